Background: an optimization exercise with open tools, aiming at small area, a short achievable clock period and few clock cycles. Do not read the settings as production practice.
Where RTL was checked, it was by simulation tests only, not by an equivalence proof against the original.
Order is by start time. A run may have started before the one above it ended, and the first run may already hold edits.
The series may have gaps, and a smaller design here may also do less where the tests do not look.
The RTL of run 2 was laid out without a check of its function.

==> flow/config.mk <==
export PLATFORM = sky130hd
export DESIGN_NAME = mp_seq_core
export DESIGN_NICKNAME = mp_seq_core
export VERILOG_FILES = /design/flow/design.v
export SDC_FILE = /design/flow/constraint.sdc
export NUM_CORES = 4
export LEC_CHECK = 0
export CAP_MARGIN = 20
export CORE_MARGIN = 2
export CORE_UTILIZATION = 25
export GPL_ROUTABILITY_DRIVEN = 1
export PLACE_DENSITY = 0.35
export SLEW_MARGIN = 20
==> flow/constraint.sdc <==
create_clock -name core_clock -period 9.0 [get_ports {clk}]
set_input_delay 1.8000 -clock core_clock [delete_from_list [all_inputs] [get_ports {clk}]]
set_output_delay 1.8000 -clock core_clock [all_outputs]
set_load 0.01 [all_outputs]
==> flow/design.v <==
`default_nettype none
module mp_seq_core #(
  parameter int DATA_W     = 32,
  parameter int DATA_DEPTH = 16,
  parameter int INST_DEPTH = 16
) (
  input  wire logic          clk,
  input  wire logic          rst,
  input  wire logic          bus_sel,
  input  wire logic          bus_wr,
  input  wire logic [15:0]   bus_addr,
  input  wire logic [31:0]   bus_din,
  output logic [DATA_W-1:0]  bus_dout,
  output logic               o_interrupt_out
);
  localparam int c_da_w  = $clog2(DATA_DEPTH);
  localparam int c_ia_w  = $clog2(INST_DEPTH);
  localparam int c_cnt_w = $clog2(DATA_W);
  localparam logic [3:0] c_op_nop  = 4'h0;
  localparam logic [3:0] c_op_add  = 4'h1;
  localparam logic [3:0] c_op_sub  = 4'h2;
  localparam logic [3:0] c_op_and  = 4'h3;
  localparam logic [3:0] c_op_or   = 4'h4;
  localparam logic [3:0] c_op_xor  = 4'h5;
  localparam logic [3:0] c_op_mul  = 4'h6;
  localparam logic [3:0] c_op_halt = 4'hF;
  typedef enum logic [2:0] {
    S_IDLE    = 3'd0,
    S_FETCH   = 3'd1,
    S_EXEC    = 3'd2,
    S_MUL_RUN = 3'd3,
    S_DONE    = 3'd4
  } state_t;
  state_t r_state;
  state_t w_state_nxt;
  logic [31:0]       r_inst [INST_DEPTH];
  logic [DATA_W-1:0] r_data [DATA_DEPTH];
  logic [c_ia_w-1:0] r_pc;
  logic [31:0]       r_ir;
  logic              r_int_en;
  logic              r_done;
  logic              r_err;
  logic              r_busy;
  logic              r_n;
  logic              r_z;
  logic [2*DATA_W-1:0] r_prod;
  logic [DATA_W-1:0]   r_mcand;
  logic [c_cnt_w-1:0]  r_mul_cnt;
  logic w_bus_wr;
  logic w_bus_rd;
  logic w_inst_hit;
  logic w_data_hit;
  logic w_start;
  logic w_status_clr;
  logic [DATA_W-1:0] w_rd_data;
  logic [3:0]        w_op;
  logic [c_da_w-1:0] w_dst;
  logic [c_da_w-1:0] w_dst_hi;
  logic [DATA_W-1:0] w_s1;
  logic [DATA_W-1:0] w_s2;
  logic [DATA_W-1:0] w_alu_res;
  logic              w_pc_last;
  logic [DATA_W:0]     w_mul_sum;
  logic [2*DATA_W-1:0] w_prod_nxt;
  logic                w_mul_last;
  logic w_fetch;
  logic w_alu_wr;
  logic w_mul_load;
  logic w_mul_step;
  logic w_mul_wr;
  logic w_pc_inc;
  logic w_err_set;
  logic w_done_set;
  logic w_unused_ok;
  assign w_bus_wr   = bus_sel & bus_wr;
  assign w_bus_rd   = bus_sel & ~bus_wr;
  assign w_inst_hit = (bus_addr[15:8] == 8'h01) && ((bus_addr[7:0] >> c_ia_w) == 8'd0);
  assign w_data_hit = (bus_addr[15:8] == 8'h02) && ((bus_addr[7:0] >> c_da_w) == 8'd0);
  assign w_start      = w_bus_wr && (bus_addr == 16'h0000) && bus_din[0] && !r_busy
                        && (r_state == S_IDLE);
  assign w_status_clr = w_bus_wr && (bus_addr == 16'h0002) && bus_din[0];
  always_comb begin
    w_rd_data = '0;
    if (bus_addr == 16'h0001) begin
      w_rd_data = DATA_W'(r_int_en);
    end else if (bus_addr == 16'h0002) begin
      w_rd_data = DATA_W'({r_n, r_z, r_err, r_busy, r_done});
    end else if (bus_addr == 16'h0003) begin
      w_rd_data = DATA_W'(r_pc);
    end else if (w_inst_hit) begin
      w_rd_data = r_inst[bus_addr[c_ia_w-1:0]][DATA_W-1:0];
    end else if (w_data_hit) begin
      w_rd_data = r_data[bus_addr[c_da_w-1:0]];
    end
  end
  assign o_interrupt_out = r_done & r_int_en;
  assign w_op      = r_ir[31:28];
  assign w_dst     = r_ir[16 +: c_da_w];
  assign w_dst_hi  = w_dst + c_da_w'(1);
  assign w_s1      = r_data[r_ir[8 +: c_da_w]];
  assign w_s2      = r_data[r_ir[0 +: c_da_w]];
  assign w_pc_last = (r_pc == c_ia_w'(INST_DEPTH - 1));
  always_comb begin
    w_alu_res = '0;
    case (w_op)
      c_op_add: w_alu_res = w_s1 + w_s2;
      c_op_sub: w_alu_res = w_s1 - w_s2;
      c_op_and: w_alu_res = w_s1 & w_s2;
      c_op_or:  w_alu_res = w_s1 | w_s2;
      c_op_xor: w_alu_res = w_s1 ^ w_s2;
      default:  w_alu_res = '0;
    endcase
  end
  assign w_mul_sum  = {1'b0, r_prod[2*DATA_W-1:DATA_W]}
                    + {1'b0, (r_prod[0] ? r_mcand : {DATA_W{1'b0}})};
  assign w_prod_nxt = {w_mul_sum, r_prod[DATA_W-1:1]};
  assign w_mul_last = (r_mul_cnt == c_cnt_w'(DATA_W - 1));
  always_ff @(posedge clk or posedge rst) begin
    if (rst) begin
      r_state <= S_IDLE;
    end else begin
      r_state <= w_state_nxt;
    end
  end
  always_comb begin
    w_state_nxt = r_state;
    w_fetch     = 1'b0;
    w_alu_wr    = 1'b0;
    w_mul_load  = 1'b0;
    w_mul_step  = 1'b0;
    w_mul_wr    = 1'b0;
    w_pc_inc    = 1'b0;
    w_err_set   = 1'b0;
    w_done_set  = 1'b0;
    case (r_state)
      S_IDLE: begin
        if (w_start) begin
          w_state_nxt = S_FETCH;
        end
      end
      S_FETCH: begin
        w_fetch     = 1'b1;
        w_state_nxt = S_EXEC;
      end
      S_EXEC: begin
        case (w_op)
          c_op_nop, c_op_add, c_op_sub, c_op_and, c_op_or, c_op_xor: begin
            w_alu_wr    = (w_op != c_op_nop);
            w_pc_inc    = 1'b1;
            w_state_nxt = w_pc_last ? S_DONE : S_FETCH;
          end
          c_op_mul: begin
            w_mul_load  = 1'b1;
            w_state_nxt = S_MUL_RUN;
          end
          c_op_halt: begin
            w_state_nxt = S_DONE;
          end
          default: begin
            w_err_set   = 1'b1;
            w_state_nxt = S_DONE;
          end
        endcase
      end
      S_MUL_RUN: begin
        w_mul_step = 1'b1;
        if (w_mul_last) begin
          w_mul_wr    = 1'b1;
          w_pc_inc    = 1'b1;
          w_state_nxt = w_pc_last ? S_DONE : S_FETCH;
        end
      end
      S_DONE: begin
        w_done_set  = 1'b1;
        w_state_nxt = S_IDLE;
      end
      default: begin
        w_state_nxt = S_IDLE;
      end
    endcase
  end
  always_ff @(posedge clk or posedge rst) begin
    if (rst) begin
      for (int i = 0; i < INST_DEPTH; i++) begin
        r_inst[i] <= '0;
      end
      for (int i = 0; i < DATA_DEPTH; i++) begin
        r_data[i] <= '0;
      end
      r_pc      <= '0;
      r_ir      <= '0;
      r_int_en  <= 1'b0;
      r_done    <= 1'b0;
      r_err     <= 1'b0;
      r_busy    <= 1'b0;
      r_n       <= 1'b0;
      r_z       <= 1'b0;
      r_prod    <= '0;
      r_mcand   <= '0;
      r_mul_cnt <= '0;
      bus_dout  <= '0;
    end else begin
      if (w_bus_rd) begin
        bus_dout <= w_rd_data;
      end
      if (w_bus_wr && (bus_addr == 16'h0001)) begin
        r_int_en <= bus_din[0];
      end
      if (w_bus_wr && !r_busy && w_inst_hit) begin
        r_inst[bus_addr[c_ia_w-1:0]] <= bus_din;
      end
      if (w_bus_wr && !r_busy && w_data_hit) begin
        r_data[bus_addr[c_da_w-1:0]] <= bus_din[DATA_W-1:0];
      end
      if (w_status_clr) begin
        r_done <= 1'b0;
        r_err  <= 1'b0;
      end
      if (w_done_set) begin
        r_done <= 1'b1;
      end
      if (w_err_set) begin
        r_err <= 1'b1;
      end
      if (w_start) begin
        r_busy <= 1'b1;
        r_pc   <= '0;
      end else if (w_done_set) begin
        r_busy <= 1'b0;
      end
      if (w_pc_inc) begin
        r_pc <= r_pc + c_ia_w'(1);
      end
      if (w_fetch) begin
        r_ir <= r_inst[r_pc];
      end
      if (w_alu_wr) begin
        r_data[w_dst] <= w_alu_res;
        r_n           <= w_alu_res[DATA_W-1];
        r_z           <= (w_alu_res == '0);
      end
      if (w_mul_load) begin
        r_mcand   <= w_s1;
        r_prod    <= {{DATA_W{1'b0}}, w_s2};
        r_mul_cnt <= '0;
      end else if (w_mul_step) begin
        r_prod    <= w_prod_nxt;
        r_mul_cnt <= r_mul_cnt + c_cnt_w'(1);
      end
      if (w_mul_wr) begin
        r_data[w_dst]    <= w_prod_nxt[DATA_W-1:0];
        r_data[w_dst_hi] <= w_prod_nxt[2*DATA_W-1:DATA_W];
        r_n              <= w_prod_nxt[2*DATA_W-1];
        r_z              <= (w_prod_nxt == '0);
      end
    end
  end
  assign w_unused_ok = ^{r_ir, bus_din};
endmodule
`default_nettype wire
==> flow/run.sh <==
#!/bin/bash
# synth_recipe.tcl (not shown) runs the flow's synth.tcl, then flattens the netlist and writes it again
# the make line also repeats each setting of config.mk as NAME=value (left out here)
make -C /OpenROAD-flow-scripts/flow DESIGN_CONFIG=/design/flow/config.mk WORK_HOME=/design/flow/orfs CLKGATE_MAP_FILE= SYNTH_SCRIPT=/design/flow/synth_recipe.tcl finish
==> results of run 1 <==
==> worst paths after layout <==
check | depth (start not counted) | to | from | slack, ps
max | 24 | r_data[15][29] | r_ir[0] | 700
min | 2 | r_mcand[18] | r_mcand[18] | 470
max reg2reg | 24 | r_data[15][29] | r_ir[0] | 700
min reg2reg | 2 | r_mcand[18] | r_mcand[18] | 470
max in group asynchronous | 4 | r_inst[6][20] | rst | 5920
min in group asynchronous | 2 | r_data[10][5] | rst | 1200
==> layer usage <==
metal | wire length [um] | GRT usage | up-vias
li1 | - | - | 36480
met5 | 170 | 0 | -
met3 | 63010 | 0.1013 | 1661
met2 | 259800 | 0.5084 | 6307
met1 | 245600 | 0.4317 | 46950
met4 | 35550 | 0.1753 | 26
==> through the flow <==
stage,utilization,setup slack (ps),hold slack (ps),cells
3_5_place_dp,0.2713,1017,462.4,13860
5_1_grt,0.2885,656.1,490.7,14160
2_1_floorplan,-,-9180,441.8,9944
6_report,0.2887,696.4,468.7,14190
3_3_place_gp,0.2712,1073,454.0,13860
4_1_cts,0.2882,958.2,474.6,14160
==> synth_stat cells (all sizes together), types with 124 or more instances <==
cell and count:
dfrtp 1186, a21oi 960, clkbuf 925, nand2 881, nor2 707, a22oi 694, o21ai 678, mux2 669
mux2i 576, a211oi 501, nand3 289, buf 214, nand4 169, a22o 152, ha 134, a221oi 124
==> flip-flops by register name, indices dropped and copies added, names as in the netlist, 3 cells and up <==
| register | cells |
|---|---|
| bus_dout | 32 |
| r_ir | 16 |
| r_state | 3 |
| r_mul_cnt | 5 |
| r_data | 512 |
| r_pc | 4 |
| r_inst | 512 |
| r_prod | 64 |
| r_mcand | 32 |
==> cell type report <==
type | count | area [um^2] | share of cell area
flip-flops and latches | 1186 | 29700 | 0.3032
well taps | 4536 | 5675 | 0.05795
diodes | 28 | 70.07 | 0.0007155
multi-input cells | 7525 | 51760 | 0.5286
inverters | 94 | 356.6 | 0.003641
clock buffers | 252 | 5036 | 0.05143
repair buffers | 520 | 4643 | 0.04741
clock inverters | 49 | 686.9 | 0.007014
==> worst max-delay path: cells and delay by family, from the launching register on <==
family          cells  cell delay [ps]
compound gates     11             3190
xor+xnor            1              180
fa+ha+maj           1              400
buf+inv             3             1230
flops               1              770
simple gates        8             2290
==> cells by family after synthesis <==
family | count (synthesis)
AOI/OAI and AO/OA | 3650
xor gates and xnor gates | 81
adders and majority gates | 136
buffers and inverters | 1233
DFF | 1186
muxes | 1249
and+or+nand+nor | 2409
==> impl_metrics.csv, run 1 <==
group,metric,value,unit
detailed_routing,vias,91420,
final_layout,design_area,0.09793,mm^2
clock_tree,cts_sinks,1186,
final_layout,area_growth,15.15,%
logic_synthesis,syn_nets,10130,
logic_synthesis,synth_comb_area_leader,"compound AO/OA/AOI/OAI gates",
logic_synthesis,synthAdderAreaFrac,0.02018,
sta,rsz0062_at_grt,"false",
placed_design,globalplace.congestion,1.004,
sta,worst_pin_slew,1344,ps
logic_synthesis,ys_warn_count,3,
detailed_routing,drtPass1Iterations,8,
clock_tree,cts.repair.resized,0,
logic_synthesis,synth-compound-area-share,0.2809,
clock_tree,cts_tree,"built",
final_layout,layout.nets,9684,
grt,grt_pass1_vias,87050,
detailed_routing,ant_nets,0,
setup_path,slowest_delay,990,ps
floorplan,core_area,0.3392,mm^2
logic_synthesis,synthFlopType,"dfrtp_1",
detailed_routing,viasPerCell,6.443,
final_layout,drive_gt1_frac,0.1687,
logic_synthesis,synth.top_cell.area_share,0.3490,
clock_tree,cts.clk_slew.worst_paths,70,ps
sta,drv_slew,0,
setup_path,crit_path_start_kind,"flip-flop",
final_layout,layout_commonest_cell,"dfrtp_1",
floorplan,rows,214,
sta,hold_viol,0,
clock_tree,cts_root_buffer,"clkbuf_16",
job,cap_viol_max_count,0,
logic_synthesis,synth_area_leader_cell,"dfrtp_1",
setup_path,crit_slowest_cell,"nor2b_1",
sta,relSlewSlack,0.1038,
grt,grt_max_degree,200,
floorplan,die_area,0.3449,mm^2
logic_synthesis,ys_seq_elements,1186,
clock_tree,insertion_delay,910,ps
detailed_routing,routed_wl,604.1,mm
placed_design,io_buffers,84,
clock_tree,post_cts.repair.setup_buffers,0,
grt,grt_pass1_wl,806.0,mm
logic_synthesis,synthArstFlopShare,1.000,
final_layout,fill_cells,35780,
detailed_routing,first_iter_violations,12970,
setup_path,crit_top_cell,"o21ai_0",
logic_synthesis,synth_edf_count,0,
clock_tree,htreeDepth,4,
min_path,hp-class,"reg -> reg",
logic_synthesis,netlist_area,0.08505,mm^2
sta,period_needed,8304,ps
placed_design,postPlaceCellArea,0.09203,mm^2
clock_tree,hold_buffers,0,
placed_design,place_hpwl,390.2,mm
setup_path,critPathArrivalTime,9080,ps
floorplan,dieHeight,587.3,um
final_layout,final_cell_mix,"dfrtp_1, a21oi_1, nand2_1, a22oi_1, o21ai_0",
grt,grt_usage,0.3369,
logic_synthesis,synth_cell_type_count,89,
logic_synthesis,syn_inst,9944,
detailed_routing,wl_per_cell,42.57,um
sta,setup_viol,0,
sta,clock_skew,48.95,ps
setup_path,crit_fanout,28,
logic_synthesis,synth_seq_area_share,0.3490,
setup_path,crit_path_end_kind,"flip-flop",
grt,grt-ovfl-total,0,
setup_path,critical_path_class,"reg -> reg",
logic_synthesis,synthXorXnorAreaFrac,0.008342,
status,status,"complete, no violations",
sta,setup_tns,0,ps
clock_tree,clock_path_buffers,4,
detailed_routing,drc,0,
grt,antenna_found_initial,68,
clock_tree,numCtsBuffers,169,
setup_path,crit_path_cell_trace,"buf_4 -> nor2b_1 -> o21ai_0 -> o2111a_1 -> a31oi_1 -> inv_1 -> nand4_1 -> nor3_4 -> nand2_1 -> o21ai_0 -> xnor2_1 -> ha_1 -> and2_0 -> nand3_1 -> a211o_1 -> and2_1 -> a311oi_1 -> o21bai_1 -> a21boi_0 -> o21ai_0 -> a31oi_2 -> buf_4 -> nand3_1 -> a31o_2",
setup_path,required,9770,ps
sta,fmax,0.1204,GHz
sta,post-route-period-util,0.9226,
logic_synthesis,ys_top_cells_by_area,"dfrtp_1, mux2_2, mux2i_1",
logic_synthesis,synth.avg_cell_area,8.553,um^2
floorplan,die_w,587.3,um
logic_synthesis,synthMuxAreaShare,0.1574,
floorplan,io_pins,85,
logic_synthesis,synth-simple-area-share,0.1277,
floorplan,start_util,0.2507,
Testbench counts, summed over its fixed seeds: cycles 74,951.
Power of run 1 is not shown: the default activity estimate is doubtful for this run.
==> inputs of run 2 (changes only) <==
==> flow/design.v (replaced) <==
`default_nettype none
module mp_seq_core (
  input  wire logic          clk,
  input  wire logic          rst,
  input  wire logic          bus_sel,
  input  wire logic          bus_wr,
  input  wire logic [15:0]   bus_addr,
  input  wire logic [31:0]   bus_din,
  output logic [31:0]        bus_dout,
  output logic               o_interrupt_out
);
  localparam logic [3:0] c_op_nop  = 4'h0;
  localparam logic [3:0] c_op_add  = 4'h1;
  localparam logic [3:0] c_op_sub  = 4'h2;
  localparam logic [3:0] c_op_and  = 4'h3;
  localparam logic [3:0] c_op_or   = 4'h4;
  localparam logic [3:0] c_op_xor  = 4'h5;
  localparam logic [3:0] c_op_mul  = 4'h6;
  localparam logic [3:0] c_op_halt = 4'hF;
  logic [31:0] r_inst [16];
  logic [31:0] r_data [16];
  logic [15:0] r_iv;           
  logic [15:0] r_dv;           
  logic [3:0]  r_pc;
  logic        r_int_en;
  logic        r_done;
  logic        r_err;
  logic        r_busy;
  logic        r_n;
  logic        r_z;
  logic [3:0]  r_fidx;         
  logic        r_fstop;        
  logic        r_rv;           
  logic [15:0] r_ir;           
  logic        r_e_alu;        
  logic        r_e_mul;        
  logic        r_e_sub, r_e_and, r_e_or, r_e_xor;
  logic        r_wr_now;       
  logic [15:0] r_we1h;         
  logic [3:0]  r_edst;
  logic [31:0] r_oa;
  logic [31:0] r_ob;           
  logic [1:0]  r_mph;          
  logic [31:0] r_acc_s;
  logic [31:0] r_acc_c;
  logic [10:0] r_low_s;        
  logic [10:0] r_low_c;
  logic        r_acc_ci;
  logic [21:0] r_plo;          
  logic w_bus_wr, w_bus_rd;
  logic w_inst_hit, w_data_hit;
  logic w_start, w_status_clr;
  logic [31:0] w_rd_data;
  logic [31:0] w_inst_rd, w_data_rd;
  assign w_bus_wr   = bus_sel & bus_wr;
  assign w_bus_rd   = bus_sel & ~bus_wr;
  assign w_inst_hit = (bus_addr[15:4] == 12'h010);
  assign w_data_hit = (bus_addr[15:4] == 12'h020);
  assign w_start      = w_bus_wr && (bus_addr == 16'h0000) && bus_din[0] && !r_busy;
  assign w_status_clr = w_bus_wr && (bus_addr == 16'h0002) && bus_din[0];
  assign w_inst_rd = r_iv[bus_addr[3:0]] ? r_inst[bus_addr[3:0]] : 32'd0;
  assign w_data_rd = r_dv[bus_addr[3:0]] ? r_data[bus_addr[3:0]] : 32'd0;
  always_comb begin
    w_rd_data = '0;
    if (bus_addr == 16'h0001) begin
      w_rd_data = {31'd0, r_int_en};
    end else if (bus_addr == 16'h0002) begin
      w_rd_data = {27'd0, r_n, r_z, r_err, r_busy, r_done};
    end else if (bus_addr == 16'h0003) begin
      w_rd_data = {28'd0, r_pc};
    end else if (w_inst_hit) begin
      w_rd_data = w_inst_rd;
    end else if (w_data_hit) begin
      w_rd_data = w_data_rd;
    end
  end
  assign o_interrupt_out = r_done & r_int_en;
  logic        w_e_alu, w_e_mul;
  logic        w_mul_acc, w_mul_wr;
  logic        w_e_free;       
  logic [31:0] w_addsub;
  logic [31:0] w_alu_res;
  assign w_e_alu   = r_e_alu;
  assign w_e_mul   = r_e_mul;
  assign w_mul_acc = r_e_mul && !r_wr_now;
  assign w_mul_wr  = r_e_mul && r_wr_now;
  assign w_e_free  = !w_e_mul || w_mul_wr;
  assign w_addsub = r_oa + (r_e_sub ? ~r_ob : r_ob) + {31'd0, r_e_sub};
  always_comb begin
    if (r_e_and)      w_alu_res = r_oa & r_ob;
    else if (r_e_or)  w_alu_res = r_oa | r_ob;
    else if (r_e_xor) w_alu_res = r_oa ^ r_ob;
    else              w_alu_res = w_addsub;
  end
  logic [42:0] pp [11];
  logic [42:0] r11, r12;
  logic [42:0] a0s, a0c, a1s, a1c, a2s, a2c, a3s, a3c;
  logic [42:0] b0s, b0c, b1s, b1c, b2s, b2c;
  logic [42:0] c0s, c0c, c1s, c1c;
  logic [42:0] d0s, d0c;
  logic [42:0] e0s, e0c;
  logic [11:0] w_low;
  logic [42:0] w_fin;
  logic [31:0] w_lo, w_hi;
  always_comb begin
    for (int i = 0; i < 11; i++) begin
      pp[i] = {11'd0, r_oa & {32{r_ob[i]}}} << i;
    end
  end
  assign r11 = {11'd0, r_acc_s};
  assign r12 = {11'd0, r_acc_c};
  assign a0s = pp[0] ^ pp[1] ^ pp[2];
  assign a0c = {((pp[0] & pp[1]) | (pp[0] & pp[2]) | (pp[1] & pp[2])), 1'b0};
  assign a1s = pp[3] ^ pp[4] ^ pp[5];
  assign a1c = {((pp[3] & pp[4]) | (pp[3] & pp[5]) | (pp[4] & pp[5])), 1'b0};
  assign a2s = pp[6] ^ pp[7] ^ pp[8];
  assign a2c = {((pp[6] & pp[7]) | (pp[6] & pp[8]) | (pp[7] & pp[8])), 1'b0};
  assign a3s = pp[9] ^ pp[10] ^ r11;
  assign a3c = {((pp[9] & pp[10]) | (pp[9] & r11) | (pp[10] & r11)), 1'b0};
  assign b0s = a0s ^ a0c ^ a1s;
  assign b0c = {((a0s & a0c) | (a0s & a1s) | (a0c & a1s)), 1'b0};
  assign b1s = a1c ^ a2s ^ a2c;
  assign b1c = {((a1c & a2s) | (a1c & a2c) | (a2s & a2c)), 1'b0};
  assign b2s = a3s ^ a3c ^ r12;
  assign b2c = {((a3s & a3c) | (a3s & r12) | (a3c & r12)), 1'b0};
  assign c0s = b0s ^ b0c ^ b1s;
  assign c0c = {((b0s & b0c) | (b0s & b1s) | (b0c & b1s)), 1'b0};
  assign c1s = b1c ^ b2s ^ b2c;
  assign c1c = {((b1c & b2s) | (b1c & b2c) | (b2s & b2c)), 1'b0};
  assign d0s = c0s ^ c0c ^ c1s;
  assign d0c = {((c0s & c0c) | (c0s & c1s) | (c0c & c1s)), 1'b0};
  assign e0s = d0s ^ d0c ^ c1c;
  assign e0c = {((d0s & d0c) | (d0s & c1c) | (d0c & c1c)), 1'b0};
  assign w_low = {1'b0, r_low_s} + {1'b0, r_low_c} + {11'd0, r_acc_ci};
  assign w_fin = {r_acc_s, r_low_s} + {r_acc_c, r_low_c} + {42'd0, r_acc_ci};
  assign w_lo  = {w_fin[9:0], r_plo};
  assign w_hi  = w_fin[41:10];
  logic        w_e_we;
  logic [15:0] w_core_we;
  logic [31:0] w_lo_hi_e, w_lo_hi_o;
  logic [15:0] w_inst_we, w_data_we;
  logic [31:0] w_wdata_e, w_wdata_o;
  always_comb begin
    for (int i = 0; i < 16; i++) begin
      w_core_we[i] = r_wr_now && r_we1h[i];
      w_inst_we[i] = w_bus_wr && !r_busy && w_inst_hit && (bus_addr[3:0] == 4'(i));
      w_data_we[i] = r_busy ? w_core_we[i]
                            : (w_bus_wr && w_data_hit && (bus_addr[3:0] == 4'(i)));
    end
  end
  assign w_lo_hi_e = r_edst[0] ? w_hi : w_lo;
  assign w_lo_hi_o = r_edst[0] ? w_lo : w_hi;
  assign w_wdata_e = !r_busy ? bus_din : (w_mul_wr ? w_lo_hi_e : w_alu_res);
  assign w_wdata_o = !r_busy ? bus_din : (w_mul_wr ? w_lo_hi_o : w_alu_res);
  logic [3:0]  w_rop, w_rs1, w_rs2;
  logic [31:0] w_s1, w_s2;
  logic [3:0]  w_rdst;
  logic        w_r_alu;
  assign w_rop   = r_ir[15:12];
  assign w_rdst  = r_ir[11:8];
  assign w_r_alu = (w_rop >= c_op_add) && (w_rop <= c_op_xor);
  assign w_rs1 = r_ir[7:4];
  assign w_rs2 = r_ir[3:0];
  assign w_s1 = w_core_we[w_rs1] ? (w_rs1[0] ? w_wdata_o : w_wdata_e) :
                (r_dv[w_rs1] ? r_data[w_rs1] : 32'd0);
  assign w_s2 = w_core_we[w_rs2] ? (w_rs2[0] ? w_wdata_o : w_wdata_e) :
                (r_dv[w_rs2] ? r_data[w_rs2] : 32'd0);
  logic [31:0] w_fword;
  logic [15:0] w_fir;
  logic [3:0]  w_fop;
  logic        w_f_term, w_f_ill;
  logic        w_r_move;       
  logic        w_f_load;       
  logic        w_end_now;
  assign w_fword  = r_iv[r_fidx] ? r_inst[r_fidx] : 32'd0;
  assign w_fir    = {w_fword[31:28], w_fword[19:16], w_fword[11:8], w_fword[3:0]};
  assign w_fop    = w_fir[15:12];
  assign w_f_term = (w_fop > c_op_mul);
  assign w_f_ill  = w_f_term && (w_fop != c_op_halt);
  assign w_r_move  = r_busy && w_e_free;
  assign w_f_load  = w_start || (r_busy && !r_fstop && (w_e_free || !r_rv));
  assign w_end_now = r_busy && r_fstop && !r_rv && w_e_free;
  always_ff @(posedge clk or posedge rst) begin
    if (rst) begin
      r_iv      <= '0;
      r_dv      <= '0;
      r_pc      <= '0;
      r_int_en  <= 1'b0;
      r_done    <= 1'b0;
      r_err     <= 1'b0;
      r_busy    <= 1'b0;
      r_n       <= 1'b0;
      r_z       <= 1'b0;
      r_fidx    <= '0;
      r_fstop   <= 1'b0;
      r_rv      <= 1'b0;
      r_e_alu   <= 1'b0;
      r_e_mul   <= 1'b0;
      r_wr_now  <= 1'b0;
      r_mph     <= '0;
      r_acc_s   <= '0;
      r_acc_c   <= '0;
      r_acc_ci  <= 1'b0;
      bus_dout  <= '0;
    end else begin
      if (w_bus_rd) begin
        bus_dout <= w_rd_data;
      end
      if (w_bus_wr && (bus_addr == 16'h0001)) begin
        r_int_en <= bus_din[0];
      end
      r_iv <= r_iv | w_inst_we;
      r_dv <= r_dv | w_data_we;
      if (w_status_clr) begin
        r_done <= 1'b0;
        r_err  <= 1'b0;
      end
      if (w_start) begin
        r_busy  <= 1'b1;
        r_fstop <= 1'b0;
      end else if (w_end_now) begin
        r_busy  <= 1'b0;
        r_done  <= 1'b1;
      end
      if (w_f_load) begin
        if (w_f_term) begin
          r_fstop <= 1'b1;
          r_rv    <= 1'b0;
          r_pc    <= w_start ? 4'd0 : r_fidx;
          r_fidx  <= '0;
          if (w_f_ill) begin
            r_err <= 1'b1;
          end
        end else begin
          r_rv   <= 1'b1;
          r_fidx <= w_start ? 4'd1 : r_fidx + 4'd1;
          if (!w_start && r_fidx == 4'hF) begin
            r_fstop <= 1'b1;
            r_pc    <= 4'd0;
            r_fidx  <= '0;
          end
        end
      end else if (w_r_move) begin
        r_rv <= 1'b0;
      end
      if (w_r_move) begin
        r_e_alu  <= r_rv && w_r_alu;
        r_e_mul  <= r_rv && (w_rop == c_op_mul);
        r_wr_now <= r_rv && w_r_alu;
      end else if (w_mul_acc && r_mph == 2'd2) begin
        r_wr_now <= 1'b1;
      end
      if (w_e_alu) begin
        r_n <= w_alu_res[31];
        r_z <= (w_alu_res == 32'd0);
      end
      if (w_mul_acc) begin
        r_acc_s  <= e0s[42:11];
        r_acc_c  <= e0c[42:11];
        r_acc_ci <= (r_mph == 2'd0) ? 1'b0 : w_low[11];
        if (r_mph == 2'd0) begin
          r_z <= (r_oa == 32'd0) || (r_ob == 32'd0);
        end
      end
      if (w_mul_wr) begin
        r_acc_s  <= '0;
        r_acc_c  <= '0;
        r_acc_ci <= 1'b0;
        r_n      <= w_hi[31];
      end
      if (w_e_mul) begin
        r_mph <= r_mph + 2'd1;
      end
    end
  end
  always_ff @(posedge clk) begin
    if (w_f_load && !w_f_term) begin
      r_ir <= w_fir;
    end
    if (w_r_move) begin
      r_e_sub <= (w_rop == c_op_sub);
      r_e_and <= (w_rop == c_op_and);
      r_e_or  <= (w_rop == c_op_or);
      r_e_xor <= (w_rop == c_op_xor);
      r_edst  <= r_ir[11:8];
      for (int i = 0; i < 16; i++) begin
        r_we1h[i] <= (w_rdst == 4'(i)) || ((w_rop == c_op_mul) && (w_rdst + 4'd1 == 4'(i)));
      end
      r_oa   <= w_s1;
      r_ob   <= w_s2;
    end else if (w_mul_acc) begin
      r_ob   <= {11'd0, r_ob[31:11]};
    end
    if (w_mul_acc) begin
      r_low_s <= e0s[10:0];
      r_low_c <= e0c[10:0];
      if (r_mph != 2'd0) begin
        r_plo <= {w_low[10:0], r_plo[21:11]};
      end
    end
    for (int i = 0; i < 16; i++) begin
      if (w_inst_we[i]) begin
        r_inst[i] <= bus_din;
      end
      if (w_data_we[i]) begin
        r_data[i] <= i[0] ? w_wdata_o : w_wdata_e;
      end
    end
  end
endmodule
`default_nettype wire
--- a/flow/config.mk
+++ b/flow/config.mk
@@ -8,6 +8,8 @@
 export CAP_MARGIN = 20
 export CORE_MARGIN = 2
-export CORE_UTILIZATION = 25
+export CORE_UTILIZATION = 40
 export GPL_ROUTABILITY_DRIVEN = 1
-export PLACE_DENSITY = 0.35
+export GPL_TIMING_DRIVEN = 1
+export PLACE_DENSITY = 0.55
+export SETUP_SLACK_MARGIN = 5.0
 export SLEW_MARGIN = 20
==> run 2 against run 1 <==
Final cell count fell by 34%. Global-route usage rose by 4.2 points. Die area fell by 44%. Final area fell by 8.1%.
==> impl_metrics.csv, run 2 <==
group,metric,value,unit
sta,fmax,0.2423,GHz
placed_design,place_hpwl,223.2,mm
setup_path,critPathArrivalTime,4820,ps
sta,setup_viol,0,
logic_synthesis,synth_cell_type_count,98,
logic_synthesis,synth.avg_cell_area,11.54,um^2
grt,grt_max_degree,115,
grt,top_usage_layer,"met2",
logic_synthesis,synthFlopType,"edfxtp_1",
sta,clock_skew,57.18,ps
final_layout,layout.nets,7357,
grt,grt_pass1_wl,508.8,mm
grt,antenna_found_initial,26,
detailed_routing,drtPass1Iterations,16,
setup_path,crit_slowest_cell,"o22ai_1",
final_layout,multiInputGateArea,0.03539,mm^2
setup_path,crit_path_end_kind,"flip-flop",
setup_path,path_buf_inv,2,
logic_synthesis,synth_seq_area_share,0.5148,
logic_synthesis,synth.top_cell.area_share,0.4650,
final_layout,fill_cells,16770,
sta,rsz0062_at_grt,"true",
logic_synthesis,ys_warn_count,4,
grt,gr-usage-met2,0.5404,
floorplan,die_w,438.1,um
setup_path,slowest_delay,560,ps
setup_path,required,9690,ps
setup_path,crit_path_start_kind,"input pin",
logic_synthesis,synthArstFlopShare,0.1139,
sta,relSlewSlack,0.1448,
sta,hold_viol,0,
sta,period_needed,4128,ps
logic_synthesis,ys_seq_elements,1317,
floorplan,start_util,0.4022,
final_layout,drive_gt1_frac,0.1799,
logic_synthesis,synth_area_leader_cell,"edfxtp_1",
detailed_routing,viasPerCell,7.085,
logic_synthesis,ys_top_cells_by_area,"edfxtp_1, fa_1, a22oi_1",
sta,post-route-period-util,0.4586,
clock_tree,htreeDepth,4,
setup_path,path_delay_family,"compound AO/OA/AOI/OAI gates",
grt,grt-ovfl-total,0,
setup_path,crit_fanout,34,
clock_tree,numCtsBuffers,146,
floorplan,rows,159,
detailed_routing,drc,0,
logic_synthesis,netlist_area,0.07536,mm^2
floorplan,dieHeight,438.1,um
clock_tree,cts_sinks,1317,
clock_tree,cts_root_buffer,"clkbuf_16",
clock_tree,insertion_delay,830,ps
clock_tree,clock_path_buffers,3,
detailed_routing,ant_nets,0,
setup_path,crit_path_cell_trace,"clkdlybuf4s15_2 -> nand2_2 -> nor3_2 -> clkbuf_8 -> a22o_1 -> a221oi_1 -> nand3_1 -> o22ai_1 -> o22ai_1 -> a22o_1",
detailed_routing,wl_per_cell,39.89,um
sta,hold_ws,464.7,ps
sta,setup_tns,0,ps
final_layout,layout_commonest_cell,"edfxtp_1",
detailed_routing,vias,66630,
sta,worst_pin_slew,1279,ps
final_layout,top_regs,"r_data: 512 flops, r_inst: 512 flops",
floorplan,die_area,0.1919,mm^2
detailed_routing,first_iter_violations,12970,
setup_path,critical_path_class,"in -> reg",
grt,use_met3,0.1555,
min_path,hp-class,"reg -> reg",
logic_synthesis,synth_edf_count,1167,
clock_tree,cts.clk_slew.worst_paths,60,ps
floorplan,core_area,0.1874,mm^2
logic_synthesis,post-synth-top-count-cell,"edfxtp_1",
logic_synthesis,synth_common_cells,"edfxtp_1, a22oi_1, inv_1, nor2_1, clkbuf_1",
detailed_routing,routed_wl,375.1,mm
grt,grt_use_met1,0.4787,
placed_design,globalplace.congestion,0.9956,
status,status,"complete, no violations",
final_layout,area_growth,19.41,%
logic_synthesis,syn_inst,6532,
grt,grt_pass1_vias,63400,
clock_tree,cts_tree,"built",
sta,drv_slew,0,
job,cap_viol_max_count,0,
placed_design,io_buffers,84,
floorplan,io_pins,85,
final_layout,seq_area,0.03880,mm^2
final_layout,final_cell_mix,"edfxtp_1, a22oi_1, inv_1, nor2_1, buf_4",
clock_tree,hold_buffers,0,
grt,grt_usage,0.3788,
logic_synthesis,syn_nets,7114,
[run 2: cell types whose count changed after synthesis, moves of 490 or more]
cell and delta:
clkbuf_1 -562, edfxtp_1 +1167, a21oi_1 -659, o21ai_0 -520
mux2i_1 -553, mux2_2 -656, nand2_1 -548, inv_1 +490
dfrtp_1 -1036
[run 2: final cells by class]
cell class	instances	area share
clock buffers	178	0.04317
clock inverters	95	0.01191
flip-flops and latches	1317	0.4312
well taps	2495	0.03469
multi-input cells	4182	0.3933
repair buffers	532	0.05925
inverters	596	0.02632
diodes	9	0.0002503
[run 2: metal layers]
layer / share of wire / up-vias
li1: - / 25470
met1: 0.36 / 33150
met2: 0.41 / 6289
met3: 0.15 / 1688
met4: 0.080 / 34
met5: 0.0012 / -
[run 2: path summary, 6_finish.rpt]
path                       slack (ps)  cells past startpoint            to         from
min                               460                      1      r_mph[0]     r_mph[0]
max in group asynchronous        6160                      3   r_acc_c[28]          rst
max                              4870                     10  bus_dout[31]  bus_addr[2]
min in group asynchronous        1490                      2      r_iv[11]          rst
min reg2reg                       460                      1      r_mph[0]     r_mph[0]
max reg2reg                      4910                     17           r_z      r_e_sub
[run 2: kinds of logic after synthesis]
| kind of cell | synth area share |
|---|---|
| xor+xnor | 0.01069 |
| simple gates | 0.08743 |
| mux | 0.01486 |
| compound gates | 0.1980 |
| flops | 0.5148 |
| buf+inv | 0.05250 |
| fa+ha+maj | 0.1218 |
[run 2: stage by stage]
step                utilization  std cells  instance area (um^2)  setup WS, ps
finish                   0.4802       9404                 90000          4872
global route             0.4801       9396                 89980          4848
CTS                      0.4703       9308                 88130          4765
detailed placement       0.4275       8871                 80110          2994
global placement         0.4274       8869                 80100          3117
floorplan                     -       6532                 75610          3624
[run 2: repair_timing]
item / 4_1_cts / 5_1_grt
pin swaps: 53 / 77
setup buffers: 143 / 83
setup endpoints to repair: 1255 / 711
cloned: 21 / 2
resized for setup: 289 / 257
Power of run 2 is not shown: the default activity estimate is doubtful for this run.
==> inputs of run 3 (changes only) <==
--- a/flow/design.v
+++ b/flow/design.v
@@ -75,5 +75,5 @@
     end
   end
-  assign o_interrupt_out = r_done & r_int_en;
+  logic w_done_nxt, w_int_en_nxt;
   logic        w_e_alu, w_e_mul;
   logic        w_mul_acc, w_mul_wr;
@@ -93,43 +93,68 @@
     else              w_alu_res = w_addsub;
   end
-  logic [42:0] pp [11];
-  logic [42:0] r11, r12;
-  logic [42:0] a0s, a0c, a1s, a1c, a2s, a2c, a3s, a3c;
-  logic [42:0] b0s, b0c, b1s, b1c, b2s, b2c;
-  logic [42:0] c0s, c0c, c1s, c1c;
-  logic [42:0] d0s, d0c;
+  logic [42:0] pp0;
+  assign pp0 = {11'd0, r_oa & {32{r_ob[0]}}} << 0;
+  logic [42:0] pp1;
+  assign pp1 = {11'd0, r_oa & {32{r_ob[1]}}} << 1;
+  logic [42:0] pp2;
+  assign pp2 = {11'd0, r_oa & {32{r_ob[2]}}} << 2;
+  logic [42:0] pp3;
+  assign pp3 = {11'd0, r_oa & {32{r_ob[3]}}} << 3;
+  logic [42:0] pp4;
+  assign pp4 = {11'd0, r_oa & {32{r_ob[4]}}} << 4;
+  logic [42:0] pp5;
+  assign pp5 = {11'd0, r_oa & {32{r_ob[5]}}} << 5;
+  logic [42:0] pp6;
+  assign pp6 = {11'd0, r_oa & {32{r_ob[6]}}} << 6;
+  logic [42:0] pp7;
+  assign pp7 = {11'd0, r_oa & {32{r_ob[7]}}} << 7;
+  logic [42:0] pp8;
+  assign pp8 = {11'd0, r_oa & {32{r_ob[8]}}} << 8;
+  logic [42:0] pp9;
+  assign pp9 = {11'd0, r_oa & {32{r_ob[9]}}} << 9;
+  logic [42:0] pp10;
+  assign pp10 = {11'd0, r_oa & {32{r_ob[10]}}} << 10;
+  logic [42:0] ra, rc;
+  assign ra = {11'd0, r_acc_s};
+  assign rc = {11'd0, r_acc_c};
+  logic [42:0] t0s, t0c;
+  assign t0s = ra ^ rc ^ pp0;
+  assign t0c = {((ra & rc) | (ra & pp0) | (rc & pp0)), 1'b0};
+  logic [42:0] t1s, t1c;
+  assign t1s = pp1 ^ pp2 ^ pp3;
+  assign t1c = {((pp1 & pp2) | (pp1 & pp3) | (pp2 & pp3)), 1'b0};
+  logic [42:0] t2s, t2c;
+  assign t2s = pp4 ^ pp5 ^ pp6;
+  assign t2c = {((pp4 & pp5) | (pp4 & pp6) | (pp5 & pp6)), 1'b0};
+  logic [42:0] t3s, t3c;
+  assign t3s = pp7 ^ pp8 ^ pp9;
+  assign t3c = {((pp7 & pp8) | (pp7 & pp9) | (pp8 & pp9)), 1'b0};
+  logic [42:0] t4s, t4c;
+  assign t4s = t0s ^ t0c ^ t1s;
+  assign t4c = {((t0s & t0c) | (t0s & t1s) | (t0c & t1s)), 1'b0};
+  logic [42:0] t5s, t5c;
+  assign t5s = t1c ^ t2s ^ t2c;
+  assign t5c = {((t1c & t2s) | (t1c & t2c) | (t2s & t2c)), 1'b0};
+  logic [42:0] t6s, t6c;
+  assign t6s = t3s ^ t3c ^ pp10;
+  assign t6c = {((t3s & t3c) | (t3s & pp10) | (t3c & pp10)), 1'b0};
+  logic [42:0] t7s, t7c;
+  assign t7s = t4s ^ t4c ^ t5s;
+  assign t7c = {((t4s & t4c) | (t4s & t5s) | (t4c & t5s)), 1'b0};
+  logic [42:0] t8s, t8c;
+  assign t8s = t5c ^ t6s ^ t6c;
+  assign t8c = {((t5c & t6s) | (t5c & t6c) | (t6s & t6c)), 1'b0};
+  logic [42:0] t9s, t9c;
+  assign t9s = t7s ^ t7c ^ t8s;
+  assign t9c = {((t7s & t7c) | (t7s & t8s) | (t7c & t8s)), 1'b0};
+  logic [42:0] t10s, t10c;
+  assign t10s = t9s ^ t9c ^ t8c;
+  assign t10c = {((t9s & t9c) | (t9s & t8c) | (t9c & t8c)), 1'b0};
   logic [42:0] e0s, e0c;
+  assign e0s = t10s;
+  assign e0c = t10c;
   logic [11:0] w_low;
   logic [42:0] w_fin;
   logic [31:0] w_lo, w_hi;
-  always_comb begin
-    for (int i = 0; i < 11; i++) begin
-      pp[i] = {11'd0, r_oa & {32{r_ob[i]}}} << i;
-    end
-  end
-  assign r11 = {11'd0, r_acc_s};
-  assign r12 = {11'd0, r_acc_c};
-  assign a0s = pp[0] ^ pp[1] ^ pp[2];
-  assign a0c = {((pp[0] & pp[1]) | (pp[0] & pp[2]) | (pp[1] & pp[2])), 1'b0};
-  assign a1s = pp[3] ^ pp[4] ^ pp[5];
-  assign a1c = {((pp[3] & pp[4]) | (pp[3] & pp[5]) | (pp[4] & pp[5])), 1'b0};
-  assign a2s = pp[6] ^ pp[7] ^ pp[8];
-  assign a2c = {((pp[6] & pp[7]) | (pp[6] & pp[8]) | (pp[7] & pp[8])), 1'b0};
-  assign a3s = pp[9] ^ pp[10] ^ r11;
-  assign a3c = {((pp[9] & pp[10]) | (pp[9] & r11) | (pp[10] & r11)), 1'b0};
-  assign b0s = a0s ^ a0c ^ a1s;
-  assign b0c = {((a0s & a0c) | (a0s & a1s) | (a0c & a1s)), 1'b0};
-  assign b1s = a1c ^ a2s ^ a2c;
-  assign b1c = {((a1c & a2s) | (a1c & a2c) | (a2s & a2c)), 1'b0};
-  assign b2s = a3s ^ a3c ^ r12;
-  assign b2c = {((a3s & a3c) | (a3s & r12) | (a3c & r12)), 1'b0};
-  assign c0s = b0s ^ b0c ^ b1s;
-  assign c0c = {((b0s & b0c) | (b0s & b1s) | (b0c & b1s)), 1'b0};
-  assign c1s = b1c ^ b2s ^ b2c;
-  assign c1c = {((b1c & b2s) | (b1c & b2c) | (b2s & b2c)), 1'b0};
-  assign d0s = c0s ^ c0c ^ c1s;
-  assign d0c = {((c0s & c0c) | (c0s & c1s) | (c0c & c1s)), 1'b0};
-  assign e0s = d0s ^ d0c ^ c1c;
-  assign e0c = {((d0s & d0c) | (d0s & c1c) | (d0c & c1c)), 1'b0};
   assign w_low = {1'b0, r_low_s} + {1'b0, r_low_c} + {11'd0, r_acc_ci};
   assign w_fin = {r_acc_s, r_low_s} + {r_acc_c, r_low_c} + {42'd0, r_acc_ci};
@@ -170,7 +195,12 @@
   logic [3:0]  w_fop;
   logic        w_f_term, w_f_ill;
+  logic        w_ir_term, w_ir_ill;
+  logic        w_run;          
+  logic        w_rv;           
   logic        w_r_move;       
   logic        w_f_load;       
   logic        w_end_now;
+  logic [31:0] w_inst0;
+  logic [15:0] w_ir_idle;
   assign w_fword  = r_iv[r_fidx] ? r_inst[r_fidx] : 32'd0;
   assign w_fir    = {w_fword[31:28], w_fword[19:16], w_fword[11:8], w_fword[3:0]};
@@ -178,7 +208,15 @@
   assign w_f_term = (w_fop > c_op_mul);
   assign w_f_ill  = w_f_term && (w_fop != c_op_halt);
-  assign w_r_move  = r_busy && w_e_free;
-  assign w_f_load  = w_start || (r_busy && !r_fstop && (w_e_free || !r_rv));
+  assign w_inst0   = w_inst_we[0] ? bus_din : (r_iv[0] ? r_inst[0] : 32'd0);
+  assign w_ir_idle = {w_inst0[31:28], w_inst0[19:16], w_inst0[11:8], w_inst0[3:0]};
+  assign w_ir_term = (w_rop > c_op_mul);
+  assign w_ir_ill  = w_ir_term && (w_rop != c_op_halt);
+  assign w_run     = w_start && !w_ir_term;
+  assign w_rv      = r_busy ? r_rv : 1'b1;
+  assign w_r_move  = w_run || (r_busy && w_e_free);
+  assign w_f_load  = w_run || (r_busy && !r_fstop && (w_e_free || !r_rv));
   assign w_end_now = r_busy && r_fstop && !r_rv && w_e_free;
+  assign w_int_en_nxt = (w_bus_wr && (bus_addr == 16'h0001)) ? bus_din[0] : r_int_en;
+  assign w_done_nxt   = (w_start && w_ir_term) || w_end_now || (r_done && !w_status_clr);
   always_ff @(posedge clk or posedge rst) begin
     if (rst) begin
@@ -192,7 +230,8 @@
       r_n       <= 1'b0;
       r_z       <= 1'b0;
-      r_fidx    <= '0;
+      r_fidx    <= 4'd1;
       r_fstop   <= 1'b0;
       r_rv      <= 1'b0;
+      r_ir      <= '0;
       r_e_alu   <= 1'b0;
       r_e_mul   <= 1'b0;
@@ -203,30 +242,37 @@
       r_acc_ci  <= 1'b0;
       bus_dout  <= '0;
+      o_interrupt_out <= 1'b0;
     end else begin
       if (w_bus_rd) begin
         bus_dout <= w_rd_data;
       end
-      if (w_bus_wr && (bus_addr == 16'h0001)) begin
-        r_int_en <= bus_din[0];
-      end
+      r_int_en        <= w_int_en_nxt;
+      o_interrupt_out <= w_done_nxt & w_int_en_nxt;
       r_iv <= r_iv | w_inst_we;
       r_dv <= r_dv | w_data_we;
+      r_done <= w_done_nxt;
       if (w_status_clr) begin
-        r_done <= 1'b0;
         r_err  <= 1'b0;
       end
-      if (w_start) begin
+      if (w_start && w_ir_term) begin
+        r_pc   <= 4'd0;
+        if (w_ir_ill) begin
+          r_err <= 1'b1;
+        end
+      end
+      if (w_run) begin
         r_busy  <= 1'b1;
         r_fstop <= 1'b0;
       end else if (w_end_now) begin
         r_busy  <= 1'b0;
-        r_done  <= 1'b1;
+        r_fidx  <= 4'd1;
       end
-      if (w_f_load) begin
+      if (!r_busy && !w_run) begin
+        r_ir <= w_ir_idle;
+      end else if (w_f_load) begin
         if (w_f_term) begin
           r_fstop <= 1'b1;
           r_rv    <= 1'b0;
-          r_pc    <= w_start ? 4'd0 : r_fidx;
-          r_fidx  <= '0;
+          r_pc    <= r_fidx;
           if (w_f_ill) begin
             r_err <= 1'b1;
@@ -234,9 +280,9 @@
         end else begin
           r_rv   <= 1'b1;
-          r_fidx <= w_start ? 4'd1 : r_fidx + 4'd1;
-          if (!w_start && r_fidx == 4'hF) begin
+          r_ir   <= w_fir;
+          r_fidx <= r_fidx + 4'd1;
+          if (r_fidx == 4'hF) begin
             r_fstop <= 1'b1;
             r_pc    <= 4'd0;
-            r_fidx  <= '0;
           end
         end
@@ -245,7 +291,7 @@
       end
       if (w_r_move) begin
-        r_e_alu  <= r_rv && w_r_alu;
-        r_e_mul  <= r_rv && (w_rop == c_op_mul);
-        r_wr_now <= r_rv && w_r_alu;
+        r_e_alu  <= w_rv && w_r_alu;
+        r_e_mul  <= w_rv && (w_rop == c_op_mul);
+        r_wr_now <= w_rv && w_r_alu;
       end else if (w_mul_acc && r_mph == 2'd2) begin
         r_wr_now <= 1'b1;
@@ -270,12 +316,9 @@
       end
       if (w_e_mul) begin
-        r_mph <= r_mph + 2'd1;
+        r_mph <= w_mul_wr ? 2'd0 : r_mph + 2'd1;
       end
     end
   end
   always_ff @(posedge clk) begin
-    if (w_f_load && !w_f_term) begin
-      r_ir <= w_fir;
-    end
     if (w_r_move) begin
       r_e_sub <= (w_rop == c_op_sub);
@@ -292,11 +335,7 @@
       r_ob   <= {11'd0, r_ob[31:11]};
     end
-    if (w_mul_acc) begin
-      r_low_s <= e0s[10:0];
-      r_low_c <= e0c[10:0];
-      if (r_mph != 2'd0) begin
-        r_plo <= {w_low[10:0], r_plo[21:11]};
-      end
-    end
+    r_low_s <= e0s[10:0];
+    r_low_c <= e0c[10:0];
+    r_plo   <= {w_low[10:0], r_plo[21:11]};
     for (int i = 0; i < 16; i++) begin
       if (w_inst_we[i]) begin
--- a/flow/config.mk
+++ b/flow/config.mk
@@ -8,8 +8,8 @@
 export CAP_MARGIN = 20
 export CORE_MARGIN = 2
-export CORE_UTILIZATION = 40
+export CORE_UTILIZATION = 30
 export GPL_ROUTABILITY_DRIVEN = 1
 export GPL_TIMING_DRIVEN = 1
-export PLACE_DENSITY = 0.55
+export PLACE_DENSITY = 0.42
 export SETUP_SLACK_MARGIN = 5.0
 export SLEW_MARGIN = 20
==> run 3 against run 2 <==
Still clean on timing, DRC and antenna. Wire length increased by 11%. Synthesized cell count increased by 0.41%. Via count decreased by 0.42%. Fmax decreased by 0.47%. Die area increased by 32%. Sequential share of layout area decreased by 1.1 points. Synthesized area decreased by 0.75%. Highest routed layer unchanged.
==> impl_metrics.csv, run 3 <==
group,metric,value,unit
status,status,"complete, no violations",
min_path,holdPathEnd,"r_plo[6]",
setup_path,cp_num_cells,10,
setup_path,crit_slowest_cell,"o22ai_1",
setup_path,crit_path_end_kind,"flip-flop",
logic_synthesis,netlist_area,0.07480,mm^2
min_path,hp-start,"r_plo[17]",
setup_path,critPathArrivalTime,4690,ps
sta,setup_tns,0,ps
clock_tree,insertion_delay,830,ps
floorplan,die_area,0.2534,mm^2
clock_tree,cts_sinks,1315,
logic_synthesis,ys_warn_count,3,
sta,drv_slew,0,
sta,clock_skew,61.62,ps
logic_synthesis,synth_seq_area_share,0.5115,
min_path,hold_path_depth,0,
setup_path,r2r_setup_slack,4850,ps
logic_synthesis,syn_inst,6559,
detailed_routing,drc,0,
clock_tree,cts_tree,"built",
clock_tree,numCtsBuffers,155,
grt,grt-ovfl-total,0,
placed_design,io_buffers,84,
logic_synthesis,synth.avg_cell_area,11.40,um^2
setup_path,critical_path_class,"reg -> reg",
logic_synthesis,synth.top_cell.area_share,0.4452,
final_layout,final_cell_mix,"edfxtp_1, a22oi_1, inv_1, nor2_1, a21oi_1",
sta,setup_viol,0,
sta,period_needed,4147,ps
setup_path,r2r_start,"r_ir[2]",
final_layout,drive_gt1_frac,0.1794,
sta,rsz0062_at_grt,"true",
detailed_routing,routed_wl,415.3,mm
clock_tree,cts.clk_slew.worst_paths,60,ps
logic_synthesis,synthFlopType,"edfxtp_1",
setup_path,r2r-end,"r_ob[7]",
final_layout,layout_commonest_cell,"edfxtp_1",
floorplan,rows,183,
floorplan,io_pins,85,
clock_tree,cts_root_buffer,"clkbuf_16",
sta,fmax,0.2411,GHz
sta,relSlewSlack,0.1666,
grt,grt_max_degree,104,
floorplan,core_area,0.2482,mm^2
grt,grt_pass1_vias,63340,
logic_synthesis,synth_common_cells,"edfxtp_1, a22oi_1, inv_1, nor2_1, clkbuf_1",
detailed_routing,ant_nets,0,
setup_path,path_buf_inv,2,
logic_synthesis,post-synth-top-count-cell,"edfxtp_1",
logic_synthesis,syn_nets,7118,
sta,hold_viol,0,
logic_synthesis,synth_cell_type_count,98,
setup_path,slowest_delay,820,ps
logic_synthesis,synth_area_leader_cell,"edfxtp_1",
job,cap_viol_max_count,0,
grt,grt_usage,0.3131,
logic_synthesis,synthArstFlopShare,0.1270,
placed_design,globalplace.congestion,0.9362,
setup_path,crit_fanout,27,
detailed_routing,first_iter_violations,12120,
logic_synthesis,ys_top_cells_by_area,"edfxtp_1, fa_1, a22oi_1",
min_path,hp-class,"reg -> reg",
grt,antenna_found_initial,36,
floorplan,die_w,503.3,um
detailed_routing,viasPerCell,6.464,
setup_path,required,9540,ps
floorplan,start_util,0.3014,
setup_path,path_delay_family,"compound AO/OA/AOI/OAI gates",
setup_path,crit_top_cell,"buf_4",
sta,worst_pin_slew,1250,ps
logic_synthesis,synth_edf_count,1109,
placed_design,place_hpwl,242.7,mm
detailed_routing,wl_per_cell,40.46,um
setup_path,ff2ff_path_depth,10,
final_layout,layout.nets,7357,
setup_path,crit_path_start_kind,"flip-flop",
detailed_routing,vias,66350,
clock_tree,htreeDepth,4,
clock_tree,clock_path_buffers,3,
sta,post-route-period-util,0.4608,
final_layout,area_growth,21.66,%
logic_synthesis,ys_seq_elements,1315,
setup_path,crit_path_cell_trace,"buf_4 -> nand2b_1 -> nor3_2 -> buf_4 -> a22oi_1 -> nand4_1 -> o22ai_1 -> nor2_1 -> a221oi_2 -> a21oi_1",
detailed_routing,drtPass1Iterations,10,
floorplan,dieHeight,503.3,um
grt,grt_pass1_wl,546.2,mm
final_layout,top_regs,"r_data: 512 flops, r_inst: 512 flops",
run 3: cell types whose count changed after synthesis, moves of 25 or more:
cell,delta
inv_1,-90
a21oi_1,+71
a22oi_1,-62
edfxtp_1,-58
nor2_1,+49
o21ai_0,+44
dfxtp_1,+39
mux2i_1,+38
a22o_1,+25
run 3: worst max-delay path by stage:
stage / from / to / slack, ps
floorplan: bus_addr[11] / r_inst[10][0] / 3570
global placement: bus_addr[3] / r_ob[6] / 2630
detailed placement: bus_addr[3] / r_ob[6] / 2490
CTS: bus_sel / r_data[2][23] / 4740
global route: r_ob[3] / r_ob[20] / 4810
finish: r_ir[2] / r_ob[7] / 4850
run 3: metal layers:
| layer | routed length (um) | vias up | GRT usage |
|---|---|---|---|
| met5 | 514 | - | 0 |
| met4 | 27080 | 30 | 0.1555 |
| met3 | 54860 | 1348 | 0.1052 |
| met2 | 170400 | 5380 | 0.4485 |
| met1 | 162400 | 33970 | 0.4203 |
| li1 | - | 25630 | - |
run 3: stage by stage:
step | std cells | instance area (um^2) | hold slack, ps | setup WS (ps) | utilization
floorplan | 6559 | 75070 | 344.6 | 3574 | -
global placement | 9741 | 80640 | 365.1 | 2633 | 0.3249
detailed placement | 9743 | 80700 | 361.8 | 2494 | 0.3251
CTS | 10170 | 88960 | 366.4 | 4736 | 0.3584
global route | 10260 | 90990 | 377.2 | 4806 | 0.3666
finish | 10270 | 91010 | 370.3 | 4853 | 0.3667
run 3: logic make-up after synthesis:
| logic type | after synthesis | share of synthesized area |
|---|---|---|
| compound gates | 2132 | 0.2000 |
| xor+xnor | 87 | 0.01019 |
| fa+ha+maj | 507 | 0.1185 |
| buf+inv | 974 | 0.04943 |
| flops | 1315 | 0.5115 |
| mux | 105 | 0.01990 |
| simple gates | 1439 | 0.09044 |
run 3: layout make-up:
class                           instances  area, um^2
Timing Repair Buffer                  511        5122
Inverter                              522        2128
Fill cell                           24270      157200
Clock buffer                          194        4158
Antenna cell                            7       17.52
Timing Repair inverter                  2       20.02
Tap cell                             3330        4167
Clock inverter                         93        1336
Sequential cell                      1315       38270
Multi-Input combinational cell       4291       35790
run 3: timing repair:
| item | CTS | global route |
|---|---|---|
| setup endpoints to repair | 1546 | 941 |
| setup buffers | 115 | 74 |
| pin swaps | 48 | 85 |
| hold buffers | 0 | 0 |
| gates cloned | 24 | 15 |
| resized for setup | 324 | 277 |
Testbench counts for the RTL of run 3, summed over its fixed seeds: cycles 25,985.
Power of run 3 is not shown: the default activity estimate is doubtful for this run.
==> inputs of run 4 (changes only) <==
--- a/flow/design.v
+++ b/flow/design.v
@@ -35,7 +35,7 @@
   logic        r_e_alu;        
   logic        r_e_mul;        
+  logic        r_e_add;        
   logic        r_e_sub, r_e_and, r_e_or, r_e_xor;
   logic        r_wr_now;       
-  logic [15:0] r_we1h;         
   logic [3:0]  r_edst;
   logic [31:0] r_oa;
@@ -53,4 +53,5 @@
   logic [31:0] w_rd_data;
   logic [31:0] w_inst_rd, w_data_rd;
+  logic [31:0] w_dport;        
   assign w_bus_wr   = bus_sel & bus_wr;
   assign w_bus_rd   = bus_sel & ~bus_wr;
@@ -60,5 +61,5 @@
   assign w_status_clr = w_bus_wr && (bus_addr == 16'h0002) && bus_din[0];
   assign w_inst_rd = r_iv[bus_addr[3:0]] ? r_inst[bus_addr[3:0]] : 32'd0;
-  assign w_data_rd = r_dv[bus_addr[3:0]] ? r_data[bus_addr[3:0]] : 32'd0;
+  assign w_data_rd = w_dport;
   always_comb begin
     w_rd_data = '0;
@@ -86,10 +87,17 @@
   assign w_mul_wr  = r_e_mul && r_wr_now;
   assign w_e_free  = !w_e_mul || w_mul_wr;
-  assign w_addsub = r_oa + (r_e_sub ? ~r_ob : r_ob) + {31'd0, r_e_sub};
+  assign w_addsub = r_oa + r_ob + {31'd0, r_e_sub};
+  logic [31:0] w_alu_misc;
+  logic        w_alu_z;
+  assign w_alu_misc = ({32{r_e_and}} & (r_oa & r_ob))
+                    | ({32{r_e_or}}  & (r_oa | r_ob))
+                    | ({32{r_e_xor}} & (r_oa ^ r_ob));
+  assign w_alu_res  = ({32{r_e_add}} & w_addsub) | w_alu_misc;
   always_comb begin
-    if (r_e_and)      w_alu_res = r_oa & r_ob;
-    else if (r_e_or)  w_alu_res = r_oa | r_ob;
-    else if (r_e_xor) w_alu_res = r_oa ^ r_ob;
-    else              w_alu_res = w_addsub;
+    if (r_e_sub)      w_alu_z = &(r_oa ^ r_ob);
+    else if (r_e_and) w_alu_z = ~|(r_oa & r_ob);
+    else if (r_e_or)  w_alu_z = ~|(r_oa | r_ob);
+    else if (r_e_xor) w_alu_z = (r_oa == r_ob);
+    else              w_alu_z = ((r_oa ^ r_ob) == {r_oa[30:0] | r_ob[30:0], 1'b0});
   end
   logic [42:0] pp0;
@@ -168,5 +176,5 @@
   always_comb begin
     for (int i = 0; i < 16; i++) begin
-      w_core_we[i] = r_wr_now && r_we1h[i];
+      w_core_we[i] = r_wr_now && ((r_edst == 4'(i)) || (r_e_mul && (r_edst + 4'd1 == 4'(i))));
       w_inst_we[i] = w_bus_wr && !r_busy && w_inst_hit && (bus_addr[3:0] == 4'(i));
       w_data_we[i] = r_busy ? w_core_we[i]
@@ -176,6 +184,10 @@
   assign w_lo_hi_e = r_edst[0] ? w_hi : w_lo;
   assign w_lo_hi_o = r_edst[0] ? w_lo : w_hi;
-  assign w_wdata_e = !r_busy ? bus_din : (w_mul_wr ? w_lo_hi_e : w_alu_res);
-  assign w_wdata_o = !r_busy ? bus_din : (w_mul_wr ? w_lo_hi_o : w_alu_res);
+  logic [31:0] w_wb_term, w_oth_e, w_oth_o;
+  assign w_wb_term = r_busy ? 32'd0 : bus_din;
+  assign w_oth_e   = w_wb_term | ({32{w_mul_wr}} & w_lo_hi_e) | w_alu_misc;
+  assign w_oth_o   = w_wb_term | ({32{w_mul_wr}} & w_lo_hi_o) | w_alu_misc;
+  assign w_wdata_e = ({32{r_e_add}} & w_addsub) | w_oth_e;
+  assign w_wdata_o = ({32{r_e_add}} & w_addsub) | w_oth_o;
   logic [3:0]  w_rop, w_rs1, w_rs2;
   logic [31:0] w_s1, w_s2;
@@ -187,6 +199,8 @@
   assign w_rs1 = r_ir[7:4];
   assign w_rs2 = r_ir[3:0];
-  assign w_s1 = w_core_we[w_rs1] ? (w_rs1[0] ? w_wdata_o : w_wdata_e) :
-                (r_dv[w_rs1] ? r_data[w_rs1] : 32'd0);
+  logic [3:0]  w_dsel;
+  assign w_dsel  = (!r_busy && w_bus_rd) ? bus_addr[3:0] : w_rs1;
+  assign w_dport = r_dv[w_dsel] ? r_data[w_dsel] : 32'd0;
+  assign w_s1 = w_core_we[w_rs1] ? (w_rs1[0] ? w_wdata_o : w_wdata_e) : w_dport;
   assign w_s2 = w_core_we[w_rs2] ? (w_rs2[0] ? w_wdata_o : w_wdata_e) :
                 (r_dv[w_rs2] ? r_data[w_rs2] : 32'd0);
@@ -235,10 +249,12 @@
       r_ir      <= '0;
       r_e_alu   <= 1'b0;
+      r_e_add   <= 1'b0;
+      r_e_sub   <= 1'b0;
+      r_e_and   <= 1'b0;
+      r_e_or    <= 1'b0;
+      r_e_xor   <= 1'b0;
       r_e_mul   <= 1'b0;
       r_wr_now  <= 1'b0;
       r_mph     <= '0;
-      r_acc_s   <= '0;
-      r_acc_c   <= '0;
-      r_acc_ci  <= 1'b0;
       bus_dout  <= '0;
       o_interrupt_out <= 1'b0;
@@ -292,4 +308,9 @@
       if (w_r_move) begin
         r_e_alu  <= w_rv && w_r_alu;
+        r_e_add  <= w_rv && ((w_rop == c_op_add) || (w_rop == c_op_sub));
+        r_e_sub  <= w_rv && (w_rop == c_op_sub);
+        r_e_and  <= w_rv && (w_rop == c_op_and);
+        r_e_or   <= w_rv && (w_rop == c_op_or);
+        r_e_xor  <= w_rv && (w_rop == c_op_xor);
         r_e_mul  <= w_rv && (w_rop == c_op_mul);
         r_wr_now <= w_rv && w_r_alu;
@@ -299,10 +320,7 @@
       if (w_e_alu) begin
         r_n <= w_alu_res[31];
-        r_z <= (w_alu_res == 32'd0);
+        r_z <= w_alu_z;
       end
       if (w_mul_acc) begin
-        r_acc_s  <= e0s[42:11];
-        r_acc_c  <= e0c[42:11];
-        r_acc_ci <= (r_mph == 2'd0) ? 1'b0 : w_low[11];
         if (r_mph == 2'd0) begin
           r_z <= (r_oa == 32'd0) || (r_ob == 32'd0);
@@ -310,7 +328,4 @@
       end
       if (w_mul_wr) begin
-        r_acc_s  <= '0;
-        r_acc_c  <= '0;
-        r_acc_ci <= 1'b0;
         r_n      <= w_hi[31];
       end
@@ -321,15 +336,17 @@
   end
   always_ff @(posedge clk) begin
+    if (w_mul_acc) begin
+        r_acc_s  <= e0s[42:11];
+        r_acc_c  <= e0c[42:11];
+        r_acc_ci <= (r_mph == 2'd0) ? 1'b0 : w_low[11];
+    end else begin
+      r_acc_s  <= '0;
+      r_acc_c  <= '0;
+      r_acc_ci <= 1'b0;
+    end
     if (w_r_move) begin
-      r_e_sub <= (w_rop == c_op_sub);
-      r_e_and <= (w_rop == c_op_and);
-      r_e_or  <= (w_rop == c_op_or);
-      r_e_xor <= (w_rop == c_op_xor);
       r_edst  <= r_ir[11:8];
-      for (int i = 0; i < 16; i++) begin
-        r_we1h[i] <= (w_rdst == 4'(i)) || ((w_rop == c_op_mul) && (w_rdst + 4'd1 == 4'(i)));
-      end
       r_oa   <= w_s1;
-      r_ob   <= w_s2;
+      r_ob   <= (w_rop == c_op_sub) ? ~w_s2 : w_s2;
     end else if (w_mul_acc) begin
       r_ob   <= {11'd0, r_ob[31:11]};
--- a/flow/config.mk
+++ b/flow/config.mk
@@ -6,5 +6,5 @@
 export NUM_CORES = 4
 export LEC_CHECK = 0
-export CAP_MARGIN = 20
+export CAP_MARGIN = 5
 export CORE_MARGIN = 2
 export CORE_UTILIZATION = 30
@@ -13,3 +13,3 @@
 export PLACE_DENSITY = 0.42
 export SETUP_SLACK_MARGIN = 5.0
-export SLEW_MARGIN = 20
+export SLEW_MARGIN = 5
==> run 4 against run 3 <==
Still clean. Final area fell by 4.5%. Die area is 5.2% lower. Register-to-register slack improved by 120 ps. Fmax increased by 0.68%. Critical path type is now in -> reg. Critical endpoint is now r_data[12][20]. Highest routed layer unchanged.
==> impl_metrics.csv, run 4 <==
group,metric,value,unit
status,status,"complete, no violations",
final_layout,drive_gt1_frac,0.1909,
floorplan,dieHeight,490.1,um
floorplan,start_util,0.3014,
setup_path,ff2ff_path_depth,12,
logic_synthesis,synth_seq_area_share,0.5298,
logic_synthesis,post-synth-top-count-cell,"edfxtp_1",
sta,period_needed,4119,ps
logic_synthesis,synthArstFlopShare,0.08212,
final_layout,final_cell_mix,"edfxtp_1, a22oi_1, inv_1, nor2_1, nand2_1",
sta,relSlewSlack,0.1187,
clock_tree,insertion_delay,840,ps
logic_synthesis,syn_inst,6014,
setup_path,required,9400,ps
setup_path,critical_path_class,"in -> reg",
detailed_routing,drtPass1Iterations,8,
clock_tree,clock_path_buffers,3,
logic_synthesis,synth.avg_cell_area,11.79,um^2
logic_synthesis,synth_area_leader_cell,"edfxtp_1",
detailed_routing,vias,59130,
sta,clock_skew,59.49,ps
final_layout,layout.nets,6871,
floorplan,io_pins,85,
min_path,hp-class,"reg -> reg",
sta,hold_ws,383.3,ps
clock_tree,cts_root_buffer,"clkbuf_16",
setup_path,r2r_start,"r_ir[1]",
clock_tree,htreeDepth,4,
final_layout,top_regs,"r_data: 512 flops, r_inst: 512 flops",
setup_path,crit_fanout,33,
final_layout,layout_commonest_cell,"edfxtp_1",
detailed_routing,drc,0,
logic_synthesis,synth_edf_count,1092,
setup_path,r2r_setup_slack,4970,ps
detailed_routing,first_iter_violations,9287,
sta,drv_slew,0,
sta,rsz0062_at_grt,"true",
logic_synthesis,ys_top_cells_by_area,"edfxtp_1, fa_1, a22oi_1",
floorplan,die_area,0.2402,mm^2
detailed_routing,routed_wl,367.1,mm
grt,antenna_found_initial,25,
logic_synthesis,synth_cell_type_count,109,
setup_path,worstSetupEndpoint,"r_data[12][20]",
detailed_routing,viasPerCell,6.140,
logic_synthesis,synth.top_cell.area_share,0.4626,
setup_path,critPathArrivalTime,4520,ps
final_layout,area_growth,22.67,%
clock_tree,hold_buffers,0,
sta,hold_viol,0,
sta,setup_viol,0,
floorplan,core_area,0.2352,mm^2
clock_tree,cts_tree,"built",
setup_path,crit_path_start,"bus_addr[14]",
sta,worst_pin_slew,1313,ps
grt,grt_max_degree,68,
sta,post-route-period-util,0.4577,
setup_path,crit_path_start_kind,"input pin",
floorplan,rows,178,
grt,grt-ovfl-total,0,
placed_design,place_hpwl,230.1,mm
detailed_routing,wl_per_cell,38.11,um
logic_synthesis,ys_warn_count,3,
logic_synthesis,netlist_area,0.07089,mm^2
grt,grt_usage,0.2958,
final_layout,fill_cells,22970,
sta,setup_tns,0,ps
placed_design,globalplace.congestion,0.9491,
logic_synthesis,ys_seq_elements,1303,
setup_path,r2r-end,"r_ob[6]",
job,cap_viol_max_count,0,
clock_tree,cts.clk_slew.worst_paths,60,ps
logic_synthesis,syn_nets,6544,
sta,fmax,0.2428,GHz
clock_tree,numCtsBuffers,154,
clock_tree,cts_sinks,1303,
grt,grt_pass1_wl,495.4,mm
floorplan,die_w,490.1,um
min_path,hp-start,"r_plo[12]",
logic_synthesis,synth_common_cells,"edfxtp_1, a22oi_1, nor2_1, inv_1, nand2_1",
placed_design,io_buffers,84,
detailed_routing,ant_nets,0,
logic_synthesis,synthFlopType,"edfxtp_1",
setup_path,crit_path_end_kind,"flip-flop",
grt,grt_pass1_vias,57640,
## run 4: timing repair
| action | in CTS | in global routing |
|---|---|---|
| pin swaps | 67 | 57 |
| endpoints found under the setup margin | 1649 | 849 |
| setup buffers | 140 | 93 |
| gates cloned | 23 | 5 |
| gates resized for setup | 409 | 176 |
## run 4: cells by family after synthesis
family / Yosys count / share of synthesized area
buf+inv: 811 / 0.04448
simple gates: 1483 / 0.09959
compound gates: 1723 / 0.1737
mux: 108 / 0.01894
flops: 1303 / 0.5298
fa+ha+maj: 478 / 0.1201
xor+xnor: 108 / 0.01345
## run 4: critical path, cell delays in order
cell,delay (ps)
dlygate4sd2_1,260
nor4_4,330
nand3_4,170
or3b_4,630
nor3_4,280
buf_12,200
a22o_4,770
## run 4: final cells by class
type	count	area (um^2)	area share
flip-flops and latches	1303	37560	0.4320
multi-input cells	3917	33130	0.3810
repair buffers	547	5537	0.06367
clock buffers	201	4174	0.04800
well taps	3150	3941	0.04533
inverters	416	1707	0.01963
clock inverters	84	854.6	0.009828
diodes	11	27.53	0.0003166
repair inverters	2	17.52	0.0002014
## run 4: worst min-delay path by stage
stage / end / cells past startpoint
final: r_plo[1] / 0
after global routing: r_plo[3] / 0
after detailed placement: r_plo[1] / 0
after floorplan: r_plo[6] / 0
after CTS: r_plo[1] / 0
after global placement: r_plo[5] / 0
## run 4: routing by layer
layer | up-vias | GRT usage | wire length, um
met3 | 1085 | 0.07483 | 37920
li1 | 23480 | - | -
met2 | 4200 | 0.4446 | 158700
met5 | - | 0 | 99
met1 | 30350 | 0.3841 | 143900
met4 | 16 | 0.1765 | 26440
## run 4: metrics by stage
step | std cells | worst slack (ps) | util | area (um^2)
2_1_floorplan | 6014 | 4572 | - | 71910
3_3_place_gp | 9074 | 2291 | 0.3267 | 76830
3_5_place_dp | 9074 | 2180 | 0.3267 | 76840
4_1_cts | 9522 | 4810 | 0.3627 | 85310
5_1_grt | 9622 | 4906 | 0.3696 | 86930
6_report | 9631 | 4881 | 0.3697 | 86960
Testbench counts for the RTL of run 4, summed over its fixed seeds: cycles 25,985.
Power of run 4 is not shown: the default activity estimate is doubtful for this run.
==> inputs of run 5 (changes only) <==
--- a/flow/design.v
+++ b/flow/design.v
@@ -38,4 +38,5 @@
   logic        r_e_sub, r_e_and, r_e_or, r_e_xor;
   logic        r_wr_now;       
+  logic [15:0] r_we1h;         
   logic [3:0]  r_edst;
   logic [31:0] r_oa;
@@ -176,5 +177,5 @@
   always_comb begin
     for (int i = 0; i < 16; i++) begin
-      w_core_we[i] = r_wr_now && ((r_edst == 4'(i)) || (r_e_mul && (r_edst + 4'd1 == 4'(i))));
+      w_core_we[i] = r_wr_now && r_we1h[i];
       w_inst_we[i] = w_bus_wr && !r_busy && w_inst_hit && (bus_addr[3:0] == 4'(i));
       w_data_we[i] = r_busy ? w_core_we[i]
@@ -347,4 +348,7 @@
     if (w_r_move) begin
       r_edst  <= r_ir[11:8];
+      for (int i = 0; i < 16; i++) begin
+        r_we1h[i] <= (w_rdst == 4'(i)) || ((w_rop == c_op_mul) && (w_rdst + 4'd1 == 4'(i)));
+      end
       r_oa   <= w_s1;
       r_ob   <= (w_rop == c_op_sub) ? ~w_s2 : w_s2;
==> run 5 against run 4 <==
Wire length shrank 1.9%. Non-clock buffer count fell by 58. Highest routed layer unchanged. First-iteration DRC count shrank 0.22%. Final cell count decreased by 0.86%. Die area up 0.61%. Fmax barely moved. Synthesized area up 0.61%. Hold slack improved by 2.9 ps. Sequential share of layout area rose by 0.52 points. Worst setup slack gained 3.5 ps.
==> impl_metrics.csv, run 5 <==
group,metric,value,unit
status,status,"complete, no violations",
setup_path,required,9440,ps
final_layout,finish.utilization,0.3682,
logic_synthesis,syn_nets,6525,
detailed_routing,first_iter_violations,9267,
logic_synthesis,post-synth-top-count-cell,"edfxtp_1",
setup_path,crit_path_end_kind,"flip-flop",
clock_tree,numCtsBuffers,153,
logic_synthesis,ys_warn_count,3,
logic_synthesis,synth_cell_type_count,103,
grt,grt-ovfl-total,0,
setup_path,path_delay_family,"buffers and inverters",
sta,hold_viol,0,
clock_tree,cts_tree,"built",
logic_synthesis,ys_top_cells_by_area,"edfxtp_1, fa_1, a22oi_1",
sta,fmax,0.2430,GHz
detailed_routing,routed_wl,360.0,mm
setup_path,crit_fanout,33,
logic_synthesis,synthFlopType,"edfxtp_1",
setup_path,slowest_delay,770,ps
clock_tree,insertion_delay,850,ps
floorplan,dieHeight,491.6,um
sta,clock_skew,54.43,ps
logic_synthesis,synth_seq_area_share,0.5320,
final_layout,top_regs,"r_data: 512 flops, r_inst: 512 flops",
floorplan,start_util,0.3024,
detailed_routing,drc,0,
logic_synthesis,netlist_area,0.07132,mm^2
clock_tree,htreeDepth,4,
floorplan,core_area,0.2359,mm^2
final_layout,drive_gt1_frac,0.1826,
placed_design,place_hpwl,225.8,mm
floorplan,rows,178,
logic_synthesis,synthArstFlopShare,0.08131,
floorplan,io_pins,85,
final_layout,design_area,0.08683,mm^2
final_layout,layout.nets,6788,
clock_tree,cts_root_buffer,"clkbuf_16",
placed_design,io_buffers,84,
setup_path,crit_path_start_kind,"input pin",
setup_path,critPathArrivalTime,4560,ps
clock_tree,clock_path_buffers,3,
min_path,hp-class,"reg -> reg",
grt,grt_max_degree,68,
detailed_routing,wl_per_cell,37.71,um
logic_synthesis,synth.top_cell.area_share,0.4653,
final_layout,final_cell_mix,"edfxtp_1, a22oi_1, inv_1, nor2_1, nand2_1",
sta,hold_ws,386.2,ps
grt,antenna_found_initial,31,
setup_path,path_buf_inv,3,
sta,post-route-period-util,0.4573,
final_layout,layout_commonest_cell,"edfxtp_1",
grt,grt_pass1_wl,484.4,mm
grt,grt_usage,0.2881,
clock_tree,cts.clk_slew.worst_paths,60,ps
setup_path,crit_path_cell_trace,"clkdlybuf4s50_1 -> inv_1 -> nor3_2 -> buf_6 -> and2_4 -> a22o_4",
sta,drv_slew,0,
logic_synthesis,synth_area_leader_cell,"edfxtp_1",
sta,rsz0062_at_grt,"true",
detailed_routing,viasPerCell,6.116,
logic_synthesis,syn_inst,5995,
detailed_routing,drtPass1Iterations,9,
final_layout,area_growth,21.76,%
floorplan,die_area,0.2416,mm^2
sta,setup_tns,0,ps
logic_synthesis,ys_seq_elements,1316,
setup_path,crit_slowest_cell,"a22o_4",
sta,period_needed,4116,ps
clock_tree,cts_sinks,1316,
placed_design,globalplace.congestion,0.9703,
job,cap_viol_max_count,0,
detailed_routing,vias,58400,
sta,setup_viol,0,
detailed_routing,ant_nets,0,
sta,worst_pin_slew,1260,ps
grt,grt_pass1_vias,56990,
floorplan,die_w,491.6,um
setup_path,critical_path_class,"in -> reg",
placed_design,postPlaceCellArea,0.07690,mm^2
logic_synthesis,synth_common_cells,"edfxtp_1, a22oi_1, nor2_1, inv_1, nand2_1",
clock_tree,hold_buffers,0,
logic_synthesis,synth.avg_cell_area,11.90,um^2
sta,relSlewSlack,0.1597,
logic_synthesis,synth_edf_count,1105,
run 5: logic make-up (layout without fill, tap and decap cells):
group	Yosys count	count (layout)	share of synthesized area
other	0	11	0
multiplexers	134	134	0.02454
adder cells (fa/ha/maj)	478	478	0.1193
AND/OR/NAND/NOR	1460	1466	0.09833
buffers and inverters	812	1192	0.04507
flip-flops	1316	1316	0.5320
AO/OA/AOI/OAI	1693	1699	0.1682
XOR/XNOR	102	102	0.01253
run 5: worst register-to-register path, stage by stage (launching register included):
cell,delay [ps]
edfxtp_1,610
inv_1,110
ha_2,480
and3_2,280
nor3b_1,210
nand3_1,220
a31oi_4,330
o21ai_2,150
a41oi_2,250
xor2_2,380
a221oi_1,160
o21ai_1,330
mux2i_1,340
run 5: layout make-up:
| cell class | count | area (um^2) |
|---|---|---|
| fill | 22860 | 149000 |
| antenna | 11 | 27.53 |
| inverter | 419 | 1718 |
| sequential | 1316 | 37960 |
| multi-input combinational | 3879 | 32760 |
| clock buffer | 193 | 4090 |
| clock inverter | 91 | 1292 |
| tap | 3150 | 3941 |
| timing repair buffer | 489 | 5042 |
run 5: per-stage QoR:
stage | setup WS (ps) | instances
floorplan | 4517 | 5995
global placement | 2167 | 9021
detailed placement | 2104 | 9021
CTS | 4783 | 9459
global route | 4940 | 9540
finish | 4884 | 9548
run 5: timing repair:
| action | in CTS | in global routing |
|---|---|---|
| resized for setup | 374 | 165 |
| pin swaps | 49 | 32 |
| setup endpoints to repair | 1552 | 709 |
| setup buffers | 141 | 68 |
| cloned | 13 | 10 |
run 5: layer usage:
| layer | wire, um | share of wire | vias up | GRT usage |
|---|---|---|---|---|
| met5 | 178 | 0.00049 | - | 0 |
| met4 | 25070 | 0.070 | 26 | 0.1649 |
| met3 | 37360 | 0.10 | 986 | 0.06856 |
| met2 | 155400 | 0.43 | 3969 | 0.4324 |
| met1 | 142000 | 0.39 | 30190 | 0.3800 |
| li1 | - | - | 23230 | - |
run 5: worst paths after layout:
check	start	end	slack, ps	cells after the start
setup / recovery	bus_addr[9]	r_data[8][13]	4880	6
hold / removal	r_plo[17]	r_plo[6]	390	0
setup reg to reg	r_ob[14]	r_ob[29]	4980	12
hold reg to reg	r_plo[17]	r_plo[6]	390	0
max in group asynchronous	rst	r_e_sub	6330	3
min in group asynchronous	rst	o_interrupt_out	1360	2
Testbench counts for the RTL of run 5, summed over its fixed seeds: cycles 25,985.
Power of run 5 is not shown: the default activity estimate is doubtful for this run.
==> inputs of run 6 (changes only) <==
--- a/flow/design.v
+++ b/flow/design.v
@@ -38,5 +38,4 @@
   logic        r_e_sub, r_e_and, r_e_or, r_e_xor;
   logic        r_wr_now;       
-  logic [15:0] r_we1h;         
   logic [3:0]  r_edst;
   logic [31:0] r_oa;
@@ -177,5 +176,5 @@
   always_comb begin
     for (int i = 0; i < 16; i++) begin
-      w_core_we[i] = r_wr_now && r_we1h[i];
+      w_core_we[i] = r_wr_now && ((r_edst == 4'(i)) || (r_e_mul && (r_edst + 4'd1 == 4'(i))));
       w_inst_we[i] = w_bus_wr && !r_busy && w_inst_hit && (bus_addr[3:0] == 4'(i));
       w_data_we[i] = r_busy ? w_core_we[i]
@@ -348,7 +347,4 @@
     if (w_r_move) begin
       r_edst  <= r_ir[11:8];
-      for (int i = 0; i < 16; i++) begin
-        r_we1h[i] <= (w_rdst == 4'(i)) || ((w_rop == c_op_mul) && (w_rdst + 4'd1 == 4'(i)));
-      end
       r_oa   <= w_s1;
       r_ob   <= (w_rop == c_op_sub) ? ~w_s2 : w_s2;
--- a/flow/config.mk
+++ b/flow/config.mk
@@ -9,4 +9,6 @@
 export CORE_MARGIN = 2
 export CORE_UTILIZATION = 30
+export CTS_CLUSTER_DIAMETER = 60
+export CTS_CLUSTER_SIZE = 25
 export GPL_ROUTABILITY_DRIVEN = 1
 export GPL_TIMING_DRIVEN = 1
==> run 6 against run 5 <==
First-iteration DRC count shrank 3.2%. Fmax rose by 1.2%. Core utilization shrank 0.093 points. Synthesized area down 0.61%. Still clean on timing, DRC and antenna.
==> impl_metrics.csv, run 6 <==
group,metric,value,unit
logic_synthesis,synthFlopType,"edfxtp_1",
sta,fmax,0.2458,GHz
detailed_routing,drc,0,
logic_synthesis,synth_area_leader_cell,"edfxtp_1",
grt,grt-ovfl-total,0,
floorplan,core_area,0.2352,mm^2
clock_tree,numCtsBuffers,121,
detailed_routing,ant_nets,0,
logic_synthesis,synth_seq_area_share,0.5298,
detailed_routing,routed_wl,367.0,mm
logic_synthesis,ys_top_cells_by_area,"edfxtp_1, fa_1, a22oi_1",
logic_synthesis,ys_seq_elements,1303,
final_layout,final_cell_mix,"edfxtp_1, a22oi_1, inv_1, nor2_1, nand2_1",
clock_tree,cts_tree,"built",
sta,drv_slew,0,
setup_path,crit_path_end_kind,"flip-flop",
clock_tree,cts.clk_slew.worst_paths,70,ps
floorplan,die_w,490.1,um
clock_tree,cts_root_buffer,"clkbuf_16",
setup_path,critical_path_class,"in -> reg",
grt,grt_max_degree,68,
setup_path,required,9420,ps
placed_design,io_buffers,84,
sta,clock_skew,100.7,ps
logic_synthesis,ys_warn_count,3,
sta,setup_tns,0,ps
clock_tree,htreeDepth,3,
grt,grt_pass1_vias,57340,
floorplan,rows,178,
detailed_routing,vias,58950,
setup_path,crit_path_start_kind,"input pin",
clock_tree,cts_sinks,1303,
final_layout,top_regs,"r_data: 512 flops, r_inst: 512 flops",
placed_design,globalplace.congestion,0.9491,
clock_tree,insertion_delay,860,ps
min_path,hp-class,"reg -> reg",
status,status,"complete, no violations",
grt,grt_pass1_wl,493.8,mm
setup_path,critPathArrivalTime,4490,ps
sta,period_needed,4068,ps
floorplan,die_area,0.2402,mm^2
detailed_routing,viasPerCell,6.167,
logic_synthesis,syn_inst,6014,
logic_synthesis,synth_common_cells,"edfxtp_1, a22oi_1, nor2_1, inv_1, nand2_1",
setup_path,crit_fanout,33,
floorplan,start_util,0.3014,
logic_synthesis,synth.top_cell.area_share,0.4626,
detailed_routing,wl_per_cell,38.39,um
final_layout,drive_gt1_frac,0.1907,
sta,rsz0062_at_grt,"true",
grt,antenna_found_initial,32,
logic_synthesis,synth.avg_cell_area,11.79,um^2
setup_path,crit_path_start,"bus_addr[11]",
logic_synthesis,synthArstFlopShare,0.08212,
sta,relSlewSlack,0.1370,
floorplan,io_pins,85,
logic_synthesis,syn_nets,6544,
final_layout,area_growth,21.84,%
setup_path,r2r_start,"r_ir[0]",
floorplan,dieHeight,490.1,um
final_layout,layout_commonest_cell,"edfxtp_1",
sta,setup_viol,0,
min_path,hp-start,"r_plo[12]",
sta,post-route-period-util,0.4520,
detailed_routing,first_iter_violations,8973,
final_layout,layout.nets,6825,
logic_synthesis,synth_cell_type_count,109,
logic_synthesis,synth_edf_count,1092,
sta,worst_pin_slew,1292,ps
logic_synthesis,netlist_area,0.07089,mm^2
logic_synthesis,post-synth-top-count-cell,"edfxtp_1",
placed_design,place_hpwl,230.1,mm
sta,hold_viol,0,
grt,grt_usage,0.2946,
clock_tree,clock_path_buffers,3,
clock_tree,hold_buffers,0,
detailed_routing,drtPass1Iterations,7,
job,cap_viol_max_count,0,
-- run 6: changes by cell type in the layout (fill, tap and decap cells not counted), sizes merged, moves of 23 or more --
cell / before / now
buf: 395 / 439
a31oi: 25 / 48
xor2: 58 / 29
inv: 395 / 434
clkbuf: 204 / 137
xnor2: 44 / 79
-- run 6: cell families (layout without fill, tap and decap cells) --
logic type	count (synthesis)	count (layout)	share of synthesized area
compound gates	1723	1728	0.1737
other cells	0	9	0
flops	1303	1303	0.5298
simple gates	1483	1496	0.09959
mux	108	108	0.01894
xor+xnor	108	108	0.01345
fa+ha+maj	478	478	0.1201
buf+inv	811	1178	0.04448
-- run 6: what timing repair did --
action                     in CTS  in global routing
setup buffers                 156                 61
resized for setup             405                193
cloned                         23                  8
pin swaps                      67                 41
setup endpoints to repair    1637                784
-- run 6: final timing paths --
check	to	slack (ps)	cells past startpoint
max in group asynchronous	r_ir[1]	6340	3
worst min register to register	r_plo[1]	380	0
worst max-delay path	r_data[12][29]	4930	7
worst min-delay path	r_plo[1]	380	0
worst max register to register	r_ob[6]	4980	13
min in group asynchronous	r_rv	1400	2
-- run 6: critical path, stage by stage --
cell and delay, ps:
dlygate4sd2_1 260, nor4_4 320, nand3_4 160, or3b_4 620
nor3_4 270, buf_12 200, a22o_4 770
-- run 6: per-stage QoR --
step / util / std cells / area (um^2) / hold WS [ps] / setup WS (ps)
after floorplan: - / 6014 / 71910 / 350.7 / 4572
after global placement: 0.3267 / 9074 / 76830 / 370.9 / 2291
after detailed placement: 0.3267 / 9074 / 76840 / 366.9 / 2180
after CTS: 0.3607 / 9480 / 84840 / 377.7 / 4841
after global routing: 0.3672 / 9550 / 86350 / 382.9 / 4949
final: 0.3672 / 9558 / 86370 / 381.9 / 4932
-- run 6: layer usage --
layer	routed length [um]	share of wire	GRT usage
met3	38850	0.11	0.07331
met5	164	0.00045	0
met4	25750	0.070	0.1720
met1	142700	0.39	0.3812
met2	159500	0.43	0.4468
-- run 6: final cells by class --
type,count,area (um^2)
fill,23010,148800
clock inverter,100,1440
timing repair buffer,534,5410
antenna,9,22.52
clock buffer,127,3080
tap,3150,3941
multi-input combinational,3918,33180
sequential,1303,37570
timing repair inverter,1,8.758
inverter,416,1722
Testbench counts for the RTL of run 6, summed over its fixed seeds: cycles 25,985.
Power of run 6 is not shown: the default activity estimate is doubtful for this run.
==> inputs of run 7 (changes only) <==
--- a/flow/config.mk
+++ b/flow/config.mk
@@ -9,6 +9,6 @@
 export CORE_MARGIN = 2
 export CORE_UTILIZATION = 30
-export CTS_CLUSTER_DIAMETER = 60
-export CTS_CLUSTER_SIZE = 25
+export CTS_CLUSTER_DIAMETER = 70
+export CTS_CLUSTER_SIZE = 30
 export GPL_ROUTABILITY_DRIVEN = 1
 export GPL_TIMING_DRIVEN = 1
==> run 7 against run 6 <==
Register-to-register slack got worse by 130 ps. Clock skew is 2.9 ps lower. Critical path type is now reg -> reg. Non-clock buffer count increased by 23. Final area decreased by 0.19%. Fmax is 2.0% lower. Sequential share of layout area up 0.084 points. First-iteration DRC count grew 4.5%. Worst setup slack worse by 84 ps. Critical path depth rose by 2. Final cell count about the same. Via count up 0.10%.
==> impl_metrics.csv, run 7 <==
group,metric,value,unit
grt,grt_pass1_wl,491.7,mm
min_path,hp-class,"reg -> reg",
logic_synthesis,synth.top_cell.area_share,0.4626,
logic_synthesis,synth_seq_area_share,0.5298,
final_layout,finish.utilization,0.3665,
floorplan,die_area,0.2402,mm^2
floorplan,io_pins,85,
sta,hold_viol,0,
sta,period_needed,4153,ps
final_layout,drive_gt1_frac,0.1907,
logic_synthesis,synth_common_cells,"edfxtp_1, a22oi_1, nor2_1, inv_1, nand2_1",
floorplan,dieHeight,490.1,um
sta,rsz0062_at_grt,"true",
detailed_routing,viasPerCell,6.170,
logic_synthesis,synth_cell_type_count,109,
detailed_routing,ant_nets,0,
clock_tree,cts_tree,"built",
logic_synthesis,syn_inst,6014,
sta,setup_tns,0,ps
logic_synthesis,synth.avg_cell_area,11.79,um^2
detailed_routing,vias,59010,
logic_synthesis,synthFlopType,"edfxtp_1",
logic_synthesis,ys_top_cells_by_area,"edfxtp_1, fa_1, a22oi_1",
clock_tree,clock_path_buffers,3,
detailed_routing,wl_per_cell,38.32,um
clock_tree,hold_buffers,0,
grt,grt_pass1_vias,57200,
logic_synthesis,ys_seq_elements,1303,
logic_synthesis,netlist_area,0.07089,mm^2
logic_synthesis,synth_area_leader_cell,"edfxtp_1",
setup_path,critPathArrivalTime,4600,ps
setup_path,required,9440,ps
placed_design,io_buffers,84,
final_layout,area_growth,21.61,%
detailed_routing,drc,0,
setup_path,crit_slowest_cell,"o21ai_1",
grt,grt_max_degree,68,
final_layout,layout_commonest_cell,"edfxtp_1",
clock_tree,cts.clk_slew.worst_paths,90,ps
detailed_routing,routed_wl,366.5,mm
floorplan,rows,178,
grt,grt_usage,0.2930,
sta,post-route-period-util,0.4614,
detailed_routing,drtPass1Iterations,9,
detailed_routing,first_iter_violations,9381,
clock_tree,cts_sinks,1303,
setup_path,crit_path_end_kind,"flip-flop",
final_layout,layout.nets,6836,
setup_path,crit_fanout,8,
sta,drv_slew,0,
logic_synthesis,ys_warn_count,3,
grt,grt-ovfl-total,0,
setup_path,r2r_setup_slack,4850,ps
final_layout,top_regs,"r_data: 512 flops, r_inst: 512 flops",
clock_tree,numCtsBuffers,108,
logic_synthesis,post-synth-top-count-cell,"edfxtp_1",
sta,hold_ws,381.9,ps
setup_path,crit_path_start_kind,"flip-flop",
status,status,"complete, no violations",
sta,fmax,0.2408,GHz
floorplan,die_w,490.1,um
floorplan,start_util,0.3014,
grt,antenna_found_initial,40,
setup_path,slowest_delay,940,ps
setup_path,crit_path_cell_trace,"ha_1 -> a21oi_2 -> nor2_1 -> a211oi_1 -> nand4bb_1 -> a41oi_1 -> xnor2_1 -> mux2i_1 -> o21ai_1",
sta,worst_pin_slew,1350,ps
clock_tree,insertion_delay,840,ps
logic_synthesis,syn_nets,6544,
logic_synthesis,synthArstFlopShare,0.08212,
placed_design,pre_cts_slack,2180,ps
setup_path,critical_path_class,"reg -> reg",
floorplan,core_area,0.2352,mm^2
placed_design,place_hpwl,230.1,mm
final_layout,final_cell_mix,"edfxtp_1, a22oi_1, inv_1, nor2_1, nand2_1",
sta,setup_ws,4847,ps
sta,relSlewSlack,0.09808,
placed_design,globalplace.congestion,0.9491,
sta,clock_skew,97.88,ps
clock_tree,htreeDepth,3,
logic_synthesis,synth_edf_count,1092,
job,cap_viol_max_count,0,
sta,setup_viol,0,
clock_tree,cts_root_buffer,"clkbuf_16",
-- run 7: cell counts after synthesis --
No cell type changed its count.
-- run 7: cell type report --
type                    instances  area (um^2)
flip-flops and latches       1303        37570
well taps                    3150         3941
repair buffers                557         5707
diodes                         11        27.53
clock buffers                 116         2754
fillers                     23000       149000
inverters                     416         1738
multi-input cells            3917        33090
clock inverters                90         1348
repair inverters                3        28.78
-- run 7: timing repair --
| item | in CTS | in global routing |
|---|---|---|
| pin swaps | 62 | 40 |
| gates cloned | 21 | 11 |
| setup buffers | 161 | 79 |
| endpoints found under the setup margin | 1675 | 828 |
| gates resized for setup | 417 | 190 |
-- run 7: layer usage --
layer	up-vias	share of wire	GRT usage
met5	-	0.00076	0
met4	40	0.072	0.1714
met3	1076	0.11	0.07236
met2	4212	0.43	0.4428
met1	30280	0.39	0.3810
li1	23400	-	-
-- run 7: logic make-up (layout without fill, tap and decap cells) --
group | after synthesis | count (layout) | share of synthesized area
and+or+nand+nor | 1483 | 1497 | 0.09959
muxes | 108 | 108 | 0.01894
adders and majority gates | 478 | 478 | 0.1201
DFF | 1303 | 1303 | 0.5298
xor gates and xnor gates | 108 | 108 | 0.01345
AOI/OAI and AO/OA | 1723 | 1726 | 0.1737
buffers and inverters | 811 | 1182 | 0.04448
other | 0 | 11 | 0
-- run 7: final timing paths --
path	from	cells after the start	end
worst max register to register	r_low_s[10]	9	r_data[13][15]
worst min register to register	r_plo[12]	0	r_plo[1]
min in group asynchronous	rst	2	r_rv
max in group asynchronous	rst	3	bus_dout[23]
worst min-delay path	r_plo[12]	0	r_plo[1]
worst max-delay path	r_low_s[10]	9	r_data[13][15]
-- run 7: critical path, delay by kind of cell (launching register included) --
kind / cells / cell delay (ps)
AND/OR/NAND/NOR: 2 / 430
AO/OA/AOI/OAI: 4 / 2020
multiplexers: 1 / 170
adder cells (fa/ha/maj): 1 / 380
flip-flops: 1 / 310
XOR/XNOR: 1 / 470
-- run 7: per-stage QoR --
step | instance area (um^2) | instances
after floorplan | 71910 | 6014
after global placement | 76830 | 9074
after detailed placement | 76840 | 9074
after CTS | 84520 | 9462
after global routing | 86180 | 9553
final | 86200 | 9563
Power of run 7 is not shown: the default activity estimate is doubtful for this run.
==> inputs of run 8 (changes only) <==
--- a/flow/config.mk
+++ b/flow/config.mk
@@ -9,9 +9,9 @@
 export CORE_MARGIN = 2
 export CORE_UTILIZATION = 30
-export CTS_CLUSTER_DIAMETER = 70
-export CTS_CLUSTER_SIZE = 30
+export CTS_CLUSTER_DIAMETER = 60
+export CTS_CLUSTER_SIZE = 25
 export GPL_ROUTABILITY_DRIVEN = 1
 export GPL_TIMING_DRIVEN = 1
-export PLACE_DENSITY = 0.42
+export PLACE_DENSITY = 0.5
 export SETUP_SLACK_MARGIN = 5.0
 export SLEW_MARGIN = 5
==> run 8 against run 7 <==
Still clean on timing, DRC and antenna. Clock-buffer cell count up 8. Worst setup slack better by 56 ps. Fmax rose by 1.4%. Die area unchanged. Synthesized area is the same. Highest routed layer unchanged.
==> impl_metrics.csv, run 8 <==
group,metric,value,unit
logic_synthesis,synth_comb_area_leader,"compound AO/OA/AOI/OAI gates",
logic_synthesis,synth_area_leader_cell,"edfxtp_1",
detailed_routing,ant_nets,0,
logic_synthesis,synth_seq_area_share,0.5298,
final_layout,fill_cells,22830,
final_layout,area_growth,21.83,%
setup_path,critical_path_class,"reg -> reg",
detailed_routing,first_iter_violations,10150,
setup_path,crit_top_cell,"buf_4",
logic_synthesis,post-synth-top-count-cell,"edfxtp_1",
placed_design,place_hpwl,214.7,mm
grt,grt_pass1_vias,57180,
detailed_routing,vias,59310,
setup_path,slowest_delay,800,ps
clock_tree,hold_buffers,0,
sta,fmax,0.2441,GHz
logic_synthesis,synthXorXnorAreaFrac,0.01345,
logic_synthesis,synthArstFlopShare,0.08212,
grt,grt-ovfl-total,0,
final_layout,layout_commonest_cell,"edfxtp_1",
detailed_routing,drtPass1Iterations,9,
logic_synthesis,ys_seq_elements,1303,
sta,drv_slew,0,
final_layout,top_regs,"r_data: 512 flops, r_inst: 512 flops",
clock_tree,numCtsBuffers,115,
placed_design,io_buffers,84,
logic_synthesis,synth_common_cells,"edfxtp_1, a22oi_1, nor2_1, inv_1, nand2_1",
detailed_routing,drc,0,
final_layout,drive_gt1_frac,0.1932,
logic_synthesis,synth-simple-area-share,0.09959,
setup_path,crit_path_start_kind,"flip-flop",
setup_path,crit_fanout,25,
clock_tree,cts.clk_slew.worst_paths,70,ps
setup_path,crit_path_end_kind,"flip-flop",
sta,hold_ws,394.7,ps
setup_path,critPathArrivalTime,4640,ps
detailed_routing,routed_wl,342.3,mm
placed_design,globalplace.congestion,0.9704,
final_layout,layout.nets,6820,
logic_synthesis,synthFlopType,"edfxtp_1",
clock_tree,insertion_delay,840,ps
detailed_routing,wl_per_cell,35.83,um
logic_synthesis,synth-compound-area-share,0.1737,
sta,setup_viol,0,
clock_tree,cts_tree,"built",
logic_synthesis,syn_inst,6014,
logic_synthesis,synth_cell_type_count,109,
min_path,hp-class,"reg -> reg",
floorplan,start_util,0.3014,
logic_synthesis,synth.avg_cell_area,11.79,um^2
logic_synthesis,ys_top_cells_by_area,"edfxtp_1, fa_1, a22oi_1",
clock_tree,clock_path_buffers,3,
grt,grt_usage,0.2734,
setup_path,path_buf_inv,2,
detailed_routing,viasPerCell,6.207,
setup_path,crit_path_cell_trace,"nand2_1 -> nor3_2 -> buf_4 -> buf_4 -> a22o_1 -> a221oi_1 -> nand3_1 -> o22ai_2 -> nor3_1 -> nor2_1 -> xnor2_1 -> a21oi_1",
logic_synthesis,synthAdderAreaFrac,0.1201,
floorplan,die_area,0.2402,mm^2
floorplan,die_w,490.1,um
sta,relSlewSlack,0.07741,
floorplan,io_pins,85,
grt,grt_max_degree,69,
final_layout,design_area,0.08636,mm^2
grt,grt_pass1_wl,465.1,mm
logic_synthesis,ys_warn_count,3,
logic_synthesis,synth_edf_count,1092,
logic_synthesis,syn_nets,6544,
logic_synthesis,netlist_area,0.07089,mm^2
clock_tree,cts_sinks,1303,
sta,hold_viol,0,
setup_path,required,9540,ps
floorplan,rows,178,
sta,worst_pin_slew,1374,ps
setup_path,path_delay_family,"simple AND/OR/NAND/NOR gates",
sta,setup_tns,0,ps
sta,rsz0062_at_grt,"true",
logic_synthesis,synthMuxAreaShare,0.01894,
grt,antenna_found_initial,36,
sta,period_needed,4096,ps
floorplan,core_area,0.2352,mm^2
clock_tree,htreeDepth,3,
sta,post-route-period-util,0.4551,
status,status,"complete, no violations",
floorplan,dieHeight,490.1,um
clock_tree,cts_root_buffer,"clkbuf_16",
logic_synthesis,synth.top_cell.area_share,0.4626,
job,cap_viol_max_count,0,
placed_design,postPlaceCellArea,0.07671,mm^2
sta,clock_skew,67.03,ps
setup_path,crit_slowest_cell,"dfrtp_1",
final_layout,final_cell_mix,"edfxtp_1, a22oi_1, inv_1, nor2_1, nand2_1",
-- run 8: cell counts after synthesis --
No cell type changed its count.
-- run 8: logic make-up after synthesis --
group / after synthesis
AOI/OAI and AO/OA: 1723
xor gates and xnor gates: 108
adders and majority gates: 478
buffers and inverters: 811
DFF: 1303
muxes: 108
and+or+nand+nor: 1483
-- run 8: cell type report --
type	instances	area [um^2]	share of cell area
antenna	14	35.03	0.0004057
sequential	1303	37550	0.4349
multi-input combinational	3911	33190	0.3844
timing repair buffer	541	5771	0.06682
tap	3150	3941	0.04564
inverter	416	1660	0.01923
timing repair inverter	2	12.51	0.0001449
clock buffer	124	3007	0.03481
clock inverter	94	1185	0.01372
-- run 8: worst paths after layout --
| path | startpoint | end | slack [ps] | cells past startpoint |
|---|---|---|---|---|
| setup / recovery | r_ir[3] | r_ob[4] | 4900 | 12 |
| hold / removal | r_plo[12] | r_plo[1] | 390 | 0 |
| setup reg to reg | r_ir[3] | r_ob[4] | 4900 | 12 |
| hold reg to reg | r_plo[12] | r_plo[1] | 390 | 0 |
| max in group asynchronous | rst | bus_dout[11] | 6280 | 3 |
| min in group asynchronous | rst | r_done | 1410 | 2 |
-- run 8: through the flow --
step                utilization  setup WS (ps)  std cells
floorplan                     -           4572       6014
global placement         0.3261           1998       9052
detailed placement       0.3262           2015       9053
CTS                      0.3601           4874       9450
global route             0.3671           4922       9542
finish                   0.3672           4904       9555
-- run 8: per-layer routing --
layer | routed length (um) | share of wire | global-route usage
met1 | 128100 | 0.37 | 0.3499
met3 | 41580 | 0.12 | 0.07977
met2 | 144700 | 0.42 | 0.4036
met4 | 27710 | 0.081 | 0.1749
met5 | 258 | 0.00075 | 0
-- run 8: what timing repair did --
item,CTS,global route
endpoints found under the hold margin,0,0
pin swaps,66,49
gates cloned,20,7
endpoints found under the setup margin,1716,703
setup buffers,159,84
resized for setup,431,175
Power of run 8 is not shown: the default activity estimate is doubtful for this run.
==> inputs of run 9 (changes only) <==
--- a/flow/config.mk
+++ b/flow/config.mk
@@ -13,5 +13,5 @@
 export GPL_ROUTABILITY_DRIVEN = 1
 export GPL_TIMING_DRIVEN = 1
-export PLACE_DENSITY = 0.5
+export PLACE_DENSITY = 0.36
 export SETUP_SLACK_MARGIN = 5.0
 export SLEW_MARGIN = 5
==> run 9 against run 8 <==
Critical path type unchanged. Register-to-register slack barely moved. Core utilization rose by 0.89 points. Die area stayed put. Hold slack lost 40 ps. Still clean. Highest routed layer unchanged. Worst setup slack got worse by 0.70 ps. Clock skew up 3.6 ps. Final cell count rose by 1.2%. Via count shrank 1.3%.
==> impl_metrics.csv, run 9 <==
group,metric,value,unit
logic_synthesis,netlist_area,0.07089,mm^2
setup_path,ff2ff_path_depth,15,
clock_tree,cts_sinks,1303,
logic_synthesis,synth.avg_cell_area,11.79,um^2
detailed_routing,ant_nets,0,
final_layout,layout_commonest_cell,"edfxtp_1",
setup_path,crit_fanout,8,
sta,hold_viol,0,
job,cap_viol_max_count,0,
setup_path,crit_top_cell,"buf_4",
clock_tree,cts.clk_slew.worst_paths,70,ps
logic_synthesis,synth_area_leader_cell,"edfxtp_1",
detailed_routing,drc,0,
final_layout,area_growth,24.77,%
logic_synthesis,synth_cell_type_count,109,
logic_synthesis,synth_common_cells,"edfxtp_1, a22oi_1, nor2_1, inv_1, nand2_1",
floorplan,io_pins,85,
logic_synthesis,ys_seq_elements,1303,
setup_path,required,9580,ps
detailed_routing,vias,58550,
floorplan,dieHeight,490.1,um
clock_tree,insertion_delay,860,ps
setup_path,crit_path_cell_trace,"buf_6 -> clkinv_4 -> ha_4 -> a21oi_1 -> inv_1 -> a211oi_4 -> a21oi_2 -> buf_4 -> a221oi_4 -> or4_1 -> and4_2 -> a21boi_4 -> buf_12 -> o21ai_0 -> buf_4",
clock_tree,cts_tree,"built",
detailed_routing,first_iter_violations,8450,
detailed_routing,routed_wl,376.5,mm
logic_synthesis,synth.top_cell.area_share,0.4626,
sta,clock_skew,70.60,ps
final_layout,top_regs,"r_data: 512 flops, r_inst: 512 flops",
sta,setup_tns,0,ps
min_path,holdPathEnd,"r_plo[6]",
sta,rsz0062_at_grt,"true",
grt,grt_pass1_vias,57030,
setup_path,critical_path_class,"reg -> reg",
detailed_routing,drtPass1Iterations,10,
sta,fmax,0.2441,GHz
sta,post-route-period-util,0.4552,
grt,grt_usage,0.2989,
grt,grt_pass1_wl,496.6,mm
logic_synthesis,synth_edf_count,1092,
sta,drv_slew,0,
setup_path,r2r_setup_slack,4900,ps
clock_tree,hold_buffers,0,
grt,antenna_found_initial,35,
clock_tree,clock_path_buffers,3,
final_layout,final_cell_mix,"edfxtp_1, a22oi_1, nor2_1, inv_1, nand2_1",
logic_synthesis,syn_nets,6544,
min_path,hp-start,"r_plo[17]",
setup_path,r2r-end,"r_data[2][31]",
floorplan,core_area,0.2352,mm^2
floorplan,die_area,0.2402,mm^2
sta,setup_viol,0,
setup_path,crit_path_end_kind,"flip-flop",
min_path,hold_path_depth,0,
detailed_routing,wl_per_cell,38.95,um
grt,grt-ovfl-total,0,
placed_design,io_buffers,84,
setup_path,r2r_start,"r_oa[12]",
detailed_routing,viasPerCell,6.058,
min_path,hp-class,"reg -> reg",
sta,period_needed,4097,ps
placed_design,globalplace.congestion,0.9231,
logic_synthesis,post-synth-top-count-cell,"edfxtp_1",
logic_synthesis,ys_warn_count,3,
final_layout,fill_cells,22890,
sta,relSlewSlack,0.09873,
clock_tree,numCtsBuffers,138,
clock_tree,cts_root_buffer,"clkbuf_16",
setup_path,crit_slowest_cell,"edfxtp_1",
logic_synthesis,ys_top_cells_by_area,"edfxtp_1, fa_1, a22oi_1",
setup_path,crit_path_start_kind,"flip-flop",
placed_design,place_hpwl,237.6,mm
sta,worst_pin_slew,1342,ps
setup_path,slowest_delay,380,ps
setup_path,critPathArrivalTime,4680,ps
status,status,"complete, no violations",
final_layout,layout.nets,6919,
floorplan,start_util,0.3014,
floorplan,rows,178,
logic_synthesis,synthFlopType,"edfxtp_1",
logic_synthesis,synth_seq_area_share,0.5298,
logic_synthesis,synthArstFlopShare,0.08212,
clock_tree,htreeDepth,4,
grt,grt_max_degree,108,
floorplan,die_w,490.1,um
logic_synthesis,syn_inst,6014,
final_layout,drive_gt1_frac,0.2103,
run 9: cell counts after synthesis:
No cell type changed its count.
run 9: worst max-delay path by stage:
stage	from	to	slack (ps)
global placement	bus_sel	bus_dout[31]	2050
CTS	bus_addr[6]	r_data[2][17]	4710
finish	r_oa[12]	r_data[2][31]	4900
floorplan	bus_addr[11]	r_data[13][0]	4570
detailed placement	bus_sel	bus_dout[31]	2040
global route	r_oa[11]	r_data[4][31]	4900
run 9: what timing repair did:
| item | in CTS | in global routing |
|---|---|---|
| resized for setup | 448 | 253 |
| setup buffers | 173 | 137 |
| cloned | 16 | 11 |
| pin swaps | 69 | 93 |
| endpoints found under the setup margin | 1671 | 762 |
run 9: routing by layer:
layer	track usage	vias to the layer above	part of all wire	routed length, um
met3	0.05558	844	0.086	32520
met5	0.001190	-	0.00046	173
li1	-	23570	-	-
met4	0.1238	20	0.048	18070
met2	0.4666	3616	0.45	168700
met1	0.4073	30500	0.42	157000
run 9: logic make-up after synthesis:
| family | after synthesis | share of synthesized area |
|---|---|---|
| AOI/OAI and AO/OA | 1723 | 0.1737 |
| and+or+nand+nor | 1483 | 0.09959 |
| DFF | 1303 | 0.5298 |
| buffers and inverters | 811 | 0.04448 |
| adders and majority gates | 478 | 0.1201 |
| xor gates and xnor gates | 108 | 0.01345 |
| muxes | 108 | 0.01894 |
run 9: layout make-up:
type | count | area [um^2] | area share
antenna | 11 | 27.53 | 0.0003112
clock buffer | 155 | 3570 | 0.04036
clock inverter | 100 | 1252 | 0.01416
inverter | 416 | 1658 | 0.01874
multi-input combinational | 3910 | 33690 | 0.3810
sequential | 1303 | 37580 | 0.4249
tap | 3150 | 3941 | 0.04456
timing repair buffer | 620 | 6720 | 0.07598
run 9: worst max-delay path: cells and delay by family (launching register included):
| family | cells | cell delay, ps |
|---|---|---|
| simple gates | 2 | 440 |
| fa+ha+maj | 1 | 320 |
| buf+inv | 6 | 1130 |
| flops | 1 | 380 |
| compound gates | 6 | 1530 |
run 9: per-stage QoR:
step           area, um^2  std cells  worst slack [ps]  hold slack [ps]    util
2_1_floorplan       71910       6014              4572            350.7       -
3_3_place_gp        76850       9062              2055            362.8  0.3267
3_5_place_dp        76850       9062              2044            365.5  0.3268
4_1_cts             85630       9506              4709            345.2  0.3641
5_1_grt             88420       9655              4900            371.0  0.3759
6_report            88440       9665              4903            354.7  0.3761
Power of run 9 is not shown: the default activity estimate is doubtful for this run.

[static timing again, ports no longer ideal]
The results above use ideal ports. As a check the final layouts listed here were re-extracted and re-timed, cells and wires unchanged.
Step 1 (the two cells are an assumption about what drives the block):
set clk [get_ports {clk}]
set_driving_cell -lib_cell sky130_fd_sc_hd__clkbuf_16 $clk
set_driving_cell -lib_cell sky130_fd_sc_hd__buf_2 [delete_from_list [all_inputs] $clk]
Step 2 times the ports against the registers' clock, not the clock port: input delays grow and output delays shrink by t, the midpoint of the rising clock arrivals with the driver on.
Three values: ideal, step 1, step 2; two values: the first two.
run	t (ns)	setup WS [ns]	hold slack, ns	worst setup path after step 2
run 1	0.987	0.696 / 0.696 / 0.696	0.469 / 0.469 / 0.469	register to register
run 2	0.890	4.872 / 4.910 / 4.032	0.465 / 0.465 / 0.465	input to register
run 3	0.902	4.853 / 4.853 / 4.073	0.370 / 0.370 / 0.370	input to register
run 4	0.902	4.881 / 4.919 / 4.042	0.383 / 0.383 / 0.383	input to register
run 5	0.917	4.884 / 4.947 / 4.030	0.386 / 0.386 / 0.386	input to register
run 6	0.901	4.932 / 4.924 / 4.046	0.382 / 0.382 / 0.382	input to register
run 7	0.887	4.847 / 4.847 / 4.064	0.382 / 0.382 / 0.382	input to register
run 8	0.891	4.904 / 4.904 / 4.101	0.395 / 0.395 / 0.395	input to register
run 9	0.916	4.903 / 4.887 / 3.971	0.355 / 0.355 / 0.355	input to register
After both steps every run listed still meets setup and hold. For run 9, which loses most, drivers alone change the setup slack by -0.016 ns; drivers and shift together by -0.932 ns.
